This design comes from an exercise in tuning for small area on the open sky130 flow, not from production work. At most, simulation tests tie the RTL to the original design; equivalence was not proved. Order is by start time. A run may have started before the one above it ended, and the first run may already hold edits. Not every run is shown, and edits may drop behaviour that the tests do not exercise. Function not checked in runs 3 and 4: the RTL went through the layout flow alone. No activity file was given, so power comes from the tool's default toggle rates.

$ cat flow/design.v
`timescale 1ns/1ps
package iq_pkg;
	typedef logic [31:0] pc_t;
	typedef logic [31:0] instr_t;
	typedef logic [4:0]  reg_idx_t;
	typedef logic [6:0]  opcode_t;
	typedef logic [1:0]  slot_count_t;
	typedef logic [2:0]  op_class_t;
	localparam op_class_t OP_ALU    = 3'd0;
	localparam op_class_t OP_LOAD   = 3'd1;
	localparam op_class_t OP_STORE  = 3'd2;
	localparam op_class_t OP_BRANCH = 3'd3;
	localparam op_class_t OP_JUMP   = 3'd4;
	localparam op_class_t OP_SYS    = 3'd5;
	localparam opcode_t OPC_LUI    = 7'b0110111;
	localparam opcode_t OPC_AUIPC  = 7'b0010111;
	localparam opcode_t OPC_JAL    = 7'b1101111;
	localparam opcode_t OPC_JALR   = 7'b1100111;
	localparam opcode_t OPC_BRANCH = 7'b1100011;
	localparam opcode_t OPC_LOAD   = 7'b0000011;
	localparam opcode_t OPC_STORE  = 7'b0100011;
	localparam opcode_t OPC_OP_IMM = 7'b0010011;
	localparam opcode_t OPC_OP     = 7'b0110011;
	typedef struct packed {
		pc_t       pc;
		instr_t    instr;
		op_class_t op_class;
		reg_idx_t  rd;
		reg_idx_t  rs1;
		reg_idx_t  rs2;
	} iq_entry_t;
	localparam int IQ_DEPTH_DEFAULT = 16;
	localparam pc_t PC_STEP = 32'd4;
endpackage
`timescale 1ns/1ps
module fetch_predecode (
	input  logic                  clk,
	input  logic                  rst_n,
	input  logic                  flush,
	input  logic                  in_valid,
	output logic                  in_ready,
	input  iq_pkg::pc_t           in_pc,
	input  iq_pkg::instr_t        in_instr0,
	input  iq_pkg::instr_t        in_instr1,
	input  iq_pkg::slot_count_t   in_count,
	output logic                  bundle_valid,
	input  logic                  bundle_ready,
	output iq_pkg::slot_count_t   bundle_count,
	output iq_pkg::iq_entry_t     bundle_e0,
	output iq_pkg::iq_entry_t     bundle_e1
);
	logic        valid_q;
	iq_pkg::slot_count_t count_q;
	iq_pkg::iq_entry_t   e0_q;
	iq_pkg::iq_entry_t   e1_q;
	function automatic iq_pkg::iq_entry_t decode(input iq_pkg::pc_t pc, input iq_pkg::instr_t instr);
		iq_pkg::iq_entry_t e;
		e.pc       = pc;
		e.instr    = instr;
		e.op_class = iq_pkg::OP_SYS;
		e.rd       = instr[11:7];
		e.rs1      = instr[19:15];
		e.rs2      = '0;
		case (instr[6:0])
			iq_pkg::OPC_OP: begin
				e.op_class = iq_pkg::OP_ALU;
				e.rs2      = instr[24:20];
			end
			iq_pkg::OPC_OP_IMM: e.op_class = iq_pkg::OP_ALU;
			iq_pkg::OPC_LUI, iq_pkg::OPC_AUIPC: begin
				e.op_class = iq_pkg::OP_ALU;
				e.rs1      = '0;
			end
			iq_pkg::OPC_LOAD: e.op_class = iq_pkg::OP_LOAD;
			iq_pkg::OPC_STORE: begin
				e.op_class = iq_pkg::OP_STORE;
				e.rd       = '0;
				e.rs2      = instr[24:20];
			end
			iq_pkg::OPC_BRANCH: begin
				e.op_class = iq_pkg::OP_BRANCH;
				e.rd       = '0;
				e.rs2      = instr[24:20];
			end
			iq_pkg::OPC_JAL: begin
				e.op_class = iq_pkg::OP_JUMP;
				e.rs1      = '0;
			end
			iq_pkg::OPC_JALR: e.op_class = iq_pkg::OP_JUMP;
			default: e.op_class = iq_pkg::OP_SYS;
		endcase
		decode = e;
	endfunction
	assign in_ready = !valid_q || bundle_ready;
	always_ff @(posedge clk) begin
		if (!rst_n || flush) begin
			valid_q <= 1'b0;
		end else if (in_ready) begin
			valid_q <= in_valid;
		end
	end
	always_ff @(posedge clk) begin
		if (in_valid && in_ready) begin
			count_q <= in_count;
			e0_q    <= decode(in_pc, in_instr0);
			e1_q    <= decode(in_pc + iq_pkg::PC_STEP, in_instr1);
		end
	end
	assign bundle_valid = valid_q;
	assign bundle_count = count_q;
	assign bundle_e0    = e0_q;
	assign bundle_e1    = e1_q;
endmodule
`timescale 1ns/1ps
module inst_queue #(
	parameter int depth = iq_pkg::IQ_DEPTH_DEFAULT
) (
	input  logic                         clk,
	input  logic                         rst_n,
	input  logic                         flush,
	input  logic                         enq_valid,
	output logic                         enq_ready,
	input  iq_pkg::slot_count_t          enq_count,
	input  iq_pkg::iq_entry_t            enq_e0,
	input  iq_pkg::iq_entry_t            enq_e1,
	output iq_pkg::iq_entry_t            head0,
	output iq_pkg::iq_entry_t            head1,
	output iq_pkg::slot_count_t          head_avail,
	input  iq_pkg::slot_count_t          head_take,
	output logic [$clog2(depth + 1)-1:0] occupancy
);
	localparam int ptr_w = (depth > 1) ? $clog2(depth) : 1;
	localparam int cnt_w = $clog2(depth + 1);
	typedef logic [ptr_w-1:0] ptr_t;
	typedef logic [cnt_w-1:0] cnt_t;
	logic [81:0] mem [0:depth-1];
	ptr_t        rd_ptr;
	ptr_t        wr_ptr;
	cnt_t        count_q;
	cnt_t        free_slots;
	logic        enq_fire;
	iq_pkg::slot_count_t enq_n;
	function automatic ptr_t ptr_add(input ptr_t p, input iq_pkg::slot_count_t n);
		logic [ptr_w:0] sum;
		sum = {1'b0, p} + (ptr_w + 1)'(n);
		if (sum >= (ptr_w + 1)'(depth)) begin
			sum = sum - (ptr_w + 1)'(depth);
		end
		ptr_add = sum[ptr_w-1:0];
	endfunction
	assign free_slots = cnt_t'(depth) - count_q;
	assign enq_ready = free_slots >= cnt_t'(enq_count);
	assign enq_fire = enq_valid && enq_ready;
	assign enq_n    = enq_fire ? enq_count : 2'd0;
	always_ff @(posedge clk) begin
		if (!rst_n || flush) begin
			rd_ptr  <= '0;
			wr_ptr  <= '0;
			count_q <= '0;
		end else begin
			wr_ptr  <= ptr_add(wr_ptr, enq_n);
			rd_ptr  <= ptr_add(rd_ptr, head_take);
			count_q <= count_q + cnt_t'(enq_n) - cnt_t'(head_take);
		end
	end
	always_ff @(posedge clk) begin
		if (enq_fire) begin
			mem[wr_ptr] <= enq_e0;
			if (enq_count == 2'd2) begin
				mem[ptr_add(wr_ptr, 2'd1)] <= enq_e1;
			end
		end
	end
	assign head0 = mem[rd_ptr];
	assign head1 = mem[ptr_add(rd_ptr, 2'd1)];
	always_comb begin
		if (count_q >= cnt_t'(2)) begin
			head_avail = 2'd2;
		end else begin
			head_avail = iq_pkg::slot_count_t'(count_q);
		end
	end
	assign occupancy = count_q;
endmodule
`timescale 1ns/1ps
module issue_pairing (
	input  logic                clk,
	input  logic                rst_n,
	input  logic                flush,
	input  iq_pkg::iq_entry_t   head0,
	input  iq_pkg::iq_entry_t   head1,
	input  iq_pkg::slot_count_t head_avail,
	output iq_pkg::slot_count_t head_take,
	output logic                out_valid,
	input  logic                out_ready,
	output iq_pkg::slot_count_t out_count,
	output iq_pkg::pc_t         out_pc0,
	output iq_pkg::pc_t         out_pc1,
	output iq_pkg::instr_t      out_instr0,
	output iq_pkg::instr_t      out_instr1
);
	logic        valid_q;
	logic        can_load;
	logic        h0_ctrl;
	logic        h0_mem;
	logic        h1_mem;
	logic        raw_dep;
	logic        pair_ok;
	iq_pkg::slot_count_t take_n;
	assign can_load = !valid_q || out_ready;
	assign h0_ctrl = head0.op_class == iq_pkg::OP_BRANCH || head0.op_class == iq_pkg::OP_JUMP;
	assign h0_mem  = head0.op_class == iq_pkg::OP_LOAD || head0.op_class == iq_pkg::OP_STORE;
	assign h1_mem  = head1.op_class == iq_pkg::OP_LOAD || head1.op_class == iq_pkg::OP_STORE;
	assign raw_dep = (head0.rd != '0) &&
		(head0.rd == head1.rs1 || head0.rd == head1.rs2);
	assign pair_ok = (head_avail == 2'd2) && !h0_ctrl && !raw_dep && !(h0_mem && h1_mem);
	always_comb begin
		take_n = 2'd0;
		if (can_load && head_avail != 2'd0) begin
			take_n = pair_ok ? 2'd2 : 2'd1;
		end
	end
	assign head_take = take_n;
	always_ff @(posedge clk) begin
		if (!rst_n || flush) begin
			valid_q <= 1'b0;
		end else if (can_load) begin
			valid_q <= head_avail != 2'd0;
		end
	end
	always_ff @(posedge clk) begin
		if (take_n != 2'd0) begin
			out_count  <= take_n;
			out_pc0    <= head0.pc;
			out_instr0 <= head0.instr;
			out_pc1    <= pair_ok ? head1.pc : '0;
			out_instr1 <= pair_ok ? head1.instr : '0;
		end
	end
	assign out_valid = valid_q;
endmodule
`timescale 1ns/1ps
module iq_frontend_top #(
	parameter int depth = iq_pkg::IQ_DEPTH_DEFAULT
) (
	input  logic                         clk,
	input  logic                         rst_n,
	input  logic                         flush,
	input  logic                         in_valid,
	output logic                         in_ready,
	input  iq_pkg::pc_t                  in_pc,
	input  iq_pkg::instr_t               in_instr0,
	input  iq_pkg::instr_t               in_instr1,
	input  iq_pkg::slot_count_t          in_count,
	output logic                         out_valid,
	input  logic                         out_ready,
	output iq_pkg::slot_count_t          out_count,
	output iq_pkg::pc_t                  out_pc0,
	output iq_pkg::instr_t               out_instr0,
	output iq_pkg::pc_t                  out_pc1,
	output iq_pkg::instr_t               out_instr1,
	output logic [$clog2(depth + 1)-1:0] occupancy
);
	logic        bundle_valid;
	logic        bundle_ready;
	iq_pkg::slot_count_t bundle_count;
	iq_pkg::iq_entry_t   bundle_e0;
	iq_pkg::iq_entry_t   bundle_e1;
	iq_pkg::iq_entry_t   head0;
	iq_pkg::iq_entry_t   head1;
	iq_pkg::slot_count_t head_avail;
	iq_pkg::slot_count_t head_take;
	fetch_predecode u_predecode (
		.clk          (clk),
		.rst_n        (rst_n),
		.flush        (flush),
		.in_valid     (in_valid),
		.in_ready     (in_ready),
		.in_pc        (in_pc),
		.in_instr0    (in_instr0),
		.in_instr1    (in_instr1),
		.in_count     (in_count),
		.bundle_valid (bundle_valid),
		.bundle_ready (bundle_ready),
		.bundle_count (bundle_count),
		.bundle_e0    (bundle_e0),
		.bundle_e1    (bundle_e1)
	);
	inst_queue #(
		.depth (depth)
	) u_queue (
		.clk        (clk),
		.rst_n      (rst_n),
		.flush      (flush),
		.enq_valid  (bundle_valid),
		.enq_ready  (bundle_ready),
		.enq_count  (bundle_count),
		.enq_e0     (bundle_e0),
		.enq_e1     (bundle_e1),
		.head0      (head0),
		.head1      (head1),
		.head_avail (head_avail),
		.head_take  (head_take),
		.occupancy  (occupancy)
	);
	issue_pairing u_pairing (
		.clk        (clk),
		.rst_n      (rst_n),
		.flush      (flush),
		.head0      (head0),
		.head1      (head1),
		.head_avail (head_avail),
		.head_take  (head_take),
		.out_valid  (out_valid),
		.out_ready  (out_ready),
		.out_count  (out_count),
		.out_pc0    (out_pc0),
		.out_pc1    (out_pc1),
		.out_instr0 (out_instr0),
		.out_instr1 (out_instr1)
	);
endmodule
$ cat flow/run.sh
#!/bin/bash
# synth_recipe.tcl (not shown) runs the flow's synth.tcl, then flattens the netlist and writes it again
# the make line also repeats each setting of config.mk as NAME=value (left out here)
make -C /OpenROAD-flow-scripts/flow DESIGN_CONFIG=/design/flow/config.mk WORK_HOME=/design/flow/orfs CLKGATE_MAP_FILE= SYNTH_SCRIPT=/design/flow/synth_recipe.tcl finish
$ cat flow/config.mk
export PLATFORM = sky130hd
export DESIGN_NAME = iq_frontend_top
export DESIGN_NICKNAME = iq_frontend_top
export VERILOG_FILES = /design/flow/design.v
export SDC_FILE = /design/flow/constraint.sdc
export NUM_CORES = 4
export LEC_CHECK = 0
export CAP_MARGIN = 20
export CORE_MARGIN = 2
export CORE_UTILIZATION = 40
export SLEW_MARGIN = 20
$ cat flow/constraint.sdc
create_clock -name core_clock -period 10.0 [get_ports {clk}]
set_input_delay 2.0000 -clock core_clock [delete_from_list [all_inputs] [get_ports {clk}]]
set_output_delay 2.0000 -clock core_clock [all_outputs]
set_load 0.01 [all_outputs]
==> run notes, run 1 <==
post-detail-place hpwl 143500 um; area delta synth->final 12.49%; vias per cell 6.296; multiplexer share of the synthesized area 33.27%; asr flop ratio synth 0%; post-synthesis adder-cell area fraction 0.3699%; post-synthesis instance total 5150; DIE WIDTH between 400 and 500 um; Slew @ Worst Pin 1.224 ns; synthesized area per cell roughly 17 sq um; compound-gate portion of the synthesized area 4.122%; Core Region 211900 sq um; post-synthesis simple-gate area fraction 1.977%; clock buffer depth 3; Switch Pwr 0.007011 W; fin area ~96000 sq um; I/O pin cnt 240; post-CTS resize count 0; Leak between 20 and 30 nW; max-cap violations 0; Seq. cell area slightly below 50000 sq um; Final Skew ~0.053 ns; Worst Hold Class reg -> reg; routed wire length 278400 um; FP Rows 169; placed cell areas roughly 90000 sq um; Max Fclk between 150 and 200 MHz; DIE HEIGHT 465.6 um; Data arrival, critical path between 6 and 7 ns; CP Max Fanout around 120; PD cells 231.3 nW/um^2; Int Power about 0.015 W; number of clock sinks 1621; status no timing/DRC/antenna violations; Flop pwr share about two fifths; combinational share of power 32.1%; mapped cell area around 85000 sq um; GRT Overall Usage about a quarter; post-route minimum period about 6 ns; full die area 216800 sq um; grt ovf 0; Max Slew Vio Count 0; switching share of total power 31.62%; RSZ-0062 raised after global routing no; Worst slew margin 18.43%; clk slew on worst S/H paths 0.06 ns; final setup TNS 0 ns; Hold Fails Final Rpt 0; H-tree lvl count 4; routed via count 50940; Critical Path Start Type flop; Final Setup Violations 0; worst vdd rail ir drop 392.5 uV; routability cong. 0.7794; vias in the first global route 51290; final worst path period share 59.71%; CP Capture Type flop; share of cells above drive strength 1 between 40 and 50%; Port Buffers 239; Crit Path Class reg -> reg; EDFF count, synth around 1600; drc violations 0; register bit total from synthesis 1621; maximum number of pins on one net before global-route repair between 100 and 150; multi-input logic area 34640 sq um; Fillers 18460; post-CTS setup buffers 0; Clock power frac 28.8%; TritonRoute pass-1 iters 5; Yosys cell types 50; largest family of logic cells by synthesized area multiplexers; CTS tree done; Final Util 45.25%; register area share after synthesis 56.94%; CTS Buf Count 183; critical path required time 10.74 ns; Post-DRT Antenna Nets 0; antenna violations before repair 30; Post-Syn Nets ~5300; Main synth FF type edfxtp_1; Synthesis Warnings 3; xor and xnor area share after synthesis 0.5021%; 1st-iter DRT viols 5264; post-cts hold buffer count 0; Worst-Skew Late Latency 0.86 ns; clk root buf clkbuf_16; Final Net Count 5236; WL/cell 34.42 um; first-pass GRT wire length 393700 um; Starting Density 40.23%
[kinds of logic after synthesis]
| family | Yosys count |
|---|---|
| AOI/OAI and AO/OA | 450 |
| xor gates and xnor gates | 48 |
| adders and majority gates | 23 |
| buffers and inverters | 590 |
| DFF | 1621 |
| muxes | 2085 |
| and+or+nand+nor | 333 |
[metrics by stage]
step | instances | power [W] | hold WS (ns) | worst slack, ns
6_report | 8090 | 0.02217 | 0.5178 | 4.029
5_1_grt | 8082 | 0.02299 | 0.5564 | 3.748
4_1_cts | 8069 | 0.02230 | 0.5165 | 3.971
3_5_place_dp | 7746 | 0.01594 | 0.5086 | 3.990
3_3_place_gp | 7744 | 0.01588 | 0.5007 | 3.956
2_1_floorplan | 5150 | 0.01361 | 0.5126 | 3.048
[synthesized netlist by cell type, types with 31 or more instances]
cell type  number  area share [%]
a211oi_1       90            0.79
a221oi_1      133             1.4
nand2_1        99            0.44
mux2_2       1282              17
nor2b_1        84            0.62
o21ai_0        73            0.43
clkbuf_1      374             1.6
a211oi_2       39            0.57
buf_1          92            0.41
mux4_2        470              12
xnor2_1        31            0.32
buf_2          78            0.46
mux2i_1       333             3.9
and2_1         31            0.23
edfxtp_1     1606              57
a22oi_1        76            0.67
nor2_1         52            0.23
[worst max-delay path, stage by stage (launching register included)]
cell and delay (ns):
dfxtp_4 0.80, ha_4 0.51, buf_12 0.66, mux4_2 0.62
a21oi_1 0.16, o2111ai_1 0.14, o21ai_0 0.17, nor3_1 0.08
maj3_1 0.42, o2111ai_4 0.35, nor2_1 0.21, fa_1 0.56
inv_1 0.07, fa_1 0.40, a21oi_1 0.14, nor2_1 0.06
or3_1 0.30, a21oi_1 0.13
[cell type report]
| type | count | area share [%] |
|---|---|---|
| multi-input combinational | 2939 | 36.13 |
| tap | 2821 | 3.682 |
| clock buffer | 228 | 5.042 |
| timing repair buffer | 336 | 3.627 |
| inverter | 30 | 0.1253 |
| clock inverter | 95 | 0.7061 |
| sequential | 1621 | 50.63 |
| antenna | 20 | 0.05220 |
[power by group through the flow]
stage	clock, W	combinational [W]	sequential [W]
detailed placement	0	0.00711	0.00883
floorplan	0	0.00494	0.00867
finish	0.00638	0.00711	0.00868
CTS	0.00647	0.00713	0.00869
global placement	0	0.00706	0.00882
global route	0.00672	0.00754	0.00873
[metal layers]
metal | up-vias | track usage [%] | part of all wire, %
met4 | 4 | 9.686 | 3.8
met2 | 2272 | 42.27 | 49
met1 | 27290 | 33.65 | 41
met5 | - | 0 | 0.0097
met3 | 488 | 3.502 | 6.5
li1 | 20880 | - | -
[cells in the final DEF (no fill, tap or decap), types with 16 or more instances in the layout]
master	n
xnor2_1	30
diode_2	20
nor2_1	24
buf_12	25
inv_1	28
clkbuf_1	41
clkinv_1	52
a221oi_1	133
mux2_2	1282
nor2b_1	83
ha_1	17
clkinv_2	24
and2_1	30
mux4_2	470
mux2i_1	333
nand2_1	99
nor2_4	28
a22oi_1	76
xor2_1	16
clkdlybuf4s50_1	239
o21ai_0	73
a211oi_1	90
a211oi_2	39
buf_4	69
clkbuf_16	187
edfxtp_1	1606
[worst paths after layout]
| check | startpoint | end | slack (ns) | cells after the start |
|---|---|---|---|---|
| worst max-delay path | u_queue.rd_ptr[0]$_SDFF_PP0_ | u_queue.count_q[4]$_SDFF_PP0_ | 4.03 | 17 |
| worst max register to register | u_queue.rd_ptr[0]$_SDFF_PP0_ | u_queue.count_q[4]$_SDFF_PP0_ | 4.03 | 17 |
| worst min register to register | u_pairing.valid_q$_SDFFE_PP0N_ | u_pairing.valid_q$_SDFFE_PP0N_ | 0.52 | 2 |
| worst min-delay path | u_pairing.valid_q$_SDFFE_PP0N_ | u_pairing.valid_q$_SDFFE_PP0N_ | 0.52 | 2 |
[sequential cells by signal, indices dropped and copies added, names as in the netlist]
| name | count |
|---|---|
| u_queue.mem | 1312 |
| u_predecode.e1_q | 82 |
| u_predecode.e0_q | 80 |
| u_pairing.out_instr0 | 32 |
| u_pairing.out_instr1 | 32 |
| u_pairing.out_pc0 | 32 |
| u_pairing.out_pc1 | 32 |
| u_queue.count_q | 5 |
| u_queue.rd_ptr | 4 |
| u_queue.wr_ptr | 4 |
| u_pairing.out_count | 2 |
| u_predecode.count_q | 2 |
| u_pairing.valid_q | 1 |
| u_predecode.valid_q | 1 |
==> inputs of run 2 (changes only) <==
==> flow/design.v (replaced) <==
`timescale 1ns/1ps
package iq_pkg;
	typedef logic [31:0] pc_t;
	typedef logic [31:0] instr_t;
	typedef logic [4:0]  reg_idx_t;
	typedef logic [6:0]  opcode_t;
	typedef logic [1:0]  slot_count_t;
	localparam opcode_t OPC_LUI    = 7'b0110111;
	localparam opcode_t OPC_AUIPC  = 7'b0010111;
	localparam opcode_t OPC_JAL    = 7'b1101111;
	localparam opcode_t OPC_JALR   = 7'b1100111;
	localparam opcode_t OPC_BRANCH = 7'b1100011;
	localparam opcode_t OPC_LOAD   = 7'b0000011;
	localparam opcode_t OPC_STORE  = 7'b0100011;
	localparam opcode_t OPC_OP_IMM = 7'b0010011;
	localparam opcode_t OPC_OP     = 7'b0110011;
	localparam int IQ_DEPTH_DEFAULT = 16;
endpackage
`timescale 1ns/1ps
`timescale 1ns/1ps
`timescale 1ns/1ps
`timescale 1ns/1ps
module iq_frontend_top #(
	parameter int depth = iq_pkg::IQ_DEPTH_DEFAULT
) (
	input  logic                         clk,
	input  logic                         rst_n,
	input  logic                         flush,
	input  logic                         in_valid,
	output logic                         in_ready,
	input  iq_pkg::pc_t                  in_pc,
	input  iq_pkg::instr_t               in_instr0,
	input  iq_pkg::instr_t               in_instr1,
	input  iq_pkg::slot_count_t          in_count,
	output logic                         out_valid,
	input  logic                         out_ready,
	output iq_pkg::slot_count_t          out_count,
	output iq_pkg::pc_t                  out_pc0,
	output iq_pkg::instr_t               out_instr0,
	output iq_pkg::pc_t                  out_pc1,
	output iq_pkg::instr_t               out_instr1,
	output logic [$clog2(depth + 1)-1:0] occupancy
);
	localparam int nb = depth / 2;    
	logic        clr;
	assign clr = !rst_n || flush;
	logic        h_valid;
	logic        h_two;           
	logic [31:0] h_pc;
	logic [31:0] h_i0;
	logic [31:0] h_i1;
	logic [31:0] e_pc    [0:nb-1];
	logic [31:0] e_instr [0:nb-1];
	logic [31:0] o_pc    [0:nb-1];
	logic [31:0] o_instr [0:nb-1];
	logic [3:0]  wr_ptr;
	logic [3:0]  rd_ptr;
	logic [4:0]  cnt;
	logic        enq_ready;
	logic        enq_fire;
	logic [1:0]  enq_n;
	logic [1:0]  take_n;
	assign enq_ready = h_two ? (cnt <= 5'd14) : (cnt <= 5'd15);
	assign in_ready  = !h_valid || enq_ready;
	assign enq_fire  = h_valid && enq_ready;
	assign enq_n     = enq_fire ? (h_two ? 2'd2 : 2'd1) : 2'd0;
	always_ff @(posedge clk) begin
		if (clr) begin
			h_valid <= 1'b0;
		end else if (in_ready) begin
			h_valid <= in_valid;
		end
	end
	always_ff @(posedge clk) begin
		if (in_ready) begin
			h_two <= in_count[1];
			h_pc  <= in_pc;
			h_i0  <= in_instr0;
			h_i1  <= in_instr1;
		end
	end
	logic [31:0] h_pc4;
	logic [31:0] we_pc, we_instr, wo_pc, wo_instr;
	logic [2:0]  we_idx;
	logic        we_en, wo_en;
	assign h_pc4    = {h_pc[31:2] + 30'd1, h_pc[1:0]};
	assign we_pc    = wr_ptr[0] ? h_pc4 : h_pc;
	assign we_instr = wr_ptr[0] ? h_i1 : h_i0;
	assign wo_pc    = wr_ptr[0] ? h_pc : h_pc4;
	assign wo_instr = wr_ptr[0] ? h_i0 : h_i1;
	assign we_idx   = wr_ptr[3:1] + {2'b00, wr_ptr[0]};
	assign we_en    = enq_fire && (!wr_ptr[0] || h_two);
	assign wo_en    = enq_fire && (wr_ptr[0] || h_two);
	always_ff @(posedge clk) begin
		for (int j = 0; j < nb; j++) begin
			if (we_en && we_idx == 3'(j)) begin
				e_pc[j]    <= we_pc;
				e_instr[j] <= we_instr;
			end
			if (wo_en && wr_ptr[3:1] == 3'(j)) begin
				o_pc[j]    <= wo_pc;
				o_instr[j] <= wo_instr;
			end
		end
	end
	logic [2:0]  re_idx;
	logic [31:0] re_pc, re_instr, ro_pc, ro_instr;
	logic [31:0] h0_pc, h0_instr, h1_instr;
	assign re_idx   = rd_ptr[3:1] + {2'b00, rd_ptr[0]};
	assign re_pc    = e_pc[re_idx];
	assign re_instr = e_instr[re_idx];
	assign ro_pc    = o_pc[rd_ptr[3:1]];
	assign ro_instr = o_instr[rd_ptr[3:1]];
	assign h0_pc    = rd_ptr[0] ? ro_pc : re_pc;
	assign h0_instr = rd_ptr[0] ? ro_instr : re_instr;
	assign h1_instr = rd_ptr[0] ? re_instr : ro_instr;
	logic [6:0] op0, op1;
	logic       h0_ctrl, h0_mem, h1_mem, h0_has_rd, h1_has_rs1, h1_has_rs2;
	logic       raw_dep, two_avail, pair_ok, can_load, out_v;
	assign op0 = h0_instr[6:0];
	assign op1 = h1_instr[6:0];
	assign h0_ctrl    = op0 == iq_pkg::OPC_BRANCH || op0 == iq_pkg::OPC_JAL || op0 == iq_pkg::OPC_JALR;
	assign h0_mem     = op0 == iq_pkg::OPC_LOAD || op0 == iq_pkg::OPC_STORE;
	assign h1_mem     = op1 == iq_pkg::OPC_LOAD || op1 == iq_pkg::OPC_STORE;
	assign h0_has_rd  = !(op0 == iq_pkg::OPC_STORE || op0 == iq_pkg::OPC_BRANCH);
	assign h1_has_rs1 = !(op1 == iq_pkg::OPC_LUI || op1 == iq_pkg::OPC_AUIPC || op1 == iq_pkg::OPC_JAL);
	assign h1_has_rs2 = op1 == iq_pkg::OPC_OP || op1 == iq_pkg::OPC_STORE || op1 == iq_pkg::OPC_BRANCH;
	assign raw_dep = h0_has_rd && (h0_instr[11:7] != 5'd0) &&
		((h1_has_rs1 && h0_instr[11:7] == h1_instr[19:15]) ||
		 (h1_has_rs2 && h0_instr[11:7] == h1_instr[24:20]));
	assign two_avail = cnt[4:1] != 4'd0;
	assign pair_ok   = two_avail && !h0_ctrl && !raw_dep && !(h0_mem && h1_mem);
	assign can_load  = !out_v || out_ready;
	always_comb begin
		take_n = 2'd0;
		if (can_load && cnt != 5'd0) begin
			take_n = pair_ok ? 2'd2 : 2'd1;
		end
	end
	always_ff @(posedge clk) begin
		if (clr) begin
			rd_ptr <= '0;
			wr_ptr <= '0;
			cnt    <= '0;
		end else begin
			wr_ptr <= wr_ptr + 4'(enq_n);
			rd_ptr <= rd_ptr + 4'(take_n);
			cnt    <= cnt + 5'(enq_n) - 5'(take_n);
		end
	end
	assign occupancy = cnt;
	logic        o_pair;
	logic [31:0] o_pc0_q, o_instr0_q, o_pc1_q, o_instr1_q;
	always_ff @(posedge clk) begin
		if (clr) begin
			out_v <= 1'b0;
		end else if (can_load) begin
			out_v <= cnt != 5'd0;
		end
	end
	always_ff @(posedge clk) begin
		if (can_load) begin
			o_pair     <= pair_ok;
			o_pc0_q    <= h0_pc;
			o_instr0_q <= h0_instr;
			o_pc1_q    <= pair_ok ? (rd_ptr[0] ? re_pc : ro_pc) : 32'd0;
			o_instr1_q <= pair_ok ? h1_instr : 32'd0;
		end
	end
	assign out_valid  = out_v;
	assign out_count  = o_pair ? 2'd2 : 2'd1;
	assign out_pc0    = o_pc0_q;
	assign out_instr0 = o_instr0_q;
	assign out_pc1    = o_pc1_q;
	assign out_instr1 = o_instr1_q;
endmodule
==> run 2 against run 1 <==
  * Clock skew shrank 0.023 ns
  * Maximum frequency shrank 17%
  * Cell count shrank 36%
  * Count of clock-buffer cells in the layout shrank 59
==> run notes, run 2 <==
fin area 59580 sq um (-38%); post-cts hold buffer count 0 (unchanged); number of clock sinks 1265 (-22%); most frequent cells in the layout edfxtp_1, clkdlybuf4s50_1, nand2_1; final setup TNS 0 ns (unchanged); status no timing/DRC/antenna violations; GRT Overall Usage 22.70% (-2.7 points); clock buffer depth 3 (unchanged); register area share after synthesis 74.05% (+17 points); WL/cell 29.12 um (-15%); Core Region 127200 sq um (-40%); grt ovf 0 (unchanged); Worst-Skew Late Latency 0.77 ns (-0.09 ns); Slew @ Worst Pin 1.204 ns (-0.01966 ns); final total power 0.01595 W (-28%); maximum number of pins on one net before global-route repair 101 (-29%); Final Setup Violations 0 (unchanged); CP Capture Type flop; Worst slew margin 18.89% (+0.46 points); pre-CTS WS 2.992 ns (-0.9984 ns); cell taking the most area after synthesis edfxtp_1; Critical Path Start Type flop; post-route minimum period 7.160 ns (+1.189 ns); DIE WIDTH 361.4 um (-22%); CTS tree done; Hold Fails Final Rpt 0 (unchanged); clk root buf clkbuf_16; post-synthesis instance total 3151 (-39%); 1st-iter DRT viols 3959 (-25%); Final Net Count 3522 (-33%); clk slew on worst S/H paths 0.06 ns (about the same); DIE HEIGHT 361.4 um (-22%); Post-DRT Antenna Nets 0 (unchanged); synth cell count leaders edfxtp_1, nand2_1, nor2_1, mux2i_1, a21oi_1; CP Max Fanout 54 (-53%); Synthesis Warnings 5 (+2); I/O pin cnt 240 (unchanged); TritonRoute pass-1 iters 5 (unchanged); top cells by area, synth edfxtp_1, mux2i_1, mux2_2; PD cells 267.7 nW/um^2 (+16%); Crit Path Class reg -> reg; Final Util 46.84% (+1.6 points); mapped cell area 51090 sq um (-40%); Worst Hold Class reg -> reg; worst vdd rail ir drop 243.4 uV (-38%); Starting Density 40.17% (-0.055 points); CTS Buf Count 133 (-27%); vias in the first global route 28200 (-45%); first-pass GRT wire length 211600 um (-46%); H-tree lvl count 4 (unchanged); vias per cell 5.772 (-8.3%); Max Slew Vio Count 0 (unchanged); RSZ-0062 raised after global routing no; asr flop ratio synth 0% (unchanged); routability cong. 0.8472 (+8.7%); most common cell after layout, fill and taps aside edfxtp_1; Yosys cell types 86 (+72%); drc violations 0 (unchanged); routed wire length 150200 um (-46%); routed via count 29780 (-42%); FP Rows 131 (-22%); synthesized area per cell 16.22 sq um (-2.0%); Main synth FF type edfxtp_1; Max Fclk 139.7 MHz (-17%); post-CTS setup buffers 0 (unchanged); max-cap violations 0 (unchanged); share of cells above drive strength 1 14.67% (-27 points); post-detail-place hpwl 92870 um (-35%); Leak 19.59 nW (-34%); placed cell areas 55420 sq um (-39%); share of the synthesized area in the top cell type 73.46% (+17 points); count leader, synth edfxtp_1; Port Buffers 238 (-0.42%); crit path setup slack, layout 2.840 ns (-1.189 ns); final worst path period share 71.60% (+12 points); critical path required time 10.63 ns (-0.11 ns); antenna violations before repair 6 (-80%); full die area 130600 sq um (-40%); register bit total from synthesis 1265 (-22%); post-CTS resize count 0 (unchanged); Post-Syn Nets 3277 (-38%); Final Skew 0.02962 ns (-0.02310 ns); Data arrival, critical path 7.79 ns (+1.08 ns); EDFF count, synth 1250 (-22%); area delta synth->final 16.60%
-- run 2: cell count changes after synthesis, sizes merged, moves of 47 or more --
cell	before	now
a211oi	129	13
a21oi	16	125
nand3	15	79
clkbuf	374	99
nor2b	84	21
mux4	470	48
nand2	99	222
mux2i	333	164
buf	186	98
a221oi	133	55
edfxtp	1606	1250
mux2	1282	117
o22ai	4	51
nor2	52	166
-- run 2: path summary, 6_finish.rpt --
kind	endpoint	cells after the start	slack (ns)	startpoint
setup / recovery	cnt[3]$_SDFF_PP0_	19	2.84	rd_ptr[0]$_SDFF_PP0_
hold / removal	wr_ptr[3]$_SDFF_PP0_	2	0.60	wr_ptr[3]$_SDFF_PP0_
setup reg to reg	cnt[3]$_SDFF_PP0_	19	2.84	rd_ptr[0]$_SDFF_PP0_
hold reg to reg	wr_ptr[3]$_SDFF_PP0_	2	0.60	wr_ptr[3]$_SDFF_PP0_
-- run 2: area by class of cell --
class                           count  area, sq um
Clock buffer                      169         3621
Tap cell                         1662         2079
Fill cell                       10860        67620
Timing Repair Buffer              307         2925
Inverter                           34        131.4
Clock inverter                     67        526.8
Multi-Input combinational cell   1655        12430
Antenna cell                        1        2.502
Sequential cell                  1265        37860
-- run 2: kinds of logic after synthesis --
kind of cell / Yosys count / synth area share (%)
DFF: 1265 / 74.05
and+or+nand+nor: 677 / 6.230
AOI/OAI and AO/OA: 543 / 7.726
muxes: 329 / 7.907
buffers and inverters: 231 / 2.008
xor gates and xnor gates: 82 / 1.435
adders and majority gates: 24 / 0.6416
-- run 2: metal layers --
layer,share of wire (%),global-route usage (%)
met5,0.0087,0
met4,2.7,6.748
met3,9.2,4.974
met1,42,32.15
met2,46,35.13
-- run 2: worst max-delay path: stages, from the launching register on --
cell and delay [ns]:
dfxtp_4 0.78, ha_4 0.23, ha_2 0.15, buf_4 0.47
nor2b_1 0.33, a21o_1 0.50, a222oi_1 0.97, nor3_1 0.21
a21oi_2 0.24, a2111oi_1 0.10, a211oi_4 0.38, clkinv_2 0.43
nor3_1 0.79, fa_1 0.54, inv_1 0.10, ha_1 0.23
a21o_1 0.16, a21oi_1 0.17, xnor2_1 0.14, nor2_1 0.05
-- run 2: power breakdown --
| group | internal [W] | switching [W] |
|---|---|---|
| logic | 0.00161 | 0.00294 |
| clock network | 0.00272 | 0.00206 |
| registers | 0.00636 | 0.000252 |
| total | 0.0107 | 0.00525 |
-- run 2: metrics by stage --
stage | instances | hold WS [ns]
2_1_floorplan | 3151 | 0.5453
4_1_cts | 5159 | 0.5932
5_1_grt | 5159 | 0.6447
6_report | 5160 | 0.5971
3_5_place_dp | 4923 | 0.5844
3_3_place_gp | 4923 | 0.5654
==> inputs of run 3 (changes only) <==
--- a/flow/design.v
+++ b/flow/design.v
@@ -108,8 +108,16 @@
 	logic [31:0] h0_pc, h0_instr, h1_instr;
 	assign re_idx   = rd_ptr[3:1] + {2'b00, rd_ptr[0]};
-	assign re_pc    = e_pc[re_idx];
-	assign re_instr = e_instr[re_idx];
-	assign ro_pc    = o_pc[rd_ptr[3:1]];
-	assign ro_instr = o_instr[rd_ptr[3:1]];
+	logic [nb-1:0] sel_e, sel_o;
+	always_comb begin
+		re_pc = '0; re_instr = '0; ro_pc = '0; ro_instr = '0;
+		for (int j = 0; j < nb; j++) begin
+			sel_e[j] = re_idx == 3'(j);
+			sel_o[j] = rd_ptr[3:1] == 3'(j);
+			re_pc    = re_pc    | ({32{sel_e[j]}} & e_pc[j]);
+			re_instr = re_instr | ({32{sel_e[j]}} & e_instr[j]);
+			ro_pc    = ro_pc    | ({32{sel_o[j]}} & o_pc[j]);
+			ro_instr = ro_instr | ({32{sel_o[j]}} & o_instr[j]);
+		end
+	end
 	assign h0_pc    = rd_ptr[0] ? ro_pc : re_pc;
 	assign h0_instr = rd_ptr[0] ? ro_instr : re_instr;
--- a/flow/config.mk
+++ b/flow/config.mk
@@ -6,6 +6,7 @@
 export NUM_CORES = 4
 export LEC_CHECK = 0
+export ABC_AREA = 1
 export CAP_MARGIN = 20
 export CORE_MARGIN = 2
-export CORE_UTILIZATION = 40
+export CORE_UTILIZATION = 60
 export SLEW_MARGIN = 20
==> run 3 against run 2 <==
  * Critical path type unchanged
  * Still clean on timing, DRC and antenna
  * Core utilization is 23 points higher
  * Area after synthesis down 2.6%
  * Sequential power shrank 2%
  * Count of clock-buffer cells in the layout fell by 11
  * Critical path depth rose by 10
  * Maximum frequency grew 12%
==> run notes, run 3 <==
status no timing/DRC/antenna violations; post-detail-place hpwl 85880 um (-7.5%); clock buffer depth 3 (unchanged); final setup TNS 0 ns (unchanged); post-CTS setup buffers 0 (unchanged); wire length on met2 61500 um (-11%); share of the synthesized area in the top cell type 75.41% (+1.9 points); register bit total from synthesis 1265 (unchanged); Hold Fails Final Rpt 0 (unchanged); CP Capture Type flop; Max Fclk 156.0 MHz (+12%); multiplexer share of the synthesized area 0.02011% (-7.9 points); Final Skew 0.03537 ns (+0.005757 ns); drc violations 0 (unchanged); most common cell after layout, fill and taps aside edfxtp_1; Starting Density 60.62% (+20 points); critical path required time 10.56 ns (-0.07 ns); routed via count 31560 (+6.0%); Max Slew Vio Count 0 (unchanged); Worst Hold Class reg -> reg; final total power 0.01421 W (-11%); r2r startpoint rd_ptr[1]$_SDFF_PP0_; PD cells 248.1 nW/um^2 (-7.3%); synthesized area per cell 13.15 sq um (-19%); Placed Cells 5004 (+1.6%); asr flop ratio synth 0% (unchanged); hold_sp wr_ptr[3]$_SDFF_PP0_; clk slew on worst S/H paths 0.06 ns (about the same); most frequent CP cell nand2_1; GRT Overall Usage 32.13% (+9.4 points); Critical Path Start Type flop; post-synthesis adder-cell area fraction 0.6133% (-0.028 points); Synthesis Warnings 5 (unchanged); register area share after synthesis 76.01% (+2.0 points); area delta synth->final 15.04%; post-synthesis simple-gate area fraction 13.60% (+7.4 points); RSZ-0062 raised after global routing no; DIE WIDTH 292.0 um (-19%); CTS tree done; Data arrival, critical path 6.97 ns (-0.82 ns); Worst-Skew Late Latency 0.69 ns (-0.08 ns); H-tree lvl count 3 (-1); Final Setup Violations 0 (unchanged); largest family of logic cells by synthesized area simple AND/OR/NAND/NOR gates; compound-gate portion of the synthesized area 6.073% (-1.7 points); post-cts hold buffer count 0 (unchanged); slowest cell delay on critical path 0.71 ns (-0.26 ns); ant diodes 0 (-1); CP max-delay cell dfxtp_1; routed metal-1 wirelength 58480 um (-7.9%); first-pass GRT wire length 197300 um (-6.7%); Worst slew margin 19.97% (+1.1 points); routability cong. 0.8957 (+5.7%); pre-CTS WS 3.722 ns (+0.7300 ns); DIE HEIGHT 292.0 um (-19%); max-cap violations 0 (unchanged); post-route minimum period 6.410 ns (-0.7497 ns); Crit Path Class reg -> reg; cell taking the most area after synthesis edfxtp_1; register-to-register setup slack 3.59 ns (+0.75 ns); crit path setup slack, layout 3.590 ns (+0.7497 ns); TritonRoute pass-1 iters 6 (+1); most frequent cells in the layout edfxtp_1, nand2_1, clkdlybuf4s50_1; grt ovf 0 (unchanged); Post-DRT Antenna Nets 0 (unchanged); antenna violations before repair 7 (+1); Top Metal Used met4; Port Buffers 238 (unchanged); share of cells above drive strength 1 8.303% (-6.4 points); Met3 Routed Length 14510 um (+5.2%); fin cells 5225 (+1.3%); crit path launch rd_ptr[1]$_SDFF_PP0_; mapped cell area 49780 sq um (-2.6%); Yosys cell types 45 (-48%); worst vdd rail ir drop 213.8 uV (-12%); I/O pin cnt 240 (unchanged); Main synth FF type edfxtp_1; Post-Syn Nets 3911 (+19%); final worst path period share 64.10% (-7.5 points); Core Region 82110 sq um (-35%); post-CTS resize count 0 (unchanged); WL/cell 26.22 um (-10%); EDFF count, synth 1250 (unchanged); Slew @ Worst Pin 1.192 ns (-0.01145 ns); Final Net Count 4183 (+19%); CP Max Fanout 35 (-35%); routed wire length 137000 um (-8.8%); xor and xnor area share after synthesis 0.4927% (-0.94 points); FP Rows 105 (-20%); Leak 20.70 nW (+5.6%); vias per cell 6.040 (+4.6%); top cells by area, synth edfxtp_1, nand2_1, o21ai_0; synth cell count leaders edfxtp_1, nand2_1, o21ai_0, nand3_1, nor2_1; maximum number of pins on one net before global-route repair 107 (+5.9%); full die area 85280 sq um (-35%); Final Util 69.74% (+23 points); post-synthesis instance total 3786 (+20%); CTS Buf Count 121 (-9.0%); count leader, synth edfxtp_1; 1st-iter DRT viols 4186 (+5.7%); clk root buf clkbuf_16; vias in the first global route 29620 (+5.0%); number of clock sinks 1265 (unchanged)
run 3: area by class of cell:
type                       instances  area (sq um)
timing repair buffer             323          3025
inverter                         188         723.2
multi-input combinational       2159         10490
fill                            5576         24850
clock inverter                    62         601.8
sequential                      1265         37840
clock buffer                     158          3239
tap                             1070          1339
run 3: worst paths after layout:
kind | cells after the start | to
max | 29 | cnt[4]$_SDFF_PP0_
max reg2reg | 29 | cnt[4]$_SDFF_PP0_
min | 1 | wr_ptr[3]$_SDFF_PP0_
min reg2reg | 1 | wr_ptr[3]$_SDFF_PP0_
run 3: where the power goes:
part           leakage (nW)  switching, W  internal, W
registers              11.8      0.000149      0.00635
clock network          1.87       0.00189      0.00253
logic                  7.03       0.00221      0.00108
run 3: metrics by stage:
| stage | instance area, sq um | hold WS [ns] |
|---|---|---|
| 2_1_floorplan | 49780 | 0.4626 |
| 3_3_place_gp | 53400 | 0.4992 |
| 3_5_place_dp | 53400 | 0.5097 |
| 4_1_cts | 57240 | 0.5269 |
| 5_1_grt | 57260 | 0.6024 |
| 6_report | 57260 | 0.5330 |
run 3: critical path: cells and delay by family, from the launching register on:
| family | cells | cell delay (ns) |
|---|---|---|
| flops | 1 | 0.71 |
| compound gates | 4 | 0.67 |
| buf+inv | 5 | 1.61 |
| simple gates | 15 | 1.82 |
| fa+ha+maj | 5 | 1.40 |
run 3: cells by family (layout without fill, tap and decap cells):
family	count (synthesis)	count (layout)
buffers and inverters	362	731
adders and majority gates	22	22
AOI/OAI and AO/OA	467	467
DFF	1265	1265
and+or+nand+nor	1641	1641
xor gates and xnor gates	28	28
muxes	1	1
run 3: metal layers:
metal,global-route usage (%),vias to the layer above
li1,-,14100
met1,50.28,15720
met2,47.98,1589
met3,5.427,153
met4,6.952,0
met5,0,-
==> inputs of run 4 (changes only) <==
--- a/flow/config.mk
+++ b/flow/config.mk
@@ -10,3 +10,5 @@
 export CORE_MARGIN = 2
 export CORE_UTILIZATION = 60
+export CTS_BUF_LIST = sky130_fd_sc_hd__clkbuf_8
+export CTS_CLUSTER_SIZE = 30
 export SLEW_MARGIN = 20
==> run 4 against run 3 <==
  * Global-route usage grew 0.23 points
  * Critical path type unchanged
  * Sequential share of layout area grew 0.37 points
  * Still clean
  * Hold slack gained 0.0062 ns
  * Design area shrank 0.55%
  * Critical path depth is the same
  * Synthesized cell count is the same
  * Routed wire length grew 0.46%
  * Count of clock-buffer cells in the layout grew 40
  * Die area is the same
  * Clock skew grew 0.0046 ns
  * Setup slack gained 0.025 ns
==> run notes, run 4 <==
max-cap violations 0 (unchanged); drc violations 0 (unchanged); FP Rows 105 (unchanged); worst vdd rail ir drop 186.0 uV (-13%); I/O pin cnt 240 (unchanged); slowest cell delay on critical path 0.72 ns (about the same); clock buffer depth 3 (unchanged); number of clock sinks 1265 (unchanged); Min Hold Slack 0.5392 ns (+0.006242 ns); grt ovf 0 (unchanged); Hold Fails Final Rpt 0 (unchanged); final total power 0.01369 W (-3.6%); post-route minimum period 6.385 ns (-0.02503 ns); routed wire length 137600 um (+0.46%); Main synth FF type edfxtp_1; CTS Buf Count 194 (+60%); Core Region 82110 sq um (unchanged); GRT Overall Usage 32.36% (+0.23 points); register bit total from synthesis 1265 (unchanged); register area share after synthesis 76.01% (unchanged); maximum number of pins on one net before global-route repair 107 (unchanged); share of cells above drive strength 1 9.720% (+1.4 points); H-tree lvl count 4 (+1); post-CTS setup buffers 0 (unchanged); Synthesis Warnings 5 (unchanged); area delta synth->final 14.41%; Levels on crit path 29 (unchanged); CP Capture Type flop; post-cts hold buffer count 0 (unchanged); DIE WIDTH 292.0 um (unchanged); vias in the first global route 30310 (+2.4%); Slew @ Worst Pin 1.201 ns (+0.008883 ns); routability cong. 0.8957 (unchanged); Leak 20.87 nW (+0.85%); 1st-iter DRT viols 3956 (-5.5%); Post-Syn Nets 3911 (unchanged); mapped cell area 49780 sq um (unchanged); Port Buffers 238 (unchanged); post-CTS resize count 0 (unchanged); critical path required time 10.73 ns (+0.17 ns); Final Util 69.35% (-0.38 points); PD cells 240.4 nW/um^2 (-3.1%); post-detail-place hpwl 85880 um (unchanged); Worst Hold Class reg -> reg; CP Max Fanout 35 (unchanged); EDFF count, synth 1250 (unchanged); crit path launch rd_ptr[1]$_SDFF_PP0_; synth cell count leaders edfxtp_1, nand2_1, o21ai_0, nand3_1, nor2_1; Final Skew 0.03995 ns (+0.004579 ns); RSZ-0062 raised after global routing no; r2r startpoint rd_ptr[1]$_SDFF_PP0_; CP max-delay cell dfxtp_1; register-to-register setup slack 3.62 ns (+0.03 ns); Starting Density 60.62% (unchanged); Post-DRT Antenna Nets 0 (unchanged); full die area 85280 sq um (unchanged); Critical Path Sink cnt[4]$_SDFF_PP0_; final setup TNS 0 ns (unchanged); WL/cell 25.71 um (-1.9%); cell taking the most area after synthesis edfxtp_1; status no timing/DRC/antenna violations; final worst path period share 63.85% (-0.25 points); Crit Path Class reg -> reg; Max Fclk 156.6 MHz (+0.39%); synthesized area per cell 13.15 sq um (unchanged); CP top delay family simple AND/OR/NAND/NOR gates; post-synthesis instance total 3786 (unchanged); asr flop ratio synth 0% (unchanged); top cells by area, synth edfxtp_1, nand2_1, o21ai_0; clk slew on worst S/H paths 0.06 ns (about the same); most frequent CP cell nand2_1; Critical Path Start Type flop; count leader, synth edfxtp_1; Yosys cell types 45 (unchanged); Worst-Skew Late Latency 0.85 ns (+0.16 ns); Worst Reg2Reg Path Length in Cells 29 (unchanged); Final Setup Violations 0 (unchanged); CTS tree done; share of the synthesized area in the top cell type 75.41% (unchanged); vias per cell 5.960 (-1.3%); Fillers 5731 (+2.8%); most common cell after layout, fill and taps aside edfxtp_1; CP bufs+invs 5 (unchanged); antenna violations before repair 3 (-4); most frequent cells in the layout edfxtp_1, nand2_1, clkdlybuf4s50_1; routed via count 31900 (+1.1%); Final Net Count 4255 (+1.7%); clk root buf clkbuf_8; Data arrival, critical path 7.11 ns (+0.14 ns); Max Slew Vio Count 0 (unchanged); fin cells 5353 (+2.4%); first-pass GRT wire length 198000 um (+0.33%); reg-to-reg endpoint cnt[4]$_SDFF_PP0_; Worst slew margin 19.37% (-0.60 points); TritonRoute pass-1 iters 8 (+2); Placed Cells 5004 (unchanged); DIE HEIGHT 292.0 um (unchanged)
[run 4: cell counts after synthesis]
No cell type changed its count.
[run 4: cell type report]
| type | count | area [sq um] | area share (%) |
|---|---|---|---|
| diodes | 3 | 7.507 | 0.01318 |
| well taps | 1070 | 1339 | 2.351 |
| flip-flops and latches | 1265 | 37840 | 66.45 |
| multi-input cells | 2159 | 10490 | 18.42 |
| clock inverters | 148 | 805.8 | 1.415 |
| repair buffers | 322 | 3013 | 5.291 |
| inverters | 188 | 723.2 | 1.270 |
| clock buffers | 198 | 2725 | 4.785 |
[run 4: how the worst min path moves through the flow]
| stage | endpoint | from | depth (start not counted) | slack, ns |
|---|---|---|---|---|
| finish | wr_ptr[3]$_SDFF_PP0_ | wr_ptr[3]$_SDFF_PP0_ | 1 | 0.54 |
| global route | wr_ptr[3]$_SDFF_PP0_ | wr_ptr[3]$_SDFF_PP0_ | 1 | 0.60 |
| CTS | wr_ptr[3]$_SDFF_PP0_ | wr_ptr[3]$_SDFF_PP0_ | 1 | 0.53 |
| detailed placement | wr_ptr[3]$_SDFF_PP0_ | wr_ptr[3]$_SDFF_PP0_ | 1 | 0.51 |
| global placement | wr_ptr[3]$_SDFF_PP0_ | wr_ptr[3]$_SDFF_PP0_ | 1 | 0.50 |
| floorplan | wr_ptr[3]$_SDFF_PP0_ | wr_ptr[3]$_SDFF_PP0_ | 1 | 0.46 |
[run 4: cells by family (layout without fill, tap and decap cells)]
kind of cell               Yosys count  count (layout)  share of synthesized area [%]
and+or+nand+nor                   1641            1641                          13.60
DFF                               1265            1265                          76.01
AOI/OAI and AO/OA                  467             467                          6.073
buffers and inverters              362             856                          3.190
xor gates and xnor gates            28              28                         0.4927
adders and majority gates           22              22                         0.6134
muxes                                1               1                        0.02011
other                                0               3                              0
[run 4: metrics by stage]
stage / area, sq um / worst slack [ns]
3_5_place_dp: 53400 / 3.722
3_3_place_gp: 53400 / 3.730
4_1_cts: 56930 / 3.739
2_1_floorplan: 49780 / 1.965
6_report: 56950 / 3.615
5_1_grt: 56940 / 3.278
[run 4: metal layers]
layer | track usage, % | part of all wire [%]
met1 | 49.21 | 42
met2 | 48.34 | 45
met3 | 6.599 | 11
met4 | 8.361 | 1.8
met5 | 0 | 0
[run 4: report_power, final]
| group | total [W] | internal [W] | leakage [nW] | switching, W |
|---|---|---|---|---|
| logic | 0.00329 | 0.00108 | 7.01 | 0.00221 |
| clock network | 0.00391 | 0.00196 | 2.06 | 0.00195 |
| registers | 0.00650 | 0.00635 | 11.8 | 0.000149 |
| total | 0.0137 | 0.00938 | 20.9 | 0.00431 |
==> inputs of run 5 (changes only) <==
--- a/flow/design.v
+++ b/flow/design.v
@@ -19,4 +19,32 @@
 `timescale 1ns/1ps
 `timescale 1ns/1ps
+module iq_store_word #(
+	parameter int width = 64
+) (
+	input  logic             clk,
+	input  logic             ld,
+	input  logic             keep,
+	input  logic [width-1:0] d,
+	output logic [width-1:0] q
+);
+	always_ff @(posedge clk) begin
+		q <= ({width{ld}} & d) | ({width{keep}} & q);
+	end
+endmodule
+module iq_store_word2 #(
+	parameter int width = 32
+) (
+	input  logic             clk,
+	input  logic             lda,
+	input  logic             ldb,
+	input  logic             keep,
+	input  logic [width-1:0] da,
+	input  logic [width-1:0] db,
+	output logic [width-1:0] q
+);
+	always_ff @(posedge clk) begin
+		q <= ({width{lda}} & da) | ({width{ldb}} & db) | ({width{keep}} & q);
+	end
+endmodule
 `timescale 1ns/1ps
 `timescale 1ns/1ps
@@ -46,12 +74,10 @@
 	assign clr = !rst_n || flush;
 	logic        h_valid;
-	logic        h_two;           
-	logic [31:0] h_pc;
-	logic [31:0] h_i0;
-	logic [31:0] h_i1;
-	logic [31:0] e_pc    [0:nb-1];
-	logic [31:0] e_instr [0:nb-1];
-	logic [31:0] o_pc    [0:nb-1];
-	logic [31:0] o_instr [0:nb-1];
+	logic [32:0] h_q;             
+	logic        h_two;
+	logic [31:0] h_pc, h_ie, h_io;
+	assign {h_two, h_pc} = h_q;
+	logic [nb-1:0][63:0] e_q;     
+	logic [nb-1:0][63:0] o_q;     
 	logic [3:0]  wr_ptr;
 	logic [3:0]  rd_ptr;
@@ -65,4 +91,10 @@
 	assign enq_fire  = h_valid && enq_ready;
 	assign enq_n     = enq_fire ? (h_two ? 2'd2 : 2'd1) : 2'd0;
+	logic h_ld, h_keep, rot_next, ld_st, ld_sw;
+	assign h_ld     = in_ready;
+	assign h_keep   = !in_ready;
+	assign rot_next = wr_ptr[0] ^ (enq_fire && !h_two);
+	assign ld_st    = in_ready && !rot_next;
+	assign ld_sw    = in_ready && rot_next;
 	always_ff @(posedge clk) begin
 		if (clr) begin
@@ -72,55 +104,81 @@
 		end
 	end
-	always_ff @(posedge clk) begin
-		if (in_ready) begin
-			h_two <= in_count[1];
-			h_pc  <= in_pc;
-			h_i0  <= in_instr0;
-			h_i1  <= in_instr1;
-		end
-	end
+	iq_store_word #(.width(33)) u_hold (
+		.clk  (clk),
+		.ld   (h_ld),
+		.keep (h_keep),
+		.d    ({in_count[1], in_pc}),
+		.q    (h_q)
+	);
+	iq_store_word2 #(.width(32)) u_hold_e (
+		.clk  (clk),
+		.lda  (ld_st),
+		.ldb  (ld_sw),
+		.keep (h_keep),
+		.da   (in_instr0),
+		.db   (in_instr1),
+		.q    (h_ie)
+	);
+	iq_store_word2 #(.width(32)) u_hold_o (
+		.clk  (clk),
+		.lda  (ld_st),
+		.ldb  (ld_sw),
+		.keep (h_keep),
+		.da   (in_instr1),
+		.db   (in_instr0),
+		.q    (h_io)
+	);
 	logic [31:0] h_pc4;
-	logic [31:0] we_pc, we_instr, wo_pc, wo_instr;
+	logic [63:0] we_d, wo_d;
 	logic [2:0]  we_idx;
 	logic        we_en, wo_en;
-	assign h_pc4    = {h_pc[31:2] + 30'd1, h_pc[1:0]};
-	assign we_pc    = wr_ptr[0] ? h_pc4 : h_pc;
-	assign we_instr = wr_ptr[0] ? h_i1 : h_i0;
-	assign wo_pc    = wr_ptr[0] ? h_pc : h_pc4;
-	assign wo_instr = wr_ptr[0] ? h_i0 : h_i1;
-	assign we_idx   = wr_ptr[3:1] + {2'b00, wr_ptr[0]};
-	assign we_en    = enq_fire && (!wr_ptr[0] || h_two);
-	assign wo_en    = enq_fire && (wr_ptr[0] || h_two);
-	always_ff @(posedge clk) begin
+	logic [nb-1:0] e_ld, e_keep, o_ld, o_keep;
+	assign h_pc4  = {h_pc[31:2] + 30'd1, h_pc[1:0]};
+	assign we_d   = {wr_ptr[0] ? h_pc4 : h_pc, h_ie};
+	assign wo_d   = {wr_ptr[0] ? h_pc : h_pc4, h_io};
+	assign we_idx = wr_ptr[3:1] + {2'b00, wr_ptr[0]};
+	assign we_en  = enq_fire && (!wr_ptr[0] || h_two);
+	assign wo_en  = enq_fire && (wr_ptr[0] || h_two);
+	always_comb begin
 		for (int j = 0; j < nb; j++) begin
-			if (we_en && we_idx == 3'(j)) begin
-				e_pc[j]    <= we_pc;
-				e_instr[j] <= we_instr;
-			end
-			if (wo_en && wr_ptr[3:1] == 3'(j)) begin
-				o_pc[j]    <= wo_pc;
-				o_instr[j] <= wo_instr;
-			end
-		end
-	end
-	logic [2:0]  re_idx;
-	logic [31:0] re_pc, re_instr, ro_pc, ro_instr;
-	logic [31:0] h0_pc, h0_instr, h1_instr;
-	assign re_idx   = rd_ptr[3:1] + {2'b00, rd_ptr[0]};
+			e_ld[j]   = we_en && we_idx == 3'(j);
+			e_keep[j] = !(we_en && we_idx == 3'(j));
+			o_ld[j]   = wo_en && wr_ptr[3:1] == 3'(j);
+			o_keep[j] = !(wo_en && wr_ptr[3:1] == 3'(j));
+		end
+	end
+	for (genvar j = 0; j < nb; j++) begin : g_slot
+		iq_store_word #(.width(64)) u_e (
+			.clk  (clk),
+			.ld   (e_ld[j]),
+			.keep (e_keep[j]),
+			.d    (we_d),
+			.q    (e_q[j])
+		);
+		iq_store_word #(.width(64)) u_o (
+			.clk  (clk),
+			.ld   (o_ld[j]),
+			.keep (o_keep[j]),
+			.d    (wo_d),
+			.q    (o_q[j])
+		);
+	end
+	logic [2:0]    re_idx;
 	logic [nb-1:0] sel_e, sel_o;
+	logic [63:0]   re_d, ro_d;
+	logic [31:0]   h0_instr, h1_instr;
+	assign re_idx = rd_ptr[3:1] + {2'b00, rd_ptr[0]};
 	always_comb begin
-		re_pc = '0; re_instr = '0; ro_pc = '0; ro_instr = '0;
+		re_d = '0;
+		ro_d = '0;
 		for (int j = 0; j < nb; j++) begin
 			sel_e[j] = re_idx == 3'(j);
 			sel_o[j] = rd_ptr[3:1] == 3'(j);
-			re_pc    = re_pc    | ({32{sel_e[j]}} & e_pc[j]);
-			re_instr = re_instr | ({32{sel_e[j]}} & e_instr[j]);
-			ro_pc    = ro_pc    | ({32{sel_o[j]}} & o_pc[j]);
-			ro_instr = ro_instr | ({32{sel_o[j]}} & o_instr[j]);
-		end
-	end
-	assign h0_pc    = rd_ptr[0] ? ro_pc : re_pc;
-	assign h0_instr = rd_ptr[0] ? ro_instr : re_instr;
-	assign h1_instr = rd_ptr[0] ? re_instr : ro_instr;
+			re_d = re_d | ({64{sel_e[j]}} & e_q[j]);
+			ro_d = ro_d | ({64{sel_o[j]}} & o_q[j]);
+		end
+	end
+	assign h0_instr = rd_ptr[0] ? ro_d[31:0] : re_d[31:0];
+	assign h1_instr = rd_ptr[0] ? re_d[31:0] : ro_d[31:0];
 	logic [6:0] op0, op1;
 	logic       h0_ctrl, h0_mem, h1_mem, h0_has_rd, h1_has_rs1, h1_has_rs2;
@@ -159,5 +217,11 @@
 	assign occupancy = cnt;
 	logic        o_pair;
-	logic [31:0] o_pc0_q, o_instr0_q, o_pc1_q, o_instr1_q;
+	logic [63:0] o0_q, o1_q;
+	logic        s0e, s0o, s1e, s1o, o_keep_all;
+	assign s0e        = can_load && !rd_ptr[0];
+	assign s0o        = can_load && rd_ptr[0];
+	assign s1e        = can_load && pair_ok && rd_ptr[0];
+	assign s1o        = can_load && pair_ok && !rd_ptr[0];
+	assign o_keep_all = !can_load;
 	always_ff @(posedge clk) begin
 		if (clr) begin
@@ -169,16 +233,14 @@
 	always_ff @(posedge clk) begin
 		if (can_load) begin
-			o_pair     <= pair_ok;
-			o_pc0_q    <= h0_pc;
-			o_instr0_q <= h0_instr;
-			o_pc1_q    <= pair_ok ? (rd_ptr[0] ? re_pc : ro_pc) : 32'd0;
-			o_instr1_q <= pair_ok ? h1_instr : 32'd0;
-		end
+			o_pair <= pair_ok;
+		end
+	end
+	always_ff @(posedge clk) begin
+		o0_q   <= ({64{s0e}} & re_d) | ({64{s0o}} & ro_d) | ({64{o_keep_all}} & o0_q);
+		o1_q   <= ({64{s1e}} & re_d) | ({64{s1o}} & ro_d) | ({64{o_keep_all}} & o1_q);
 	end
 	assign out_valid  = out_v;
 	assign out_count  = o_pair ? 2'd2 : 2'd1;
-	assign out_pc0    = o_pc0_q;
-	assign out_instr0 = o_instr0_q;
-	assign out_pc1    = o_pc1_q;
-	assign out_instr1 = o_instr1_q;
+	assign {out_pc0, out_instr0} = o0_q;
+	assign {out_pc1, out_instr1} = o1_q;
 endmodule
==> flow/flow/run.sh (new file) <==
#!/bin/bash
# Standard ORFS layout with three changes: an area-oriented ABC script in
# synthesis (same script otherwise, so the registers are the standard ones),
# the smallest buffer for the port buffers, and a CTS without dummy loads.
set -euo pipefail
W=$(pwd)
F=$W/flow

# synthesis: ORFS synth.tcl with only the abc call changed
sed 's|^  log_cmd abc {\*}\$abc_args$|  log_cmd abc -script '"$F"'/abc_area.scr {*}$lib_args {*}$lib_dont_use_args|' \
	"$FLOW_HOME/scripts/synth.tcl" > "$W/synth_area.tcl"
grep -q 'abc_area.scr' "$W/synth_area.tcl"
sed 's|source \$::env(SCRIPTS_DIR)/synth.tcl|source '"$W"'/synth_area.tcl|' synth_recipe.tcl > "$W/my_synth.tcl"
grep -q 'synth_area.tcl' "$W/my_synth.tcl"

. "$F/settings.sh"

bash standard.sh \
	SYNTH_SCRIPT="$W/my_synth.tcl" \
	BUFFER_PORTS_ARGS="-buffer_cell sky130_fd_sc_hd__buf_1" \
	CTS_ARGS="$MY_CTS_ARGS" \
	finish > "$W/make.log" 2>&1
==> flow/flow/abc_area.scr (new file) <==
strash
&get -n
&st
&dch -f
&nf -a -R 1000
&put
==> flow/flow/settings.sh (new file) <==
# clock tree: small clusters of clkbuf_4 leaves, no dummy loads
MY_CTS_ARGS="-sink_clustering_enable -repair_clock_nets -dont_use_dummy_load -buf_list sky130_fd_sc_hd__clkbuf_4 -sink_clustering_size 8 -sink_clustering_max_diameter 40"
==> flow/standard.sh (new file) <==
#!/bin/bash
# synth_recipe.tcl (not shown) runs the flow's synth.tcl, then flattens the netlist and writes it again
# the make line also repeats each setting of config.mk as NAME=value (left out here)
make -C /OpenROAD-flow-scripts/flow DESIGN_CONFIG=/design/flow/config.mk WORK_HOME=/design/flow/orfs CLKGATE_MAP_FILE= SYNTH_SCRIPT=/design/flow/synth_recipe.tcl "${@:-finish}"
--- a/flow/config.mk
+++ b/flow/config.mk
@@ -6,9 +6,7 @@
 export NUM_CORES = 4
 export LEC_CHECK = 0
-export ABC_AREA = 1
 export CAP_MARGIN = 20
 export CORE_MARGIN = 2
-export CORE_UTILIZATION = 60
-export CTS_BUF_LIST = sky130_fd_sc_hd__clkbuf_8
-export CTS_CLUSTER_SIZE = 30
+export CORE_UTILIZATION = 55
 export SLEW_MARGIN = 20
+export SYNTH_HIERARCHICAL = 1
removed: flow/run.sh
==> run 5 against run 4 <==
  * Global-route usage grew 5.1 points
  * Combinational power down 2%
  * Total power shrank 14%
  * Count of clock-buffer cells in the layout fell by 16
  * Critical endpoint is now cnt[3]$_SDFF_PP0_
  * Clock power down 36%
  * Design area fell by 15%
  * Sequential power fell by 5.8%
  * Maximum frequency down 14%
  * Cell count about the same
==> run notes, run 5 <==
max-cap violations 0 (unchanged); RSZ-0062 raised after global routing no; Crit Path Class reg -> reg; vias per cell 7.118 (+19%); switching share of total power 36.36% (+4.9 points); Seq. cell area 25340 sq um (-33%); Flop pwr share 51.7% (+4.2 points); CP Max Fanout 61 (+74%); PD cells 244.1 nW/um^2 (+1.5%); CP Capture Type flop; Final Util 61.26% (-8.1 points); Final Setup Violations 0 (unchanged); Post-Syn Nets 3920 (+0.23%); H-tree lvl count 4 (unchanged); maximum number of pins on one net before global-route repair 115 (+7.5%); wire length on met2 68220 um (+9.8%); routed metal-1 wirelength 68610 um (+17%); count leader, synth dfxtp_1; register-to-register setup slack 2.56 ns (-1.06 ns); critical path required time 11.02 ns (+0.29 ns); EDFF count, synth 1 (-99.9%); Max Slew Vio Count 0 (unchanged); Hold Fails Final Rpt 0 (unchanged); top cells by area, synth dfxtp_1, a22o_1, a222oi_1; Worst slew margin 19.23% (-0.15 points); status no timing/DRC/antenna violations; area delta synth->final 10.17%; Worst-Skew Late Latency 1.09 ns (+0.24 ns); final setup TNS 0 ns (unchanged); Main synth FF type dfxtp_1; post-detail-place hpwl 90890 um (+5.8%); clk slew on worst S/H paths 0.09 ns (+0.03 ns); drc violations 0 (unchanged); share of cells above drive strength 1 7.565% (-2.2 points); Core Region 79130 sq um (-3.6%); GRT Overall Usage 37.47% (+5.1 points); Critical Path Start Type flop; Slew @ Worst Pin 1.212 ns (+0.01028 ns); WL/cell 29.72 um (+16%); register bit total from synthesis 1265 (unchanged); final total power 0.01183 W (-14%); post-route minimum period 7.443 ns (+1.058 ns); asr flop ratio synth 0% (unchanged); r2r startpoint rd_ptr[0]$_SDFF_PP0_; Port Buffers 238 (unchanged); Worst Hold Class reg -> reg; TritonRoute pass-1 iters 10 (+2); post-CTS resize count 0 (unchanged); post-synthesis instance total 3795 (+0.24%); CTS Buf Count 182 (-6.2%); share of the synthesized area in the top cell type 57.51% (-18 points); routability cong. 0.9303 (+3.9%); top flop regs g_slot.u_e.q: 512 flops, g_slot.u_o.q: 512 flops; routed wire length 159000 um (+16%); cell taking the most area after synthesis dfxtp_1; DIE HEIGHT 286.8 um (-1.8%); post-cts hold buffer count 0 (unchanged); CP max-delay cell xor2_1; synth cell count leaders dfxtp_1, a22o_1, nand2_1, a222oi_1, o21ai_0; hold_sp o1_q[22]$_DFF_P_; antenna violations before repair 6 (+3); slowest cell delay on critical path 0.63 ns (-0.09 ns); Int Power 0.007530 W (-20%); Final Net Count 4423 (+3.9%); Leak 18.51 nW (-11%); 1st-iter DRT viols 5432 (+37%); register area share after synthesis 57.58% (-18 points); synthesized area per cell 11.59 sq um (-12%); Max Fclk 134.4 MHz (-14%); Yosys cell types 42 (-6.7%); Switch Pwr 0.004301 W (-0.16%); post-CTS setup buffers 0 (unchanged); vias in the first global route 35450 (+17%); number of clock sinks 1265 (unchanged); multi-input logic area 18550 sq um (+77%); reg-to-reg endpoint cnt[3]$_SDFF_PP0_; Post-DRT Antenna Nets 0 (unchanged); clock buffer depth 3 (unchanged); final worst path period share 74.43% (+11 points); mapped cell area 44000 sq um (-12%); Final Skew 0.09360 ns (+0.05365 ns); DIE WIDTH 286.8 um (-1.8%); CTS tree done; Top Metal Used met5; grt ovf 0 (unchanged); combinational share of power 27.3% (+3.3 points); first-pass GRT wire length 233400 um (+18%); routed via count 38090 (+19%); Min Hold Slack 0.4601 ns (-0.07916 ns); most common cell after layout, fill and taps aside dfxtp_1; worst vdd rail ir drop 126.0 uV (-32%); FP Rows 103 (-1.9%); Clock power frac 21.0% (-7.5 points); Synthesis Warnings 10 (+5); Fillers 6723 (+17%); Starting Density 55.60% (-5.0 points); Hold Path Depth 2 (+1); Met3 Routed Length 17980 um (+23%); I/O pin cnt 240 (unchanged); most frequent cells in the layout dfxtp_1, a22o_1, nand2_1; Data arrival, critical path 8.46 ns (+1.35 ns); crit path launch rd_ptr[0]$_SDFF_PP0_; Worst Reg2Reg Path Length in Cells 26 (-10%); Hold Path End o1_q[22]$_DFF_P_; full die area 82270 sq um (-3.5%); clk root buf clkbuf_4
-- run 5: cell count changes in the layout (fill, tap and decap cells not counted), sizes merged, moves of 233 or more --
cell	change
a222oi	+233
a22o	+1063
buf	+235
clkdlybuf4s50	-238
dfxtp	+1249
edfxtp	-1249
inv	-244
nand2	-873
-- run 5: worst max path at each step --
stage | slack [ns] | endpoint
6_report | 2.56 | cnt[3]$_SDFF_PP0_
5_1_grt | 2.13 | cnt[3]$_SDFF_PP0_
4_1_cts | 2.67 | cnt[3]$_SDFF_PP0_
3_5_place_dp | 2.70 | cnt[3]$_SDFF_PP0_
3_3_place_gp | 2.72 | cnt[3]$_SDFF_PP0_
2_1_floorplan | 0.93 | o1_q[10]$_DFF_P_
-- run 5: per-stage QoR --
step           setup WS, ns  cell area [sq um]  cells
2_1_floorplan        0.9300              44000   3795
3_3_place_gp          2.715              47080   5163
6_report              2.557              48480   5351
3_5_place_dp          2.703              47080   5163
5_1_grt               2.131              48470   5350
4_1_cts               2.671              48450   5345
-- run 5: layer usage --
| metal | GRT usage (%) | up-vias |
|---|---|---|
| li1 | - | 16630 |
| met1 | 54.39 | 18930 |
| met2 | 54.91 | 2248 |
| met3 | 8.302 | 274 |
| met4 | 13.02 | 2 |
| met5 | 0 | - |
-- run 5: cells by family (layout without fill, tap and decap cells) --
family	Yosys count	count (layout)	synth area share, %
AO/OA/AOI/OAI	1792	1792	34.07
flip-flops	1265	1265	57.58
AND/OR/NAND/NOR	562	562	5.742
buffers and inverters	104	605	0.8958
XOR/XNOR	43	43	0.8560
adder cells (fa/ha/maj)	22	22	0.6939
multiplexers	7	7	0.1649
other	0	5	0
-- run 5: critical path: cells and delay by family (launching register included) --
kind	cells	cell delay, ns
XOR/XNOR	2	0.77
AO/OA/AOI/OAI	10	2.31
AND/OR/NAND/NOR	6	1.37
buffers and inverters	4	1.20
flip-flops	1	0.31
adder cells (fa/ha/maj)	4	1.35
-- run 5: area by class of cell --
cell class | count | share of cell area (%)
multi-input combinational | 2426 | 38.26
inverter | 103 | 0.7976
antenna | 5 | 0.02581
sequential | 1265 | 52.27
clock buffer | 182 | 2.819
tap | 1050 | 2.710
timing repair buffer | 320 | 3.113
-- run 5: power by group through the flow --
| stage | Sequential, W | Combinational [W] | Clock [W] |
|---|---|---|---|
| floorplan | 0.00614 | 0.00175 | 0 |
| global placement | 0.00621 | 0.00309 | 0 |
| detailed placement | 0.00621 | 0.00312 | 0 |
| CTS | 0.00610 | 0.00313 | 0.00252 |
| global route | 0.00617 | 0.00344 | 0.00272 |
| finish | 0.00612 | 0.00323 | 0.00249 |
==> inputs of run 6 (changes only) <==
--- a/flow/config.mk
+++ b/flow/config.mk
@@ -6,7 +6,7 @@
 export NUM_CORES = 4
 export LEC_CHECK = 0
-export CAP_MARGIN = 20
+export CAP_MARGIN = 5
 export CORE_MARGIN = 2
 export CORE_UTILIZATION = 55
-export SLEW_MARGIN = 20
+export SLEW_MARGIN = 5
 export SYNTH_HIERARCHICAL = 1
==> run 6 against run 5 <==
  * Area after synthesis unchanged
  * Total power about the same
  * Critical endpoint unchanged
  * Hold slack improved by 0.0016 ns
  * Count of clock-buffer cells in the layout unchanged
  * Clock skew about the same
  * Non-clock buffer count decreased by 1
  * Register-to-register slack about the same
  * Flip-flop and latch count unchanged
==> run notes, run 6 <==
post-cts hold buffer count 0 (unchanged); FP Rows 103 (unchanged); clk slew on worst S/H paths 0.09 ns (about the same); Worst Hold Class reg -> reg; first-pass GRT wire length 233100 um (-0.11%); Critical Path Start Type flop; routed wire length 159200 um (+0.11%); placed cell areas 47080 sq um (unchanged); register area share after synthesis 57.58% (unchanged); antenna violations before repair 7 (+1); Final Net Count 4422 (-0.023%); grt ovf 0 (unchanged); H-tree lvl count 4 (unchanged); Clock power frac 21.0% (about the same); CP max-delay cell xor2_1; Final Skew 0.09329 ns (-0.0003144 ns); Final Setup Violations 0 (unchanged); I/O pin cnt 240 (unchanged); Flop pwr share 51.7% (about the same); clk root buf clkbuf_4; Worst-Skew Late Latency 1.12 ns (+0.03 ns); max-cap violations 0 (unchanged); Post-DRT Antenna Nets 0 (unchanged); Hold Fails Final Rpt 0 (unchanged); Worst slew margin 10.06% (-9.2 points); status no timing/DRC/antenna violations; Data arrival, critical path 8.46 ns (about the same); post-CTS resize count 0 (unchanged); Port Buffers 238 (unchanged); top flop regs g_slot.u_e.q: 512 flops, g_slot.u_o.q: 512 flops; TritonRoute pass-1 iters 10 (unchanged); Max Fclk 134.5 MHz (about the same); CP bufs+invs 4 (unchanged); asr flop ratio synth 0% (unchanged); post-CTS setup buffers 0 (unchanged); slowest cell delay on critical path 0.65 ns (+0.02 ns); worst vdd rail ir drop 138.7 uV (+10%); count leader, synth dfxtp_1; CTS tree done; compound-gate portion of the synthesized area 34.07% (unchanged); routed via count 38130 (+0.11%); EDFF count, synth 1 (unchanged); area delta synth->final 10.17% (about the same); Slew @ Worst Pin 1.335 ns (+0.1235 ns); GR Layer Usage met3 8.516% (+0.21 points); Core Region 79130 sq um (unchanged); post-route minimum period 7.436 ns (-0.007040 ns); share of cells above drive strength 1 7.474% (-0.091 points); maximum number of pins on one net before global-route repair 115 (unchanged); DIE WIDTH 286.8 um (unchanged); xor and xnor area share after synthesis 0.8560% (unchanged); Leak 18.50 nW (about the same); CP Capture Type flop; synthesized area per cell 11.59 sq um (unchanged); switching share of total power 36.43% (+0.077 points); CP top delay family compound AO/OA/AOI/OAI gates; most frequent cells in the layout dfxtp_1, a22o_1, nand2_1; post-synthesis adder-cell area fraction 0.6939% (unchanged); cell taking the most area after synthesis dfxtp_1; RSZ-0062 raised after global routing no; Starting Density 55.60% (unchanged); Crit Path Class reg -> reg; Placed Cells 5163 (unchanged); fin area 48470 sq um (about the same); synth cell count leaders dfxtp_1, a22o_1, nand2_1, a222oi_1, o21ai_0; met2 Use GR 54.70% (-0.21 points); clock buffer depth 3 (unchanged); multi-input logic area 18540 sq um (about the same); drc violations 0 (unchanged); WL/cell 29.73 um (about the same); fin cells 5355 (+0.075%); PD cells 244.2 nW/um^2 (about the same); gr busiest metal met2; multiplexer share of the synthesized area 0.1649% (unchanged); CP Max Fanout 61 (unchanged); combinational share of power 27.3% (about the same); 1st-iter DRT viols 5645 (+3.9%); full die area 82270 sq um (unchanged); DIE HEIGHT 286.8 um (unchanged); routability cong. 0.9303 (unchanged); Synthesis Warnings 10 (unchanged); final worst path period share 74.36% (about the same); Min Hold Slack 0.4617 ns (+0.001647 ns); post-synthesis instance total 3795 (unchanged); final setup TNS 0 ns (unchanged); Main synth FF type dfxtp_1; critical path required time 11.02 ns (about the same); Switch Pwr 0.004313 W (+0.28%); number of clock sinks 1265 (unchanged); Yosys cell types 42 (unchanged); register bit total from synthesis 1265 (unchanged); top cells by area, synth dfxtp_1, a22o_1, a222oi_1; most common cell after layout, fill and taps aside dfxtp_1; share of the synthesized area in the top cell type 57.51% (unchanged); met1 Use GR 54.59% (+0.20 points); vias per cell 7.120 (about the same); CTS Buf Count 182 (unchanged); GRT Overall Usage 37.42% (-0.048 points); Fillers 6680 (-0.64%); vias in the first global route 35070 (-1.1%); Seq. cell area 25340 sq um (unchanged); post-synthesis simple-gate area fraction 5.742% (unchanged); Int Power 0.007526 W (about the same); Post-Syn Nets 3920 (unchanged); crit path setup slack, layout 2.564 ns (+0.007040 ns); Max Slew Vio Count 0 (unchanged); mapped cell area 44000 sq um (unchanged); pre-CTS WS 2.723 ns (+0.02024 ns); largest family of logic cells by synthesized area compound AO/OA/AOI/OAI gates; post-detail-place hpwl 90910 um (about the same)
==> run 6: final cells by class <==
type	instances	area share [%]
timing repair buffer	319	3.097
sequential	1265	52.28
multi-input combinational	2426	38.25
inverter	103	0.7976
tap	1050	2.710
antenna	10	0.05162
clock buffer	182	2.819
==> run 6: worst reg2reg max path, delay by kind of cell (launching register included) <==
kind / cells / cell delay (ns)
AOI/OAI and AO/OA: 10 / 2.33
xor gates and xnor gates: 2 / 0.81
adders and majority gates: 4 / 1.36
buffers and inverters: 4 / 1.21
DFF: 1 / 0.31
and+or+nand+nor: 6 / 1.37
==> run 6: layer usage <==
| layer | up-vias | part of all wire, % |
|---|---|---|
| li1 | 16650 | - |
| met1 | 18840 | 43 |
| met2 | 2342 | 43 |
| met3 | 294 | 12 |
| met4 | 0 | 2.6 |
| met5 | - | 0 |
==> run 6: power groups by stage <==
stage / clock network (W) / registers, W / logic, W
6_report: 0.00249 / 0.00612 / 0.00323
5_1_grt: 0.00272 / 0.00618 / 0.00342
4_1_cts: 0.00252 / 0.00610 / 0.00312
3_5_place_dp: 0 / 0.00621 / 0.00311
3_3_place_gp: 0 / 0.00621 / 0.00309
2_1_floorplan: 0 / 0.00614 / 0.00175
==> run 6: cells by family after synthesis <==
logic type	Yosys count
AND/OR/NAND/NOR	562
buffers and inverters	104
XOR/XNOR	43
flip-flops	1265
adder cells (fa/ha/maj)	22
multiplexers	7
AO/OA/AOI/OAI	1792
==> run 6: worst paths after layout <==
path | to | slack, ns | startpoint | cells past startpoint
worst min-delay path | o1_q[22]$_DFF_P_ | 0.46 | o1_q[22]$_DFF_P_ | 2
worst max register to register | cnt[3]$_SDFF_PP0_ | 2.56 | rd_ptr[0]$_SDFF_PP0_ | 26
worst max-delay path | cnt[3]$_SDFF_PP0_ | 2.56 | rd_ptr[0]$_SDFF_PP0_ | 26
worst min register to register | o1_q[22]$_DFF_P_ | 0.46 | o1_q[22]$_DFF_P_ | 2
==> run 6: per-stage QoR <==
| step | utilization (%) | power [W] |
|---|---|---|
| after floorplan | - | 0.007882 |
| after global placement | 59.50 | 0.009298 |
| after detailed placement | 59.50 | 0.009324 |
| after CTS | 61.23 | 0.01174 |
| after global routing | 61.25 | 0.01232 |
| final | 61.26 | 0.01184 |
==> inputs of run 7 (changes only) <==
==> flow/flow/abc_area.scr (replaced) <==
strash
&get -n
&st
&dch -f
&nf -a -R 1000
&put
strash
&get -n
&st
&dch -f
&nf -a -R 1000
&put
==> flow/flow/settings.sh (replaced) <==
# clock tree: small clusters of clkbuf_4 leaves, no dummy loads
MY_CTS_ARGS="-sink_clustering_enable -repair_clock_nets -dont_use_dummy_load -buf_list sky130_fd_sc_hd__clkbuf_4 -sink_clustering_size 10 -sink_clustering_max_diameter 40"
--- a/flow/config.mk
+++ b/flow/config.mk
@@ -6,7 +6,7 @@
 export NUM_CORES = 4
 export LEC_CHECK = 0
-export CAP_MARGIN = 5
+export CAP_MARGIN = 20
 export CORE_MARGIN = 2
 export CORE_UTILIZATION = 55
-export SLEW_MARGIN = 5
+export SLEW_MARGIN = 20
 export SYNTH_HIERARCHICAL = 1
==> run 7 against run 6 <==
  * Register-to-register slack worse by 0.33 ns
  * Still clean on timing, DRC and antenna
  * Count of clock-buffer cells in the layout down 18
  * Clock skew up 0.054 ns
  * Highest routed layer is now met5
  * Hold slack worse by 0.016 ns
  * Core utilization down 0.26 points
  * First-iteration DRC count up 12%
  * Die area down 0.42%
  * Sequential power about the same
  * Sequential share of layout area up 0.40 points
  * Largest power group unchanged
  * Non-clock buffer count down 3
==> run notes, run 7 <==
critical path required time 10.87 ns (-0.15 ns); TritonRoute pass-1 iters 14 (+4); Core Region 78870 sq um (-0.33%); Final Skew 0.1475 ns (+0.05419 ns); r2r startpoint rd_ptr[0]$_SDFF_PP0_; share of the synthesized area in the top cell type 57.76% (+0.25 points); post-synthesis adder-cell area fraction 0.6968% (+0.0030 points); register-to-register setup slack 2.23 ns (-0.33 ns); top cells by area, synth dfxtp_1, a22o_1, a222oi_1; CTS Buf Count 164 (-9.9%); CP Capture Type flop; area delta synth->final 9.810%; switching share of total power 36.59% (+0.16 points); cell taking the most area after synthesis dfxtp_1; vias in the first global route 37990 (+8.3%); xor and xnor area share after synthesis 0.7597% (-0.096 points); CP Max Fanout 55 (-9.8%); register area share after synthesis 57.83% (+0.25 points); synthesized area per cell 11.84 sq um (+2.2%); DIE HEIGHT 286.2 um (-0.21%); Max Slew Vio Count 0 (unchanged); top flop regs g_slot.u_e.q: 512 flops, g_slot.u_o.q: 512 flops; Flop pwr share 52.1% (+0.4 points); maximum number of pins on one net before global-route repair 91 (-21%); post-route minimum period 7.766 ns (+0.3297 ns); Worst slew margin 17.04% (+7.0 points); full die area 81930 sq um (-0.42%); routed wire length 167000 um (+4.9%); compound-gate portion of the synthesized area 34.89% (+0.83 points); post-detail-place hpwl 95540 um (+5.1%); most frequent cells in the layout dfxtp_1, a22o_1, a222oi_1; CP max-delay cell a221oi_1; Synthesis Warnings 10 (unchanged); routed via count 39110 (+2.6%); Yosys cell types 39 (-7.1%); Max Fclk 128.8 MHz (-4.2%); Main synth FF type dfxtp_1; PD cells 244.8 nW/um^2 (+0.23%); multi-input logic area 18330 sq um (-1.1%); number of clock sinks 1265 (unchanged); Starting Density 55.55% (-0.056 points); Switch Pwr 0.004309 W (about the same); WL/cell 31.88 um (+7.2%); Post-DRT Antenna Nets 0 (unchanged); max-cap violations 0 (unchanged); 1st-iter DRT viols 6346 (+12%); Fillers 6498 (-2.7%); share of cells above drive strength 1 7.300% (-0.17 points); post-synthesis instance total 3699 (-2.5%); Hold Fails Final Rpt 0 (unchanged); H-tree lvl count 4 (unchanged); final setup TNS 0 ns (unchanged); reg-to-reg endpoint cnt[4]$_SDFF_PP0_; post-synthesis simple-gate area fraction 4.532% (-1.2 points); grt ovf 0 (unchanged); Seq. cell area 25340 sq um (unchanged); Worst-Skew Late Latency 1.11 ns (about the same); Critical Path Sink cnt[4]$_SDFF_PP0_; RSZ-0062 raised after global routing no; combinational share of power 27.7% (+0.4 points); first-pass GRT wire length 243900 um (+4.6%); Post-Syn Nets 3824 (-2.4%); Final Net Count 4305 (-2.6%); EDFF count, synth 1 (unchanged); Worst Reg2Reg Path Length in Cells 25 (-3.8%); Critical Path Start Type flop; Slew @ Worst Pin 1.244 ns (-0.09061 ns); post-CTS setup buffers 0 (unchanged); DIE WIDTH 286.2 um (-0.21%); post-CTS resize count 0 (unchanged); hold_sp o0_q[7]$_DFF_P_; asr flop ratio synth 0% (unchanged); vias per cell 7.463 (+4.8%); antenna violations before repair 11 (+4); Int Power 0.007467 W (-0.77%); GRT Overall Usage 39.29% (+1.9 points); crit path launch rd_ptr[0]$_SDFF_PP0_; clk root buf clkbuf_4; most frequent CP cell nor2_1; most common cell after layout, fill and taps aside dfxtp_1; final total power 0.01178 W (-0.52%); Clock power frac 20.2% (-0.8 points); post-cts hold buffer count 0 (unchanged); Final Setup Violations 0 (unchanged); routability cong. 0.9584 (+3.0%); I/O pin cnt 240 (unchanged); drc violations 0 (unchanged); Crit Path Class reg -> reg; mapped cell area 43810 sq um (-0.43%); synth cell count leaders dfxtp_1, a22o_1, a222oi_1, a22oi_1, nand2_1; Port Buffers 238 (unchanged); register bit total from synthesis 1265 (unchanged); slowest cell delay on critical path 0.88 ns (+0.23 ns); largest family of logic cells by synthesized area compound AO/OA/AOI/OAI gates; count leader, synth dfxtp_1; clock buffer depth 3 (unchanged); clk slew on worst S/H paths 0.11 ns (+0.02 ns); Leak 17.89 nW (-3.3%); Data arrival, critical path 8.63 ns (+0.17 ns); worst vdd rail ir drop 182.5 uV (+32%); final worst path period share 77.66% (+3.3 points); multiplexer share of the synthesized area 0.3913% (+0.23 points); FP Rows 103 (unchanged); Worst Hold Class reg -> reg; CTS tree done; status no timing/DRC/antenna violations
==> run 7: cell types whose count changed in the layout (fill, tap and decap cells not counted), sizes merged, moves of 7 or more <==
cell	previous run	this run
nand2	261	160
a222oi	233	294
a22oi	143	195
a221oi	79	28
a22o	1101	1071
nand4	53	27
nand3	78	55
clkbuf	182	165
and3	31	46
nor2	96	85
mux2	2	9
nor3	9	16
xnor2	25	18
==> run 7: power groups by stage <==
stage	clock network, W	registers, W	logic, W
after floorplan	0	0.00613	0.00176
after global placement	0	0.00618	0.00306
after detailed placement	0	0.00621	0.00314
after CTS	0.00240	0.00610	0.00315
after global routing	0.00260	0.00617	0.00345
final	0.00238	0.00613	0.00327
==> run 7: cells by family after synthesis <==
family / Yosys count
flip-flops: 1265
AND/OR/NAND/NOR: 426
multiplexers: 16
buffers and inverters: 104
XOR/XNOR: 38
adder cells (fa/ha/maj): 22
AO/OA/AOI/OAI: 1828
==> run 7: through the flow <==
| stage | setup slack [ns] | hold slack, ns | util [%] | cell area (sq um) | std cells |
|---|---|---|---|---|---|
| finish | 2.234 | 0.4454 | 61.00 | 48110 | 5240 |
| global route | 1.895 | 0.4677 | 60.99 | 48100 | 5237 |
| CTS | 2.474 | 0.4484 | 60.92 | 48050 | 5227 |
| detailed placement | 2.603 | 0.4386 | 59.36 | 46820 | 5063 |
| global placement | 2.720 | 0.4292 | 59.34 | 46800 | 5061 |
| floorplan | 1.013 | 0.4343 | - | 43810 | 3699 |
==> run 7: worst min-delay path by stage <==
stage	cells after the start	slack (ns)	endpoint
finish	2	0.45	o0_q[7]$_DFF_P_
floorplan	1	0.43	g_slot[3].u_o.q[20]$_DFF_P_
global placement	2	0.43	o0_q[5]$_DFF_P_
detailed placement	2	0.44	o0_q[7]$_DFF_P_
CTS	2	0.45	o0_q[7]$_DFF_P_
global route	2	0.47	o0_q[5]$_DFF_P_
==> run 7: worst max-delay path, delay by kind of cell, from the launching register on <==
kind	cells	cell delay (ns)
XOR/XNOR	1	0.63
buffers and inverters	2	0.75
AO/OA/AOI/OAI	6	1.70
AND/OR/NAND/NOR	11	2.39
adder cells (fa/ha/maj)	4	1.41
multiplexers	1	0.35
flip-flops	1	0.33
==> run 7: final cells by class <==
cell class / count / share of cell area, %
antenna: 12 / 0.06242
tap: 1050 / 2.731
sequential: 1265 / 52.67
multi-input combinational: 2330 / 38.10
timing repair buffer: 316 / 3.074
clock buffer: 164 / 2.559
inverter: 103 / 0.8062
==> run 7: routing by layer <==
layer	global-route usage (%)	wire length (um)	vias to the layer above	part of all wire [%]
li1	-	-	16390	-
met1	53.99	66750	19260	40
met2	57.62	71030	2959	43
met3	11.10	22570	485	14
met4	17.37	6603	6	4.0
met5	0	82	-	0.049
==> inputs of run 8 (changes only) <==
--- a/flow/config.mk
+++ b/flow/config.mk
@@ -8,5 +8,5 @@
 export CAP_MARGIN = 20
 export CORE_MARGIN = 2
-export CORE_UTILIZATION = 55
+export CORE_UTILIZATION = 65
 export SLEW_MARGIN = 20
 export SYNTH_HIERARCHICAL = 1
==> run 8 against run 7 <==
  * Highest routed layer is now met4
  * Clock power shrank 3%
  * Synthesized cell count is the same
  * Critical path type unchanged
  * Area after synthesis is the same
  * Total power shrank 0.78%
  * Still clean on timing, DRC and antenna
  * Critical endpoint unchanged
  * Die area shrank 15%
  * Cell count shrank 3.8%
  * Sequential share of layout area grew 0.37 points
  * Core utilization grew 10 points
==> run notes, run 8 <==
Worst Hold Class reg -> reg; final setup TNS 0 ns (unchanged); register bit total from synthesis 1265 (unchanged); most frequent cells in the layout dfxtp_1, a22o_1, a222oi_1; DIE HEIGHT 263.6 um (-7.9%); first-pass GRT wire length 236400 um (-3.1%); EDFF count, synth 1 (unchanged); Starting Density 65.47% (+9.9 points); Post-Syn Nets 3824 (unchanged); PD cells 244.6 nW/um^2 (about the same); number of clock sinks 1265 (unchanged); clock buffer depth 3 (unchanged); full die area 69490 sq um (-15%); I/O pin cnt 240 (unchanged); Placed Cells 4886 (-3.5%); maximum number of pins on one net before global-route repair 87 (-4.4%); Final Setup Violations 0 (unchanged); final worst path period share 76.00% (-1.7 points); Final Net Count 4295 (-0.23%); post-CTS setup buffers 0 (unchanged); Leak 17.84 nW (-0.29%); mapped cell area 43810 sq um (unchanged); synth cell count leaders dfxtp_1, a22o_1, a222oi_1, a22oi_1, nand2_1; Worst-Skew Late Latency 1.05 ns (-0.06 ns); worst vdd rail ir drop 214.3 uV (+17%); Crit Path Class reg -> reg; Max Fclk 131.6 MHz (+2.2%); WL/cell 31.92 um (+0.13%); Core Region 66920 sq um (-15%); max-cap violations 0 (unchanged); Main synth FF type dfxtp_1; area delta synth->final 9.042%; antenna violations before repair 4 (-7); routed via count 39540 (+1.1%); CP Capture Type flop; CTS tree done; Port Buffers 238 (unchanged); top cells by area, synth dfxtp_1, a22o_1, a222oi_1; final total power 0.01168 W (-0.78%); grt ovf 0 (unchanged); status no timing/DRC/antenna violations; Data arrival, critical path 8.48 ns (-0.15 ns); post-CTS resize count 0 (unchanged); share of the synthesized area in the top cell type 57.76% (unchanged); clk slew on worst S/H paths 0.10 ns (about the same); post-detail-place hpwl 93930 um (-1.7%); Post-DRT Antenna Nets 0 (unchanged); count leader, synth dfxtp_1; clk root buf clkbuf_4; synthesized area per cell 11.84 sq um (unchanged); cell taking the most area after synthesis dfxtp_1; TritonRoute pass-1 iters 12 (-2); register area share after synthesis 57.83% (unchanged); DIE WIDTH 263.6 um (-7.9%); critical path required time 10.88 ns (about the same); routed wire length 161000 um (-3.6%); post-route minimum period 7.600 ns (-0.1652 ns); GRT Overall Usage 44.55% (+5.3 points); Slew @ Worst Pin 1.258 ns (+0.01318 ns); Max Slew Vio Count 0 (unchanged); H-tree lvl count 4 (unchanged); post-synthesis instance total 3699 (unchanged); Worst slew margin 15.27% (-1.8 points); FP Rows 95 (-7.8%); Hold Fails Final Rpt 0 (unchanged); Critical Path Start Type flop; Yosys cell types 39 (unchanged); most common cell after layout, fill and taps aside dfxtp_1; Final Skew 0.09417 ns (-0.05330 ns); vias in the first global route 38300 (+0.81%); fin cells 5043 (-3.8%); share of cells above drive strength 1 7.030% (-0.27 points); register-to-register setup slack 2.40 ns (+0.17 ns); vias per cell 7.841 (+5.1%); asr flop ratio synth 0% (unchanged); RSZ-0062 raised after global routing no; CTS Buf Count 153 (-6.7%); post-cts hold buffer count 0 (unchanged); 1st-iter DRT viols 7425 (+17%); top flop regs g_slot.u_e.q: 512 flops, g_slot.u_o.q: 512 flops; Synthesis Warnings 10 (unchanged); routability cong. 0.9734 (+1.6%); CP Max Fanout 19 (-65%); drc violations 0 (unchanged)
run 8: changes by cell type in the layout (fill, tap and decap cells not counted), moves of 5 or more:
| cell | before | now |
|---|---|---|
| inv_2 | 15 | 10 |
| clkbuf_4 | 165 | 154 |
| clkinv_2 | 1 | 6 |
| o21ai_0 | 148 | 143 |
| o21ai_1 | 8 | 13 |
| diode_2 | 12 | 2 |
run 8: worst max-delay path, cell delays in order, from the launching register on:
cell and delay (ns):
dfxtp_1 0.66, ha_1 0.25, ha_1 0.19, xor2_1 0.60
nor2_4 0.28, buf_4 0.33, a222oi_1 0.29, nand2_1 0.10
a221oi_1 0.95, mux2i_1 0.37, o21ai_0 0.17, nand4_1 0.12
nand3_1 0.10, a21oi_1 0.06, nor3b_1 0.48, nand2_1 0.56
nor2_1 0.45, fa_1 0.52, fa_1 0.41, nor2b_1 0.17
nor2_1 0.06, nor2_1 0.09, nor2_1 0.06, o21ai_0 0.13
a21oi_1 0.05
run 8: layout make-up:
| cell class | instances | area, sq um |
|---|---|---|
| Tap cell | 873 | 1092 |
| Sequential cell | 1265 | 25340 |
| Timing Repair Buffer | 317 | 1484 |
| Inverter | 103 | 394.1 |
| Multi-Input combinational cell | 2330 | 18310 |
| Clock buffer | 153 | 1149 |
| Antenna cell | 2 | 5.005 |
| Fill cell | 4826 | 19150 |
run 8: power by group:
part | leakage [nW] | internal [W] | switching, W
Sequential | 10.3 | 0.00562 | 0.000527
Combinational | 6.83 | 0.00108 | 0.00215
Clock | 0.704 | 0.000705 | 0.00160
Total | 17.8 | 0.00741 | 0.00427
run 8: final timing paths:
path,endpoint,depth (start not counted),startpoint
worst min register to register,o0_q[5]$_DFF_P_,2,o0_q[5]$_DFF_P_
worst max-delay path,cnt[4]$_SDFF_PP0_,24,rd_ptr[1]$_SDFF_PP0_
worst max register to register,cnt[4]$_SDFF_PP0_,24,rd_ptr[1]$_SDFF_PP0_
worst min-delay path,o0_q[5]$_DFF_P_,2,o0_q[5]$_DFF_P_
run 8: through the flow:
step	worst slack [ns]	cell area (sq um)	utilization, %	hold slack [ns]
after global routing	1.973	47770	71.39	0.4712
final	2.400	47770	71.39	0.4466
after floorplan	1.013	43810	-	0.4343
after CTS	2.773	47740	71.34	0.4435
after detailed placement	2.800	46590	69.63	0.4344
after global placement	2.880	46590	69.63	0.4354
run 8: per-layer routing:
layer,part of all wire (%),GRT usage (%)
met1,37,58.53
met2,43,65.91
met3,16,15.89
met4,4.3,20.28
met5,0,0
run 8: logic make-up after synthesis:
kind of cell               share of synthesized area (%)
AOI/OAI and AO/OA                                  34.89
xor gates and xnor gates                          0.7597
adders and majority gates                         0.6969
buffers and inverters                             0.8996
DFF                                                57.83
muxes                                             0.3913
and+or+nand+nor                                    4.532

==> port drivers added, routing unchanged <==
How much do the figures lean on ideal ports? The routed layouts below were timed once more, with nothing changed but the port constraints. Step 1 (the two cells are an assumption about what drives the block):
set clk [get_ports {clk}]
set_driving_cell -lib_cell sky130_fd_sc_hd__clkbuf_16 $clk
set_driving_cell -lib_cell sky130_fd_sc_hd__buf_2 [delete_from_list [all_inputs] $clk]
Step 2 adds t to the input delays and takes it off the output delays; t is the mean of the earliest and latest rising clock arrival at the registers after step 1. Input paths then give back, and output paths get back, about the clock's delay inside the block. Three values: no drivers, after step 1, after step 2; two values: the first two.
| run | shift t [ns] | slack for setup (ns) | hold slack, ns | worst setup path at the end | worst slew at a driven data input, ns |
|---|---|---|---|---|---|
| run 1 | 0.921 | 4.029 / 4.029 / 4.029 | 0.518 / 0.518 / 0.518 | register to register | 0.17 |
| run 2 | 0.826 | 2.840 / 2.840 / 2.840 | 0.597 / 0.597 / 0.597 | register to register | 0.07 |
| run 3 | 0.750 | 3.590 / 3.590 / 3.590 | 0.533 / 0.533 / 0.533 | register to register | 0.08 |
| run 4 | 0.905 | 3.615 / 3.615 / 3.615 | 0.539 / 0.539 / 0.539 | register to register | 0.08 |
| run 5 | 1.103 | 2.557 / 2.557 / 2.557 | 0.460 / 0.460 / 0.460 | register to register | 0.12 |
| run 6 | 1.122 | 2.564 / 2.564 / 2.564 | 0.462 / 0.462 / 0.462 | register to register | 0.12 |
| run 7 | 1.107 | 2.234 / 2.234 / 2.234 | 0.445 / 0.445 / 0.445 | register to register | 0.12 |
| run 8 | 1.076 | 2.400 / 2.400 / 2.400 | 0.447 / 0.447 / 0.447 | register to register | 0.06 |
After both steps every run listed still meets setup and hold.
